This is an optimization exercise on Yosys and OpenROAD, whose aim is small area, not a production implementation.
Function was checked by simulation only, so behaviour that the tests miss may differ from the original.
Runs are listed by start time; runs that overlapped did not see each other's results, and the first one shown may already differ from the original design.
Not every run is shown, and edits may drop behaviour that the tests do not exercise.
Power figures rest on the tool's default switching activity, not on a simulated workload. The flow treats the clock pin as an ideal source, which a real chip does not have.

<file path="flow/design.v">
package streebog_pkg;
  localparam int BLOCK_BITS = 512;
  localparam int LEN_W      = 10;
  function automatic logic [BLOCK_BITS-1:0] pad_mask(input logic [LEN_W-1:0] len);
    logic [BLOCK_BITS-1:0] ones;
    ones = '1;
    pad_mask = ~(ones << len);
  endfunction
  function automatic logic [BLOCK_BITS-1:0] pad_block(input logic [BLOCK_BITS-1:0] data,
                                                      input logic [LEN_W-1:0]      len);
    logic [BLOCK_BITS-1:0] one;
    one = BLOCK_BITS'(1);
    pad_block = (data & pad_mask(len)) | (one << len);
  endfunction
endpackage
module streebog_block_fifo #(
  parameter int DEPTH = 2,
  parameter int WIDTH = 523
) (
  input  logic             clk_i,
  input  logic             rstn_i,
  input  logic             clear_i,
  input  logic             push_i,
  input  logic [WIDTH-1:0] data_i,
  input  logic             pop_i,
  output logic [WIDTH-1:0] data_o,
  output logic             valid_o,
  output logic             full_o
);
  localparam int PTR_W = (DEPTH > 1) ? $clog2(DEPTH) : 1;
  localparam int CNT_W = $clog2(DEPTH + 1);
  logic [WIDTH-1:0] mem_q [DEPTH];
  logic [PTR_W-1:0] wr_ptr_q, rd_ptr_q;
  logic [CNT_W-1:0] count_q;
  logic             do_push, do_pop;
  function automatic logic [PTR_W-1:0] next_ptr(input logic [PTR_W-1:0] p);
    next_ptr = (p == PTR_W'(DEPTH - 1)) ? '0 : p + PTR_W'(1);
  endfunction
  assign valid_o = (count_q != '0);
  assign full_o  = (count_q == CNT_W'(DEPTH));
  assign data_o  = mem_q[rd_ptr_q];
  assign do_pop  = pop_i && valid_o;
  assign do_push = push_i && (!full_o || do_pop);
  always_ff @(posedge clk_i or negedge rstn_i) begin
    if (!rstn_i) begin
      for (int i = 0; i < DEPTH; i++) mem_q[i] <= '0;
      wr_ptr_q <= '0;
      rd_ptr_q <= '0;
      count_q  <= '0;
    end else if (clear_i) begin
      wr_ptr_q <= '0;
      rd_ptr_q <= '0;
      count_q  <= '0;
    end else begin
      if (do_push) begin
        mem_q[wr_ptr_q] <= data_i;
        wr_ptr_q        <= next_ptr(wr_ptr_q);
      end
      if (do_pop) rd_ptr_q <= next_ptr(rd_ptr_q);
      if (do_push && !do_pop)      count_q <= count_q + CNT_W'(1);
      else if (!do_push && do_pop) count_q <= count_q - CNT_W'(1);
    end
  end
endmodule
module streebog_block_packer #(
  parameter int IN_WIDTH  = 64,
  parameter int OUT_DEPTH = 2
) (
  input  logic                               clk_i,
  input  logic                               rstn_i,
  input  logic                               abort_i,
  input  logic [IN_WIDTH-1:0]                s_data_i,
  input  logic                               s_valid_i,
  output logic                               s_ready_o,
  input  logic                               s_last_i,
  input  logic [$clog2(IN_WIDTH/8+1)-1:0]    s_nbytes_i,
  output logic [511:0]                       m_data_o,
  output logic                               m_valid_o,
  input  logic                               m_ready_i,
  output logic                               m_last_o,
  output logic [9:0]                         m_last_len_o,
  output logic                               busy_o
);
  localparam int WPB     = streebog_pkg::BLOCK_BITS / IN_WIDTH;
  localparam int CNT_W   = (WPB > 1) ? $clog2(WPB) : 1;
  localparam int ENTRY_W = streebog_pkg::BLOCK_BITS + 1 + streebog_pkg::LEN_W;
  logic [CNT_W-1:0]      cnt_q, cnt_d;
  logic [streebog_pkg::BLOCK_BITS-1:0] asm_q, asm_d;
  logic                  ready_q;
  logic                  closes, accept, push;
  logic                  fifo_full, fifo_valid;
  logic [streebog_pkg::BLOCK_BITS-1:0] blk, push_data;
  logic [streebog_pkg::LEN_W-1:0]      last_len, push_len;
  logic                  push_last;
  logic [ENTRY_W-1:0]    fifo_din, fifo_dout;
  assign closes    = s_last_i || (cnt_q == CNT_W'(WPB - 1));
  assign s_ready_o = ready_q && (!closes || !fifo_full || m_ready_i);
  assign accept    = s_valid_i && s_ready_o && !abort_i;
  assign push      = accept && closes;
  always_comb begin
    blk = asm_q;
    for (int k = 0; k < WPB; k++) begin
      if (cnt_q == CNT_W'(k)) blk[k*IN_WIDTH +: IN_WIDTH] = s_data_i;
    end
    asm_d = accept ? blk : asm_q;
    last_len = streebog_pkg::LEN_W'(cnt_q) * streebog_pkg::LEN_W'(IN_WIDTH) + (streebog_pkg::LEN_W'(s_nbytes_i) << 3);
    if (s_last_i) begin
      push_data = streebog_pkg::pad_block(blk, last_len);
      push_len  = last_len;
      push_last = 1'b1;
    end else begin
      push_data = blk;
      push_len  = streebog_pkg::LEN_W'(streebog_pkg::BLOCK_BITS);
      push_last = 1'b0;
    end
    cnt_d = cnt_q;
    if (abort_i)     cnt_d = '0;
    else if (accept) cnt_d = closes ? '0 : cnt_q + CNT_W'(1);
  end
  always_ff @(posedge clk_i or negedge rstn_i) begin
    if (!rstn_i) begin
      cnt_q   <= '0;
      asm_q   <= '0;
      ready_q <= 1'b0;
    end else begin
      cnt_q   <= cnt_d;
      asm_q   <= asm_d;
      ready_q <= 1'b1;
    end
  end
  assign fifo_din = {push_last, push_len, push_data};
  streebog_block_fifo #(
    .DEPTH (OUT_DEPTH),
    .WIDTH (ENTRY_W)
  ) u_fifo (
    .clk_i   (clk_i),
    .rstn_i  (rstn_i),
    .clear_i (abort_i),
    .push_i  (push),
    .data_i  (fifo_din),
    .pop_i   (m_ready_i),
    .data_o  (fifo_dout),
    .valid_o (fifo_valid),
    .full_o  (fifo_full)
  );
  assign m_valid_o    = fifo_valid;
  assign m_data_o     = fifo_dout[streebog_pkg::BLOCK_BITS-1:0];
  assign m_last_len_o = fifo_dout[streebog_pkg::BLOCK_BITS +: streebog_pkg::LEN_W];
  assign m_last_o     = fifo_dout[ENTRY_W-1];
  assign busy_o       = (cnt_q != '0) || fifo_valid;
endmodule
</file>
<file path="flow/run.sh">
#!/bin/bash
# synth_recipe.tcl (not shown) runs the flow's synth.tcl, then flattens the netlist and writes it again
# the make line also repeats each setting of config.mk as NAME=value (left out here)
make -C /OpenROAD-flow-scripts/flow DESIGN_CONFIG=/design/flow/config.mk WORK_HOME=/design/flow/orfs CLKGATE_MAP_FILE= SYNTH_SCRIPT=/design/flow/synth_recipe.tcl finish
</file>
<file path="flow/config.mk">
export PLATFORM = sky130hd
export DESIGN_NAME = streebog_block_packer
export DESIGN_NICKNAME = streebog_block_packer
export VERILOG_FILES = /design/flow/design.v
export SDC_FILE = /design/flow/constraint.sdc
export NUM_CORES = 4
export LEC_CHECK = 0
export CAP_MARGIN = 20
export CORE_MARGIN = 2
export CORE_UTILIZATION = 40
export SLEW_MARGIN = 20
</file>
<file path="flow/constraint.sdc">
create_clock -name core_clock -period 6.0 [get_ports {clk_i}]
set_input_delay 1.2000 -clock core_clock [delete_from_list [all_inputs] [get_ports {clk_i}]]
set_output_delay 1.2000 -clock core_clock [all_outputs]
set_load 0.01 [all_outputs]
</file>
==> results of run 1 <==
worst paths after layout:
kind	to	slack [ns]
max reg2reg	asm_q[18]$_DFFE_PN0N_	1.47
min in group core_clock	u_fifo.mem_q[1][178]$_DFFE_PN0P_	0.47
min reg2reg	u_fifo.mem_q[1][178]$_DFFE_PN0P_	0.47
max in group asynchronous	u_fifo.rd_ptr_q$_DFFE_PN0P_	4.02
max	s_ready_o	0.85
min	asm_q[476]$_DFFE_PN0N_	0.42
per-layer routing:
layer	GRT usage [%]	share of wire, %	vias up
li1	-	-	22096
met5	0	0.0028	-
met1	34.7	43	26737
met3	3.94	4.9	426
met4	13.4	5.3	2
met2	41.8	47	1532
metrics by stage:
step,setup WS (ns),std cells,hold slack (ns)
2_1_floorplan,2.70,5877,0.443
3_3_place_gp,1.42,8448,0.455
3_5_place_dp,1.37,8449,0.461
4_1_cts,0.795,8758,0.408
5_1_grt,0.681,8766,0.444
6_report,0.852,8769,0.417
Yosys cell counts (all sizes together), types with 10 or more instances:
cell       n  share of area (%)
a21o      49               0.50
and3      17               0.15
nand4     10              0.094
a21oi    181                1.3
clkbuf   251                1.3
o21ai    206                1.4
nor3      15               0.13
inv       11              0.056
dfrtp   1560                 53
mux2i    322                4.4
nand2    572                3.0
and2      20               0.17
nor2     158               0.81
nand3     23               0.18
buf      276                2.3
mux2    1508                 23
nor4      23               0.21
a31oi    175                1.5
a221o     31               0.42
a221oi    36               0.43
a22o     283                3.4
o31ai     34               0.35
critical path: stages, from the launching register on:
cell	delay, ns
dfrtp_1	0.91
ha_4	0.78
or2_0	0.41
a21boi_0	0.27
clkdlybuf4s50_1	0.72
layout by cell type (no fill, tap or decap), types with 6 or more instances in the layout:
cell / n
clkbuf_16: 175
a21oi_1: 179
bufinv_16: 7
mux2_2: 1499
inv_6: 6
or2_2: 7
clkdlybuf4s50_1: 589
buf_4: 102
or3_1: 7
clkbuf_1: 41
o21ai_0: 198
nor2_1: 156
a221oi_1: 36
a221o_1: 31
o31ai_1: 28
a211o_1: 9
inv_1: 10
buf_12: 30
clkinv_2: 28
mux2i_1: 322
clkbuf_8: 37
mux2_1: 9
a22o_1: 283
nand2_4: 8
nor3_1: 10
a31oi_1: 169
a21o_1: 49
nand3_1: 20
and2_1: 12
nor4_1: 20
diode_2: 10
o221ai_1: 6
and3_1: 16
nand2_1: 564
a31o_2: 6
dfrtp_1: 1559
o31ai_2: 6
nand4_1: 9
registers in the layout, summed over array words and instances (netlist names):
signal	count
asm_q	512
cnt_q	3
ready_q	1
u_fifo.count_q	2
u_fifo.mem_q	1040
u_fifo.rd_ptr_q	1
u_fifo.wr_ptr_q	1
power breakdown:
part | switching (W) | internal, W | total, W
logic | 0.00168 | 0.00135 | 0.00304
registers | 0.000283 | 0.0111 | 0.0114
clock network | 0.00454 | 0.00616 | 0.0107
final cells by class:
type	count	area, µm²	share of cell area (%)
timing repair buffer	730	7350	8.46
multi-input combinational	3779	31700	36.5
inverter	11	41.3	0.0475
tap	2370	2970	3.41
antenna	10	25.0	0.0288
sequential	1560	39000	45.0
clock inverter	56	657	0.756
clock buffer	253	5040	5.81
cells by family (layout without fill, tap and decap cells):
group | Yosys count | count (layout) | synth area share (%)
multiplexers | 1830 | 1830 | 27.6
flip-flops | 1560 | 1560 | 53.4
XOR/XNOR | 2 | 2 | 0.0240
AO/OA/AOI/OAI | 1055 | 1055 | 10.0
adder cells (fa/ha/maj) | 8 | 8 | 0.137
other | 2 | 14 | 0.0103
buffers and inverters | 538 | 1050 | 3.66
AND/OR/NAND/NOR | 880 | 880 | 5.10
==> run_results.csv, run 1 <==
group,metric,value,unit
global_routing,grt_pass1_wl,361,mm
drt,vias,50793,
yosys,ys.flop_type,"dfrtp_1",
job,drv_cap,0,
critical_path,required,4.80,ns
floorplan,rows,156,
sta,setup_tns,0,ns
critical_path,r2r-start,"cnt_q[2]$_DFFE_PN0P_",
place,gp_congestion,0.824,
critical_path,cp_max_fo,32,
yosys,synth_edf_count,0,
sta,finalCritPeriodShare,85.8,%
global_routing,grt_max_degree,167,
global_routing,antenna_found_initial,14,
sta,finClkSkew,0.0372,ns
cts,cts.sinks,1560,
critical_path,cp-start-kind,"flop",
global_routing,grt_usage,26.2,%
yosys,ys_warn_count,3,
cts,cts_hold_buf,0,
drt,route.detailed.drc,0,
critical_path,crit_path_start,"cnt_q[2]$_DFFE_PN0P_",
critical_path,worstSetupPathType,"flop to output port",
drt,avgViaCountPerCell,5.79,
sta,slew_viol_final,0,
power,power,0.0251,W
cells_and_area,fillers,16128,
global_routing,grt-ovfl-total,0,
sta,rsz0062_at_grt,"false",
cts,cts_tree,"done",
cts,cts_buffer_depth,3,
power,vdd_ir_drop_max,0.000242,V
drt,wirelength,248,mm
cells_and_area,drive_gt1_share,31.1,%
cts,post_cts_buffers,0,
sta,fmax,194,MHz
floorplan,core_area,0.181,mm²
sta,finalHoldViolations,0,
outcome,status,"timing/DRC/antenna clean",
cts,cts_buffers,175,
min_path,hp-class,"input port to async pin",
drt,wl_per_cell,28.3,µm
sta,tightest_slew,1.17,ns
critical_path,cp.arrival,3.95,ns
sta,slew_headroom,21.8,%
cells_and_area,nNetsFinal,6339,
cts,clk_latency,0.84,ns
yosys,synth_area_per_cell,12.4,µm²
place,port_buffers,596,
floorplan,initial_core_util,40.4,%
floorplan,design.die.area,0.186,mm²
floorplan,die_w,432,µm
cells_and_area,post-route-cell-area,0.0868,mm²
power,p_leak,40.0,nW
yosys,yosysUniqueCellTypes,78,
floorplan,die_h,432,µm
drt,drt-pass1-iter-count,6,
power,power_density,289,mW/mm²
floorplan,num_io_pins,600,
cts,cts.root.buffer_cell,"clkbuf_16",
cts,htreeDepth,4,
global_routing,grt_pass1_vias,51521,
cells_and_area,fin_util,47.9,%
cts,ctsResizeCount,0,
cells_and_area,area_growth,18.8,%
drt,antenna_left,0,
yosys,ys_seq_elements,1560,
critical_path,r2r_cells,6,
place,hpwlAfterDp,159,mm
sta,setup_viol_count_final,0,
yosys,ys_seq_area_share,53.4,%
yosys,async_reset_ff_share,100,%
yosys,synth_cells,5875,
cts,path_clk_slew,0.06,ns
sta,fin_crit,5.15,ns
yosys,syn_area,0.0731,mm²
place,place_area,0.0811,mm²
drt,first_iter_violations,3938,
critical_path,setup.worst_path.end_class,"output port",
==> run 2, diff against run 1 <==
==> flow/design.v (replaced) <==
package streebog_pkg;
  localparam int BLOCK_BITS = 512;
  localparam int LEN_W      = 10;
endpackage
module streebog_block_packer #(
  parameter int IN_WIDTH  = 64,
  parameter int OUT_DEPTH = 2
) (
  input  logic                               clk_i,
  input  logic                               rstn_i,
  input  logic                               abort_i,
  input  logic [IN_WIDTH-1:0]                s_data_i,
  input  logic                               s_valid_i,
  output logic                               s_ready_o,
  input  logic                               s_last_i,
  input  logic [$clog2(IN_WIDTH/8+1)-1:0]    s_nbytes_i,
  output logic [511:0]                       m_data_o,
  output logic                               m_valid_o,
  input  logic                               m_ready_i,
  output logic                               m_last_o,
  output logic [9:0]                         m_last_len_o,
  output logic                               busy_o
);
  logic       ready_q;
  logic [2:0] cnt_q;
  logic [1:0] count_q;    
  logic [2:0] head_q;     
  logic [2:0] asm_q;      
  logic       rp_q, wp_q;  
  logic closes, full, accept, push, pop;
  assign full      = count_q[1];
  assign m_valid_o = count_q != 2'd0;
  assign busy_o    = (cnt_q != 3'd0) || m_valid_o;
  assign closes    = s_last_i || (cnt_q == 3'd7);
  assign s_ready_o = ready_q && !(closes && full && !m_ready_i);
  assign accept    = s_valid_i && s_ready_o && !abort_i;
  assign push      = accept && closes;
  assign pop       = m_valid_o && m_ready_i && !abort_i;
  always_ff @(posedge clk_i or negedge rstn_i) begin
    if (!rstn_i) begin
      ready_q <= 1'b0;
      cnt_q   <= 3'd0;
      count_q <= 2'd0;
      head_q  <= 3'b001;
      asm_q   <= 3'b001;
      rp_q    <= 1'b0;
      wp_q    <= 1'b0;
    end else begin
      ready_q <= 1'b1;
      if (abort_i) begin
        cnt_q   <= 3'd0;
        count_q <= 2'd0;
        head_q  <= 3'b001;
        asm_q   <= 3'b001;
        rp_q    <= 1'b0;
        wp_q    <= 1'b0;
      end else begin
        if (accept) cnt_q <= closes ? 3'd0 : cnt_q + 3'd1;
        if (push && !pop) count_q <= count_q + 2'd1;
        else if (!push && pop) count_q <= count_q - 2'd1;
        if (pop)  head_q <= {head_q[1:0], head_q[2]};
        if (push) asm_q  <= {asm_q[1:0], asm_q[2]};
        if (pop)  rp_q   <= !rp_q;
        if (push) wp_q   <= !wp_q;
      end
    end
  end
  logic        partial;
  logic [63:0] wdata;
  assign partial = s_last_i && !s_nbytes_i[3];
  genvar gj;
  generate
    for (gj = 0; gj < 8; gj++) begin : g_byte
      logic keep_b, pad_b;
      assign keep_b = !partial || (3'(gj) < s_nbytes_i[2:0]);
      assign pad_b  = partial && (3'(gj) == s_nbytes_i[2:0]);
      assign wdata[8*gj +: 8] = (s_data_i[8*gj +: 8] & {8{keep_b}}) | {7'd0, pad_b};
    end
  endgenerate
  logic [6:0] len_in;
  assign len_in = s_last_i ? ({1'b0, cnt_q, 3'b000} + {3'b000, s_nbytes_i}) : 7'd64;
  logic [63:0] w_q [3][7];    
  logic [63:0] w7_q [2];      
  logic [6:0]  len_q [2];
  logic        last_q [2];
  always_ff @(posedge clk_i) begin
    for (int s = 0; s < 3; s++)
      for (int k = 0; k < 7; k++)
        if (accept && asm_q[s] && (cnt_q == 3'(k))) w_q[s][k] <= wdata;
    for (int e = 0; e < 2; e++)
      if (push && (wp_q == 1'(e))) begin
        w7_q[e]  <= wdata;
        len_q[e]  <= len_in;
        last_q[e] <= s_last_i;
      end
  end
  logic [6:0] len_h;
  logic [3:0] lw;         
  logic [7:0] keep, padw;
  assign len_h        = rp_q ? len_q[1] : len_q[0];
  assign m_last_o     = rp_q ? last_q[1] : last_q[0];
  assign m_last_len_o = {len_h, 3'b000};
  assign lw           = len_h[6:3];
  always_comb begin
    for (int k = 0; k < 8; k++) begin
      keep[k] = (lw > 4'(k)) || ((lw == 4'(k)) && (len_h[2:0] != 3'd0));
      padw[k] = (lw == 4'(k)) && (len_h[2:0] == 3'd0);
    end
  end
  genvar gk;
  generate
    for (gk = 0; gk < 7; gk++) begin : g_word
      logic [2:0]  sel;
      logic [63:0] word;
      assign sel  = head_q & {3{keep[gk]}};
      assign word = (w_q[0][gk] & {64{sel[0]}}) |
                    (w_q[1][gk] & {64{sel[1]}}) |
                    (w_q[2][gk] & {64{sel[2]}});
      assign m_data_o[64*gk +: 64] = {word[63:1], word[0] | padw[gk]};
    end
  endgenerate
  logic [1:0]  sel7;
  logic [63:0] word7;
  assign sel7  = {rp_q, !rp_q} & {2{keep[7]}};
  assign word7 = (w7_q[0] & {64{sel7[0]}}) | (w7_q[1] & {64{sel7[1]}});
  assign m_data_o[448 +: 64] = {word7[63:1], word7[0] | padw[7]};
endmodule
==> flow/flow/run.sh (new file) <==
#!/bin/bash
# Standard layout, with the port buffers made from the smallest buffer cell.
cat standard.sh > standard_sh.log
export BUFFER_PORTS_ARGS="-buffer_cell sky130_fd_sc_hd__buf_1"
bash standard.sh > standard.log 2>&1
==> flow/standard.sh (new file) <==
#!/bin/bash
# synth_recipe.tcl (not shown) runs the flow's synth.tcl, then flattens the netlist and writes it again
# the make line also repeats each setting of config.mk as NAME=value (left out here)
make -C /OpenROAD-flow-scripts/flow DESIGN_CONFIG=/design/flow/config.mk WORK_HOME=/design/flow/orfs CLKGATE_MAP_FILE= SYNTH_SCRIPT=/design/flow/synth_recipe.tcl "${@:-finish}"
--- a/flow/config.mk
+++ b/flow/config.mk
@@ -8,4 +8,5 @@
 export CAP_MARGIN = 20
 export CORE_MARGIN = 2
-export CORE_UTILIZATION = 40
+export CORE_UTILIZATION = 60
+export CTS_BUF_LIST = sky130_fd_sc_hd__clkbuf_8
 export SLEW_MARGIN = 20
removed: flow/run.sh
==> run_results.csv, run 2 <==
group,metric,value,unit
outcome,status,"timing/DRC/antenna clean",
place,port_buffers,596,
floorplan,initial_core_util,60.4,%
cells_and_area,fillers,6241,
floorplan,die_w,308,µm
place,hpwlAfterDp,96.6,mm
cts,post_cts_buffers,0,
cts,cts_hold_buf,0,
global_routing,grt_pass1_vias,33105,
critical_path,r2r-start,"cnt_q[0]$_DFFE_PN0P_",
cells_and_area,top_register,"w_q",
sta,finClkSkew,0.0428,ns
sta,tightest_slew,1.16,ns
cells_and_area,nNetsFinal,3891,
floorplan,core_area,0.0915,mm²
yosys,synth.most_common_cell,"edfxtp_1",
place,gp_congestion,0.841,
drt,first_iter_violations,6154,
cells_and_area,area_growth,14.1,%
critical_path,r2r_cells,7,
job,drv_cap,0,
cells_and_area,final_common_cell,"edfxtp_1",
yosys,yosysUniqueCellTypes,63,
drt,avgViaCountPerCell,6.59,
floorplan,rows,111,
sta,setup_tns,0,ns
min_path,hp-class,"input port to async pin",
critical_path,cp.arrival,4.34,ns
yosys,synth.area.top_cells,"edfxtp_1 81%, a222oi_1 5.8%, nor2_1 2.8%",
yosys,ys_seq_area_share,81.4,%
critical_path,cp-start-kind,"flop",
floorplan,num_io_pins,600,
cells_and_area,layout_common_cells,"1488 x edfxtp_1, 596 x buf_1, 388 x nor2_1",
drt,route.detailed.drc,0,
critical_path,rrSetupSlack,1.94,ns
drt,wirelength,164,mm
critical_path,worstSetupPathType,"flop to output port",
cts,htreeDepth,4,
power,power_density,338,mW/mm²
cts,cts.root.buffer_cell,"clkbuf_8",
place,place_area,0.0592,mm²
cts,cts_buffer_depth,3,
yosys,ys_warn_count,5,
yosys,synth_area_per_cell,17.7,µm²
power,vdd_ir_drop_max,0.000228,V
cells_and_area,post-route-cell-area,0.0631,mm²
cells_and_area,fin_cells,5176,
floorplan,die_h,308,µm
sta,setup_viol_count_final,0,
cts,cts_tree,"done",
yosys,synthTopCellsByCount,"1488 x edfxtp_1, 411 x nor2_1, 320 x a222oi_1, 155 x nand2_1, 144 x clkbuf_1",
cts,ctsResizeCount,0,
global_routing,grt-ovfl-total,0,
critical_path,slowest_stage,"and2_4",
yosys,synth_cells,3127,
cts,cts.sinks,1502,
critical_path,cp_max_fo,51,
critical_path,setup.worst_path.end_class,"output port",
global_routing,grt_max_degree,136,
critical_path,slowest_delay,0.90,ns
sta,holdWs,0.426,ns
drt,vias,34089,
yosys,syn_area,0.0553,mm²
critical_path,path_common_cell,"buf_4",
yosys,yosys.area.top_type_share,80.8,%
drt,wl_per_cell,31.8,µm
critical_path,required,4.80,ns
sta,slew_headroom,22.4,%
sta,rsz0062_at_grt,"false",
cells_and_area,largest_reg_flops,1344,
floorplan,design.die.area,0.0946,mm²
global_routing,antenna_found_initial,10,
cts,clk_latency,0.88,ns
cells_and_area,drive_gt1_share,10.4,%
cts,path_clk_slew,0.06,ns
yosys,async_reset_ff_share,0.932,%
drt,drt-pass1-iter-count,9,
sta,fin_crit,5.54,ns
place,placedCellCount,4770,
global_routing,grt_pass1_wl,231,mm
critical_path,reg2reg_to,"w_q[18][26]$_DFFE_PP_",
global_routing,grt_usage,34.4,%
yosys,synth_edf_count,1488,
cells_and_area,reg_top3,"w_q x1344, w7_q x128, len_q x14",
critical_path,path_cells,"mux2i_4 > inv_2 > nor3_4 > buf_4 > and2_4 > buf_4 > nor2_1 > buf_1",
drt,antenna_left,0,
yosys,ys.flop_type,"edfxtp_1",
sta,finalCritPeriodShare,92.4,%
sta,finalHoldViolations,0,
power,p_leak,21.3,nW
yosys,yosys.area.top_type,"edfxtp_1",
sta,slew_viol_final,0,
cts,cts_buffers,222,
power,power,0.0213,W
sta,fmax,180,MHz
yosys,ys_seq_elements,1502,
[run 2: cell types whose count changed after synthesis, sizes merged, moves of 106 or more]
cell    previous run  this run
a222oi             0       320
mux2i            322        70
o21ai            206         4
a22o             283         3
buf              276        94
dfrtp           1560        12
mux2            1508         7
nand2            572       155
edfxtp             0      1488
nor2             158       412
a31oi            175         2
clkbuf           251       145
[run 2: layer usage]
layer / global-route usage [%] / wire (µm)
met5: 0 / 43
met4: 15.1 / 6890
met3: 7.97 / 17900
met2: 53.8 / 79000
met1: 46.8 / 60600
[run 2: final cells by class]
type                    instances  area [µm²]  share of cell area [%]
repair buffers                695        3190                    5.05
diodes                          6        15.0                  0.0238
flip-flops and latches       1502       45100                    71.4
clock buffers                 227        3120                    4.95
well taps                    1186        1480                    2.35
multi-input cells            1377        9490                    15.0
clock inverters               172         713                    1.13
inverters                      11        41.3                  0.0654
[run 2: metrics by stage]
step	util (%)	worst slack [ns]
3_3_place_gp	64.7	1.42
6_report	69.0	0.458
3_5_place_dp	64.7	1.30
4_1_cts	68.9	0.355
5_1_grt	68.9	0.245
2_1_floorplan	-	0.114
[run 2: cell families after synthesis]
logic type	Yosys count	share of synthesized area [%]
flip-flops	1502	81.4
XOR/XNOR	3	0.0475
buffers and inverters	250	1.99
AND/OR/NAND/NOR	664	5.00
AO/OA/AOI/OAI	621	9.87
adder cells (fa/ha/maj)	8	0.181
multiplexers	77	1.46
other	2	0.0136
[run 2: worst max path at each step]
stage,depth (start not counted),slack [ns],from,to
2_1_floorplan,2,0.11,s_last_i,last_q[0]$_DFFE_PP_
3_3_place_gp,8,1.42,rp_q$_DFFE_PN0P_,m_data_o[50]
3_5_place_dp,8,1.30,rp_q$_DFFE_PN0P_,m_data_o[50]
5_1_grt,8,0.24,rp_q$_DFFE_PN0P_,m_data_o[50]
6_report,8,0.46,rp_q$_DFFE_PN0P_,m_data_o[50]
4_1_cts,8,0.36,rp_q$_DFFE_PN0P_,m_data_o[50]
[run 2: report_power, final]
| part | switching (W) | internal, W | total, W |
|---|---|---|---|
| registers | 0.0000781 | 0.0116 | 0.0117 |
| logic | 0.00172 | 0.000648 | 0.00237 |
| clock network | 0.00371 | 0.00352 | 0.00723 |
[run 2: worst max-delay path, delay by kind of cell, from the launching register on]
family	cells	cell delay, ns
AND/OR/NAND/NOR	3	1.14
buffers and inverters	4	1.04
flip-flops	1	0.79
multiplexers	1	0.47
==> run 3, diff against run 2 <==
==> flow/run.sh (new file) <==
#!/bin/bash
# synth_recipe.tcl (not shown) runs the flow's synth.tcl, then flattens the netlist and writes it again
# the make line also repeats each setting of config.mk as NAME=value (left out here)
make -C /OpenROAD-flow-scripts/flow DESIGN_CONFIG=/design/flow/config.mk WORK_HOME=/design/flow/orfs CLKGATE_MAP_FILE= SYNTH_SCRIPT=/design/flow/synth_recipe.tcl finish
--- a/flow/config.mk
+++ b/flow/config.mk
@@ -8,5 +8,4 @@
 export CAP_MARGIN = 20
 export CORE_MARGIN = 2
-export CORE_UTILIZATION = 60
-export CTS_BUF_LIST = sky130_fd_sc_hd__clkbuf_8
+export CORE_UTILIZATION = 40
 export SLEW_MARGIN = 20
removed: flow/flow/run.sh
removed: flow/standard.sh
==> run_results.csv, run 3 <==
group,metric,value,unit
sta,finClkSkew,0.0260,ns
drt,first_iter_violations,5386,
floorplan,die_w,376,µm
cts,cts_tree,"done",
power,power_density,347,mW/mm²
cells_and_area,nNetsFinal,3833,
sta,fin_crit,5.73,ns
yosys,async_reset_ff_share,0.932,%
floorplan,num_io_pins,600,
cts,cts.sinks,1502,
cts,cts_buffer_depth,3,
floorplan,rows,136,
drt,avgViaCountPerCell,5.90,
drt,vias,33448,
cts,cts.root.buffer_cell,"clkbuf_16",
cells_and_area,top_register,"w_q",
floorplan,die_h,376,µm
critical_path,slowest_delay,0.64,ns
sta,rsz0062_at_grt,"false",
drt,route.detailed.drc,0,
yosys,ys.flop_type,"edfxtp_1",
place,gp_congestion,0.807,
global_routing,grt_max_degree,116,
place,hpwlAfterDp,106,mm
critical_path,cp.arrival,4.53,ns
yosys,ys_warn_count,5,
global_routing,grt_usage,24.6,%
yosys,synth_edf_count,1488,
sta,slew_headroom,20.6,%
yosys,synth_cells,3127,
sta,slew_viol_final,0,
global_routing,grt_pass1_vias,31768,
drt,drt-pass1-iter-count,8,
cells_and_area,area_growth,24.1,%
sta,fmax,175,MHz
cts,htreeDepth,4,
drt,wirelength,178,mm
cells_and_area,post-route-cell-area,0.0686,mm²
critical_path,cp-start-kind,"flop",
floorplan,initial_core_util,40.3,%
cts,cts_hold_buf,0,
cells_and_area,largest_reg_flops,1344,
drt,wl_per_cell,31.4,µm
critical_path,worstSetupPathType,"flop to output port",
cts,clk_latency,0.80,ns
critical_path,path_cells,"mux2i_4 > inv_2 > nor3_4 > buf_4 > a21boi_4 > buf_4 > a221o_1 > clkdlybuf4s50_1",
cts,post_cts_buffers,0,
floorplan,core_area,0.137,mm²
floorplan,design.die.area,0.141,mm²
yosys,ys_seq_elements,1502,
job,drv_cap,0,
power,vdd_ir_drop_max,0.000257,V
sta,setup_tns,0,ns
cells_and_area,drive_gt1_share,10.0,%
yosys,synth.most_common_cell,"edfxtp_1",
global_routing,grt_pass1_wl,245,mm
critical_path,required,4.80,ns
power,p_leak,23.0,nW
global_routing,antenna_found_initial,11,
cts,cts_buffers,154,
place,place_area,0.0638,mm²
sta,tightest_slew,1.19,ns
yosys,ys_seq_area_share,81.4,%
drt,antenna_left,0,
critical_path,slowest_stage,"buf_4",
yosys,synth_area_per_cell,17.7,µm²
cells_and_area,final_common_cell,"edfxtp_1",
sta,finalCritPeriodShare,95.5,%
cts,ctsResizeCount,0,
sta,finalHoldViolations,0,
global_routing,grt-ovfl-total,0,
cells_and_area,reg_top3,"w_q x1344, w7_q x128, len_q x14",
yosys,yosysUniqueCellTypes,63,
sta,setup_slack,0.272,ns
yosys,synth.area.top_cells,"edfxtp_1 81%, a222oi_1 5.8%, nor2_1 2.8%",
sta,setup_viol_count_final,0,
outcome,status,"timing/DRC/antenna clean",
place,port_buffers,596,
yosys,synthTopCellsByCount,"1488 x edfxtp_1, 411 x nor2_1, 320 x a222oi_1, 155 x nand2_1, 144 x clkbuf_1",
yosys,syn_area,0.0553,mm²
place,pre_cts_ws,1.06,ns
cts,path_clk_slew,0.06,ns
yosys,yosys.area.top_type,"edfxtp_1",
critical_path,setup.worst_path.end_class,"output port",
critical_path,path_common_cell,"buf_4",
yosys,yosys.area.top_type_share,80.8,%
min_path,hp-class,"flop to flop",
critical_path,cp_max_fo,43,
cells_and_area,layout_common_cells,"1488 x edfxtp_1, 596 x clkdlybuf4s50_1, 388 x nor2_1",
==> run 3: cell counts after synthesis <==
Identical to the previous run, type by type.
==> run 3: logic make-up after synthesis <==
| family | count (synthesis) | share of synthesized area, % |
|---|---|---|
| XOR/XNOR | 3 | 0.0475 |
| AND/OR/NAND/NOR | 664 | 5.00 |
| other | 2 | 0.0136 |
| adder cells (fa/ha/maj) | 8 | 0.181 |
| flip-flops | 1502 | 81.4 |
| multiplexers | 77 | 1.46 |
| buffers and inverters | 250 | 1.99 |
| AO/OA/AOI/OAI | 621 | 9.87 |
==> run 3: final cells by class <==
class                           instances  area (µm²)
Antenna cell                            3        7.51
Clock buffer                          192        4060
Clock inverter                         86         649
Fill cell                           11419       68700
Inverter                               11        41.3
Multi-Input combinational cell       1377        9500
Sequential cell                      1502       45100
Tap cell                             1794        2240
Timing Repair Buffer                  705        7050
==> run 3: worst paths after layout <==
kind                       slack [ns]            startpoint  cells past startpoint                endpoint
hold reg to reg                  0.52  asm_q[0]$_DFFE_PN1P_                      2    asm_q[0]$_DFFE_PN1P_
setup / recovery                 0.27      rp_q$_DFFE_PN0P_                      8            m_data_o[74]
max in group asynchronous        4.64                rstn_i                      1   head_q[2]$_DFFE_PN0P_
hold / removal                   0.52  asm_q[0]$_DFFE_PN1P_                      2    asm_q[0]$_DFFE_PN1P_
min in group asynchronous        0.84                rstn_i                      1  count_q[0]$_DFFE_PN0P_
setup reg to reg                 2.20  cnt_q[1]$_DFFE_PN0P_                      7    w_q[8][31]$_DFFE_PP_
==> run 3: per-stage QoR <==
step	utilization (%)	hold slack, ns	cells	power, W
final	50.0	0.525	5670	0.0238
after global routing	50.0	0.556	5668	0.0244
after CTS	49.9	0.528	5665	0.0239
after detailed placement	46.5	0.516	5387	0.0150
after global placement	46.5	0.511	5387	0.0150
after floorplan	-	0.470	3129	0.0132
==> run 3: report_power, final <==
| part | internal (W) | switching, W |
|---|---|---|
| logic | 0.00125 | 0.00182 |
| clock network | 0.00500 | 0.00402 |
| registers | 0.0116 | 0.0000709 |
| total | 0.0179 | 0.00592 |
==> run 3: per-layer routing <==
layer  vias up  GRT usage, %  routed length [µm]
met2      1856          38.8               84200
li1      14061             -                   -
met3       209          5.49               17100
met5         -             0                  80
met4        14          5.89                3300
met1     17308          34.7               73100
==> run 3: critical path: cells and delay by family, from the launching register on <==
family | cells | cell delay (ns)
AOI/OAI and AO/OA | 2 | 0.67
buffers and inverters | 4 | 1.68
DFF | 1 | 0.58
muxes | 1 | 0.44
and+or+nand+nor | 1 | 0.20
==> run 4, diff against run 3 <==
--- a/flow/design.v
+++ b/flow/design.v
@@ -87,8 +87,8 @@
     for (int s = 0; s < 3; s++)
       for (int k = 0; k < 7; k++)
-        if (accept && asm_q[s] && (cnt_q == 3'(k))) w_q[s][k] <= wdata;
+        if (accept && asm_q[s] && (cnt_q == 3'(k))) w_q[s][k] <= (s == 2) ? ~wdata : wdata;
     for (int e = 0; e < 2; e++)
       if (push && (wp_q == 1'(e))) begin
-        w7_q[e]  <= wdata;
+        w7_q[e]  <= ~wdata;
         len_q[e]  <= len_in;
         last_q[e] <= s_last_i;
@@ -116,5 +116,5 @@
       assign word = (w_q[0][gk] & {64{sel[0]}}) |
                     (w_q[1][gk] & {64{sel[1]}}) |
-                    (w_q[2][gk] & {64{sel[2]}});
+                    (~w_q[2][gk] & {64{sel[2]}});
       assign m_data_o[64*gk +: 64] = {word[63:1], word[0] | padw[gk]};
     end
@@ -123,5 +123,5 @@
   logic [63:0] word7;
   assign sel7  = {rp_q, !rp_q} & {2{keep[7]}};
-  assign word7 = (w7_q[0] & {64{sel7[0]}}) | (w7_q[1] & {64{sel7[1]}});
+  assign word7 = ~((w7_q[0] | {64{!sel7[0]}}) & (w7_q[1] | {64{!sel7[1]}}));
   assign m_data_o[448 +: 64] = {word7[63:1], word7[0] | padw[7]};
 endmodule
==> flow/flow/run.sh (new file) <==
#!/bin/bash
# The standard layout (standard.sh) with three changes:
#  - synthesis maps the logic with an area-oriented abc script (flow/abc_area.script);
#    everything else in synthesis, including the flip-flop mapping, is ORFS's own;
#  - the port buffers are the smallest buffer cell;
#  - clock tree: larger sink clusters, no dummy loads.
set -euo pipefail
here=$(pwd)
rm -rf "$here/scripts_abc"
cp -r "$FLOW_HOME/scripts" "$here/scripts_abc"
cp "$here/flow/abc_area.script" "$here/scripts_abc/abc_speed.script"
bash standard.sh \
  "SCRIPTS_DIR=$here/scripts_abc" \
  "BUFFER_PORTS_ARGS=-buffer_cell sky130_fd_sc_hd__buf_1" \
  "CTS_ARGS=-sink_clustering_enable -repair_clock_nets -dont_use_dummy_load -buf_list sky130_fd_sc_hd__clkbuf_16 -sink_clustering_size 25 -sink_clustering_max_diameter 80" \
  finish > "$here/flow.log" 2>&1
==> flow/flow/abc_area.script (new file) <==
strash
dch -f
amap
==> flow/standard.sh (new file) <==
#!/bin/bash
# synth_recipe.tcl (not shown) runs the flow's synth.tcl, then flattens the netlist and writes it again
# the make line also repeats each setting of config.mk as NAME=value (left out here)
make -C /OpenROAD-flow-scripts/flow DESIGN_CONFIG=/design/flow/config.mk WORK_HOME=/design/flow/orfs CLKGATE_MAP_FILE= SYNTH_SCRIPT=/design/flow/synth_recipe.tcl "${@:-finish}"
--- a/flow/config.mk
+++ b/flow/config.mk
@@ -8,4 +8,4 @@
 export CAP_MARGIN = 20
 export CORE_MARGIN = 2
-export CORE_UTILIZATION = 40
+export CORE_UTILIZATION = 60
 export SLEW_MARGIN = 20
removed: flow/run.sh
==> run_results.csv, run 4 <==
group,metric,value,unit
sta,setup_tns,0,ns
yosys,synthTopCellsByCount,"1488 x edfxtp_1, 387 x o21ai_0, 382 x a22oi_1, 96 x clkinv_1, 80 x o22ai_1",
drt,wl_per_cell,37.7,µm
yosys,yosysUniqueCellTypes,27,
cts,cts_tree,"done",
critical_path,cp-start-kind,"flop",
sta,finalHoldViolations,0,
sta,slew_viol_final,0,
floorplan,die_w,300,µm
cells_and_area,largest_reg_flops,1344,
yosys,ys_warn_count,5,
power,power,0.0234,W
place,place_area,0.0576,mm²
drt,wirelength,177,mm
critical_path,path_cells,"clkinv_1 > o22a_1 > nor3_2 > nand3_1 > a31oi_4 > or2_4 > buf_4 > o21ai_0 > buf_1",
cells_and_area,drive_gt1_share,6.63,%
critical_path,slowest_stage,"dfrtp_1",
floorplan,core_area,0.0869,mm²
cells_and_area,post-route-cell-area,0.0594,mm²
global_routing,grt_max_degree,72,
cells_and_area,multi_input_area,0.00761,mm²
drt,vias,32795,
critical_path,required,4.80,ns
job,drv_cap,0,
yosys,async_reset_ff_share,0.932,%
cts,cts.root.buffer_cell,"clkbuf_16",
sta,rsz0062_at_grt,"false",
global_routing,grt_pass1_vias,31367,
cells_and_area,top_register,"w_q",
drt,avgViaCountPerCell,6.97,
cts,htreeDepth,3,
cts,cts_buffers,70,
cts,cts.sinks,1502,
drt,antenna_left,0,
yosys,synth.most_common_cell,"edfxtp_1",
cells_and_area,reg_top3,"w_q x1344, w7_q x128, len_q x14",
global_routing,antenna_found_initial,9,
place,hpwlAfterDp,103,mm
power,vdd_ir_drop_max,0.000312,V
floorplan,design.die.area,0.0901,mm²
yosys,syn_area,0.0527,mm²
sta,holdWs,0.533,ns
floorplan,initial_core_util,60.6,%
sta,fin_crit,5.84,ns
yosys,yosys.area.top_type,"edfxtp_1",
floorplan,rows,108,
yosys,ys_seq_area_share,85.5,%
sta,tightest_slew,1.13,ns
critical_path,setup.worst_path.end_class,"output port",
cells_and_area,fillers,5878,
drt,drt-pass1-iter-count,5,
power,power_density,394,mW/mm²
sta,fmax,171,MHz
yosys,synth_edf_count,1488,
place,port_buffers,596,
yosys,synth_area_per_cell,19.0,µm²
cells_and_area,ff_latch_area,0.0450,mm²
sta,setup_viol_count_final,0,
cells_and_area,layout_common_cells,"1488 x edfxtp_1, 596 x buf_1, 384 x o21ai_0",
min_path,hp-class,"flop to flop",
global_routing,grt_pass1_wl,240,mm
global_routing,grt_usage,38.8,%
floorplan,die_h,300,µm
yosys,ys_seq_elements,1502,
sta,finClkSkew,0.0519,ns
outcome,status,"timing/DRC/antenna clean",
drt,route.detailed.drc,0,
critical_path,slowest_delay,0.57,ns
cts,clk_latency,0.66,ns
floorplan,num_io_pins,600,
cells_and_area,nNetsFinal,3630,
critical_path,cp.arrival,4.64,ns
place,gp_congestion,0.897,
global_routing,grt-ovfl-total,0,
sta,finalCritPeriodShare,97.3,%
cts,path_clk_slew,0.10,ns
cells_and_area,final_common_cell,"edfxtp_1",
yosys,synth.area.top_cells,"edfxtp_1 85%, a22oi_1 5.4%, o21ai_0 3.7%",
critical_path,cp_max_fo,25,
cts,cts_hold_buf,0,
cells_and_area,area_growth,12.9,%
drt,first_iter_violations,5312,
yosys,synth_cells,2770,
yosys,yosys.area.top_type_share,84.9,%
yosys,ys.flop_type,"edfxtp_1",
power,p_leak,18.4,nW
critical_path,worstSetupPathType,"flop to output port",
sta,slew_headroom,24.9,%
cts,cts_buffer_depth,3,
-- run 4: cell count changes after synthesis, moves of 60 or more --
cell,change
clkinv_1,+96
o22ai_1,+79
a22oi_1,+381
nor3_1,+65
o21ai_0,+383
nand2_1,-96
nor2_1,-353
a221o_1,-60
mux2i_1,-68
a222oi_1,-320
clkbuf_1,-144
a21oi_1,-132
buf_2,-63
-- run 4: routing by layer --
layer | vias to the layer above | GRT usage, % | share of wire, %
met4 | 4 | 14.6 | 4.1
met5 | - | 0 | 0.015
met2 | 2692 | 58.6 | 46
met1 | 16725 | 55.4 | 36
met3 | 362 | 9.80 | 14
li1 | 13012 | - | -
-- run 4: cells by family after synthesis --
family | Yosys count | share of synthesized area [%]
AND/OR/NAND/NOR | 221 | 1.86
adder cells (fa/ha/maj) | 8 | 0.190
flip-flops | 1502 | 85.5
other | 2 | 0.0143
buffers and inverters | 99 | 0.727
AO/OA/AOI/OAI | 938 | 11.7
-- run 4: report_power, final --
group | internal (W) | switching, W | leakage, nW
logic | 0.00162 | 0.00501 | 3.96
clock network | 0.00210 | 0.00302 | 0.863
registers | 0.0116 | 0.0000315 | 13.6
-- run 4: what timing repair did --
action,CTS,global route
gates resized for setup,2,5
endpoints found under the setup margin,2,17
gates cloned,1,2
setup buffers,0,0
pin swaps,1,2
-- run 4: final timing paths --
path	start	to	slack [ns]	cells past startpoint
min in group asynchronous	rstn_i	cnt_q[0]$_DFFE_PN0P_	0.67	1
min reg2reg	asm_q[1]$_DFFE_PN0P_	asm_q[1]$_DFFE_PN0P_	0.53	2
max reg2reg	cnt_q[0]$_DFFE_PN0P_	w_q[0][40]$_DFFE_PP_	1.56	9
min	asm_q[1]$_DFFE_PN0P_	asm_q[1]$_DFFE_PN0P_	0.53	2
max in group asynchronous	rstn_i	cnt_q[1]$_DFFE_PN0P_	4.72	1
max	rp_q$_DFFE_PN0P_	m_data_o[394]	0.16	9
-- run 4: stage by stage --
step	setup slack (ns)	util (%)	std cells
floorplan	0.0947	-	2772
global placement	0.674	66.3	4626
detailed placement	0.582	66.3	4628
CTS	0.103	68.4	4699
global route	0.0702	68.4	4705
finish	0.164	68.4	4705
-- run 4: final cells by class --
class / count / area share, %
timing repair buffer: 704 / 5.43
tap: 1155 / 2.43
sequential: 1502 / 75.8
antenna: 4 / 0.0168
inverter: 96 / 0.608
multi-input combinational: 1174 / 12.8
clock buffer: 70 / 2.95
-- run 4: worst max-delay path, delay by kind of cell, from the launching register on --
family | cells | cell delay (ns)
DFF | 1 | 0.57
buffers and inverters | 3 | 1.07
AOI/OAI and AO/OA | 3 | 1.16
and+or+nand+nor | 3 | 1.20
==> run 5, diff against run 4 <==
--- a/flow/flow/run.sh
+++ b/flow/flow/run.sh
@@ -13,4 +13,4 @@
   "SCRIPTS_DIR=$here/scripts_abc" \
   "BUFFER_PORTS_ARGS=-buffer_cell sky130_fd_sc_hd__buf_1" \
-  "CTS_ARGS=-sink_clustering_enable -repair_clock_nets -dont_use_dummy_load -buf_list sky130_fd_sc_hd__clkbuf_16 -sink_clustering_size 25 -sink_clustering_max_diameter 80" \
+  "CTS_ARGS=-sink_clustering_enable -repair_clock_nets -dont_use_dummy_load -buf_list sky130_fd_sc_hd__clkbuf_16 -sink_clustering_size 28 -sink_clustering_max_diameter 85" \
   finish > "$here/flow.log" 2>&1
--- a/flow/config.mk
+++ b/flow/config.mk
@@ -8,4 +8,4 @@
 export CAP_MARGIN = 20
 export CORE_MARGIN = 2
-export CORE_UTILIZATION = 60
+export CORE_UTILIZATION = 75
 export SLEW_MARGIN = 20
==> run_results.csv, run 5 <==
group,metric,value,unit
sta,finalHoldViolations,0,
sta,setup_slack,-0.0454,ns
yosys,synth.most_common_cell,"edfxtp_1",
sta,fin_crit,6.05,ns
yosys,synth_area_per_cell,19.0,µm²
critical_path,cp.arrival,4.85,ns
floorplan,design.die.area,0.0723,mm²
sta,finalCritPeriodShare,101,%
power,power,0.0227,W
global_routing,grt_pass1_vias,32082,
yosys,synth_cells,2770,
job,drv_cap,0,
min_path,hp-class,"flop to flop",
yosys,ys_seq_elements,1502,
drt,wirelength,165,mm
place,pre_cts_ws,0.494,ns
drt,drt-pass1-iter-count,9,
sta,setup_viol_count_final,3,
sta,slew_viol_final,0,
sta,fmax,165,MHz
yosys,synthTopCellsByCount,"1488 x edfxtp_1, 387 x o21ai_0, 382 x a22oi_1, 96 x clkinv_1, 80 x o22ai_1",
yosys,synth.area.mux_share,0,%
yosys,synth-xor-area-share,0,%
global_routing,grt-ovfl-total,0,
cts,cts.root.buffer_cell,"clkbuf_16",
cells_and_area,reg_top3,"w_q x1344, w7_q x128, len_q x14",
min_path,hold_depth,2,
sta,setup_tns,-0.0760,ns
cells_and_area,fin_util,84.4,%
drt,vias,33759,
critical_path,r2r_cells,9,
place,place_area,0.0573,mm²
sta,finClkSkew,0.0346,ns
outcome,status,"failed layout checks",
critical_path,worstSetupPathType,"flop to output port",
power,vdd_ir_drop_max,0.000397,V
yosys,synthAdderAreaFrac,0.190,%
yosys,ys.flop_type,"edfxtp_1",
yosys,synth.area.top_cells,"edfxtp_1 85%, a22oi_1 5.4%, o21ai_0 3.7%",
sta,rsz0062_at_grt,"false",
floorplan,die_w,269,µm
cts,htreeDepth,2,
critical_path,setup.worst_path.end_class,"output port",
cts,clk_latency,0.68,ns
critical_path,slowest_stage,"buf_4",
critical_path,cp_max_fo,47,
cells_and_area,fillers,3268,
cts,cts_tree,"done",
drt,first_iter_violations,6809,
floorplan,initial_core_util,75.4,%
global_routing,grt_usage,45.3,%
floorplan,core_area,0.0698,mm²
global_routing,grt_max_degree,65,
yosys,ys_seq_area_share,85.5,%
outcome,violations,"negative setup slack",
floorplan,num_io_pins,600,
drt,antenna_left,0,
yosys,synth_edf_count,1488,
cells_and_area,drive_gt1_share,6.04,%
cells_and_area,layout_common_cells,"1488 x edfxtp_1, 596 x buf_1, 383 x o21ai_0",
cells_and_area,area_growth,11.9,%
place,gp_congestion,0.935,
drt,route.detailed.drc,0,
global_routing,grt_pass1_wl,224,mm
global_routing,antenna_found_initial,6,
yosys,yosys.area.top_type,"edfxtp_1",
yosys,async_reset_ff_share,0.932,%
yosys,ys_warn_count,5,
cells_and_area,final_common_cell,"edfxtp_1",
floorplan,rows,97,
place,hpwlAfterDp,96.8,mm
cts,cts.sinks,1502,
cts,cts_buffers,59,
power,power_density,385,mW/mm²
cells_and_area,post-route-cell-area,0.0589,mm²
critical_path,required,4.80,ns
yosys,syn_area,0.0527,mm²
cells_and_area,top_register,"w_q",
place,port_buffers,596,
sta,slew_headroom,16.2,%
cells_and_area,nNetsFinal,3608,
critical_path,path_cells,"clkinvlp_4 > o22a_1 > or2_1 > nor2_1 > nor2_4 > buf_4 > a22oi_1 > o21ai_0 > buf_1",
cts,path_clk_slew,0.11,ns
yosys,synth_comb_area_leader,"compound AO/OA/AOI/OAI gates",
drt,avgViaCountPerCell,7.56,
yosys,yosysUniqueCellTypes,27,
critical_path,cp-start-kind,"flop",
yosys,yosys.area.top_type_share,84.9,%
sta,tightest_slew,1.26,ns
floorplan,die_h,269,µm
critical_path,slowest_delay,0.86,ns
yosys,synth_compound_area_share,11.7,%
drt,wl_per_cell,36.9,µm
cts,cts_buffer_depth,3,
yosys,yosys.area_share.simple,1.86,%
cells_and_area,largest_reg_flops,1344,
power,p_leak,18.2,nW
## run 5: final timing paths
kind | start | to | slack (ns)
max in group asynchronous | rstn_i | count_q[0]$_DFFE_PN0P_ | 4.89
max | rp_q$_DFFE_PN0P_ | m_data_o[232] | -0.05
min reg2reg | asm_q[1]$_DFFE_PN0P_ | asm_q[1]$_DFFE_PN0P_ | 0.53
min in group asynchronous | rstn_i | head_q[2]$_DFFE_PN0P_ | 0.58
max reg2reg | cnt_q[0]$_DFFE_PN0P_ | w_q[15][28]$_DFFE_PP_ | 1.58
min | asm_q[1]$_DFFE_PN0P_ | asm_q[1]$_DFFE_PN0P_ | 0.53
## run 5: per-stage QoR
stage | hold slack, ns | std cells
after floorplan | 0.473 | 2772
after global placement | 0.504 | 4399
after detailed placement | 0.520 | 4399
after CTS | 0.535 | 4460
after global routing | 0.565 | 4464
final | 0.535 | 4466
## run 5: cell type report
type	count	area, µm²	share of cell area (%)
Tap cell	940	1180	2.00
Timing Repair Buffer	694	3250	5.51
Sequential cell	1502	45000	76.5
Antenna cell	2	5.00	0.00850
Multi-Input combinational cell	1173	7590	12.9
Clock buffer	59	1480	2.51
Inverter	96	364	0.618
## run 5: where the power goes
part / switching (W) / total (W) / internal (W)
clock network: 0.00284 / 0.00460 / 0.00176
registers: 0.0000361 / 0.0117 / 0.0116
logic: 0.00485 / 0.00639 / 0.00154
## run 5: critical path, delay by kind of cell, from the launching register on
family | cells | cell delay [ns]
simple gates | 3 | 1.37
buf+inv | 3 | 1.37
flops | 1 | 0.57
compound gates | 3 | 0.79
## run 5: repair_timing
item	4_1_cts	5_1_grt
gates resized for setup	4	7
hold buffers	0	0
gates cloned	2	0
setup buffers	0	3
pin swaps	2	1
setup endpoints to repair	62	231
## run 5: kinds of logic after synthesis
| kind of cell | count (synthesis) |
|---|---|
| and+or+nand+nor | 221 |
| other | 2 |
| AOI/OAI and AO/OA | 938 |
| buffers and inverters | 99 |
| DFF | 1502 |
| adders and majority gates | 8 |
## run 5: routing by layer
metal | share of wire [%] | GRT usage, % | up-vias
li1 | - | - | 12949
met1 | 31 | 60.2 | 16287
met2 | 46 | 68.5 | 3855
met3 | 17 | 14.6 | 662
met4 | 6.2 | 24.0 | 6
met5 | 0.022 | 0 | -
==> run 6, diff against run 5 <==
--- a/flow/design.v
+++ b/flow/design.v
@@ -24,7 +24,7 @@
   logic       ready_q;
   logic [2:0] cnt_q;
-  logic [1:0] count_q;    
-  logic [2:0] head_q;     
-  logic [2:0] asm_q;      
+  logic [1:0] count_q;     
+  logic [2:0] head_q;      
+  logic [2:0] asm_q;       
   logic       rp_q, wp_q;  
   logic closes, full, accept, push, pop;
@@ -66,7 +66,8 @@
     end
   end
-  logic        partial;
-  logic [63:0] wdata;
+  logic        partial, first;
+  logic [63:0] wdata, wr0_n, wr1_n;
   assign partial = s_last_i && !s_nbytes_i[3];
+  assign first   = cnt_q == 3'd0;
   genvar gj;
   generate
@@ -78,4 +79,6 @@
     end
   endgenerate
+  assign wr0_n = ~wdata;
+  assign wr1_n = ~(wdata & {64{!first}});
   logic [6:0] len_in;
   assign len_in = s_last_i ? ({1'b0, cnt_q, 3'b000} + {3'b000, s_nbytes_i}) : 7'd64;
@@ -85,10 +88,12 @@
   logic        last_q [2];
   always_ff @(posedge clk_i) begin
-    for (int s = 0; s < 3; s++)
-      for (int k = 0; k < 7; k++)
-        if (accept && asm_q[s] && (cnt_q == 3'(k))) w_q[s][k] <= (s == 2) ? ~wdata : wdata;
+    for (int s = 0; s < 3; s++) begin
+      if (accept && asm_q[s] && first) w_q[s][0] <= wr0_n;
+      for (int k = 1; k < 7; k++)
+        if (accept && asm_q[s] && (first || (cnt_q == 3'(k)))) w_q[s][k] <= wr1_n;
+    end
     for (int e = 0; e < 2; e++)
       if (push && (wp_q == 1'(e))) begin
-        w7_q[e]  <= ~wdata;
+        w7_q[e]   <= wr0_n;
         len_q[e]  <= len_in;
         last_q[e] <= s_last_i;
@@ -97,24 +102,21 @@
   logic [6:0] len_h;
   logic [3:0] lw;         
-  logic [7:0] keep, padw;
+  logic [7:0] padw;
+  logic       keep7;
   assign len_h        = rp_q ? len_q[1] : len_q[0];
   assign m_last_o     = rp_q ? last_q[1] : last_q[0];
   assign m_last_len_o = {len_h, 3'b000};
   assign lw           = len_h[6:3];
-  always_comb begin
-    for (int k = 0; k < 8; k++) begin
-      keep[k] = (lw > 4'(k)) || ((lw == 4'(k)) && (len_h[2:0] != 3'd0));
-      padw[k] = (lw == 4'(k)) && (len_h[2:0] == 3'd0);
-    end
-  end
+  assign keep7        = lw[3] || ((lw == 4'd7) && (len_h[2:0] != 3'd0));
   genvar gk;
   generate
+    for (gk = 0; gk < 8; gk++) begin : g_pad
+      assign padw[gk] = (lw == 4'(gk)) && (len_h[2:0] == 3'd0);
+    end
     for (gk = 0; gk < 7; gk++) begin : g_word
-      logic [2:0]  sel;
       logic [63:0] word;
-      assign sel  = head_q & {3{keep[gk]}};
-      assign word = (w_q[0][gk] & {64{sel[0]}}) |
-                    (w_q[1][gk] & {64{sel[1]}}) |
-                    (~w_q[2][gk] & {64{sel[2]}});
+      assign word = ~((w_q[0][gk] & {64{head_q[0]}}) |
+                      (w_q[1][gk] & {64{head_q[1]}}) |
+                      (w_q[2][gk] & {64{head_q[2]}}));
       assign m_data_o[64*gk +: 64] = {word[63:1], word[0] | padw[gk]};
     end
@@ -122,5 +124,5 @@
   logic [1:0]  sel7;
   logic [63:0] word7;
-  assign sel7  = {rp_q, !rp_q} & {2{keep[7]}};
+  assign sel7  = {rp_q, !rp_q} & {2{keep7}};
   assign word7 = ~((w7_q[0] | {64{!sel7[0]}}) & (w7_q[1] | {64{!sel7[1]}}));
   assign m_data_o[448 +: 64] = {word7[63:1], word7[0] | padw[7]};
--- a/flow/flow/run.sh
+++ b/flow/flow/run.sh
@@ -13,4 +13,4 @@
   "SCRIPTS_DIR=$here/scripts_abc" \
   "BUFFER_PORTS_ARGS=-buffer_cell sky130_fd_sc_hd__buf_1" \
-  "CTS_ARGS=-sink_clustering_enable -repair_clock_nets -dont_use_dummy_load -buf_list sky130_fd_sc_hd__clkbuf_16 -sink_clustering_size 28 -sink_clustering_max_diameter 85" \
+  "CTS_ARGS=-sink_clustering_enable -repair_clock_nets -dont_use_dummy_load -buf_list sky130_fd_sc_hd__clkbuf_16 -sink_clustering_size 25 -sink_clustering_max_diameter 80" \
   finish > "$here/flow.log" 2>&1
--- a/flow/config.mk
+++ b/flow/config.mk
@@ -8,4 +8,4 @@
 export CAP_MARGIN = 20
 export CORE_MARGIN = 2
-export CORE_UTILIZATION = 75
+export CORE_UTILIZATION = 60
 export SLEW_MARGIN = 20
==> run_results.csv, run 6 <==
group,metric,value,unit
critical_path,rrSetupSlack,1.93,ns
cells_and_area,final_common_cell,"edfxtp_1",
yosys,synth.area.top_cells,"edfxtp_1 87%, a222oi_1 8.7%, o22ai_1 0.88%",
min_path,min_from,"asm_q[0]$_DFFE_PN1P_",
cells_and_area,fin_util,68.0,%
yosys,synth_area_per_cell,22.4,µm²
critical_path,cp_max_fo,64,
yosys,async_reset_ff_share,0.932,%
global_routing,grt_pass1_vias,28246,
cells_and_area,top_register,"w_q",
outcome,status,"timing/DRC/antenna clean",
floorplan,die_h,297,µm
cts,cts_hold_buf,0,
yosys,synth_cells,2295,
yosys,yosys.area.top_type,"edfxtp_1",
drt,first_iter_violations,5979,
yosys,ys_seq_area_share,87.7,%
sta,finalCritPeriodShare,91.9,%
place,hpwlAfterDp,88.3,mm
power,power_density,369,mW/mm²
floorplan,die_w,297,µm
drt,wirelength,151,mm
cells_and_area,nNetsFinal,3112,
cts,path_clk_slew,0.10,ns
floorplan,rows,107,
yosys,syn_area,0.0514,mm²
sta,finalHoldViolations,0,
job,drv_cap,0,
yosys,ys_seq_elements,1502,
yosys,synthTopCellsByCount,"1488 x edfxtp_1, 448 x a222oi_1, 72 x o22ai_1, 52 x nand3_1, 51 x nor2_1",
place,port_buffers,596,
sta,setup_tns,0,ns
place,gp_congestion,0.848,
cts,cts_tree,"done",
yosys,ys.flop_type,"edfxtp_1",
cells_and_area,reg_top3,"w_q x1344, w7_q x128, len_q x14",
critical_path,cp.arrival,4.31,ns
sta,tightest_slew,1.13,ns
cts,cts.sinks,1502,
critical_path,r2r-start,"cnt_q[0]$_DFFE_PN0P_",
drt,avgViaCountPerCell,7.08,
cts,cts_buffer_depth,3,
power,p_leak,16.5,nW
yosys,yosysUniqueCellTypes,32,
sta,setup_viol_count_final,0,
global_routing,grt_usage,33.4,%
critical_path,crit_path_start,"rp_q$_DFFE_PN0P_",
drt,antenna_left,0,
sta,fin_crit,5.51,ns
drt,drt-pass1-iter-count,14,
drt,route.detailed.drc,0,
cells_and_area,layout_common_cells,"1488 x edfxtp_1, 596 x buf_1, 448 x a222oi_1",
floorplan,design.die.area,0.0880,mm²
cts,htreeDepth,3,
global_routing,antenna_found_initial,22,
global_routing,grt_pass1_wl,205,mm
cts,post_cts_buffers,0,
sta,finClkSkew,0.0344,ns
critical_path,required,4.80,ns
yosys,synth_edf_count,1488,
cts,clk_latency,0.65,ns
cells_and_area,drive_gt1_share,5.65,%
critical_path,setup.worst_path.end_class,"output port",
global_routing,grt-ovfl-total,0,
sta,slew_headroom,24.6,%
yosys,ys_warn_count,5,
min_path,hp-class,"flop to flop",
cts,ctsResizeCount,0,
floorplan,num_io_pins,600,
drt,vias,29650,
critical_path,cp-start-kind,"flop",
drt,met2_wirelength,72.7,mm
sta,rsz0062_at_grt,"false",
sta,slew_viol_final,0,
cells_and_area,fillers,5619,
cells_and_area,largest_reg_flops,1344,
drt,wl_met1,53.2,mm
critical_path,worstSetupPathType,"flop to output port",
floorplan,initial_core_util,60.4,%
drt,top_layer_used,"met5",
cells_and_area,area_growth,12.5,%
yosys,yosys.area.top_type_share,87.0,%
sta,fmax,181,MHz
cts,cts.root.buffer_cell,"clkbuf_16",
floorplan,core_area,0.0850,mm²
cts,cts_buffers,70,
yosys,synth.most_common_cell,"edfxtp_1",
power,vdd_ir_drop_max,0.000269,V
drt,dr_wl_met3,17.9,mm
drt,wl_per_cell,36.0,µm
global_routing,grt_max_degree,163,
[run 6: cell types whose count changed after synthesis, moves of 8 or more]
cell and delta:
a222oi_1 +448, a22oi_1 -381, o21ai_0 -375, a221o_1 -69
clkinv_1 -68, nor3_1 -65, nand3_1 +31, or2_0 +13
nand2_1 -9, o22ai_1 -8
[run 6: area by class of cell]
cell class	instances	area (µm²)	share of cell area, %
antenna	16	40.0	0.0693
clock buffer	70	1750	3.03
inverter	28	106	0.184
multi-input combinational	764	6410	11.1
sequential	1502	45000	78.0
tap	1144	1430	2.48
timing repair buffer	664	2990	5.17
[run 6: worst paths after layout]
check / end / cells after the start
setup / recovery: m_data_o[448] / 8
hold / removal: asm_q[0]$_DFFE_PN1P_ / 1
setup reg to reg: w_q[4][55]$_DFFE_PP_ / 9
hold reg to reg: asm_q[0]$_DFFE_PN1P_ / 1
max in group asynchronous: head_q[1]$_DFFE_PN0P_ / 1
min in group asynchronous: head_q[2]$_DFFE_PN0P_ / 1
[run 6: where the power goes]
group / switching [W] / internal (W)
Combinational: 0.00316 / 0.00124
Clock: 0.00296 / 0.00210
Sequential: 0.000206 / 0.0116
[run 6: stage by stage]
| stage | total power [W] | worst slack (ns) | instance area [µm²] | hold slack [ns] | std cells |
|---|---|---|---|---|---|
| 6_report | 0.0213 | 0.488 | 57800 | 0.542 | 4188 |
| 5_1_grt | 0.0219 | 0.280 | 57800 | 0.553 | 4183 |
| 4_1_cts | 0.0213 | 0.528 | 57700 | 0.541 | 4172 |
| 3_5_place_dp | 0.0164 | 1.20 | 56000 | 0.527 | 4102 |
| 3_3_place_gp | 0.0164 | 1.48 | 56000 | 0.511 | 4102 |
| 2_1_floorplan | 0.0143 | 0.00850 | 51400 | 0.473 | 2297 |
[run 6: routing by layer]
layer / GRT usage [%] / up-vias
li1: - / 11969
met1: 45.4 / 15400
met2: 52.3 / 1986
met3: 7.90 / 281
met4: 14.9 / 14
met5: 0 / -
[run 6: logic make-up after synthesis]
family | Yosys count | share of synthesized area, %
flops | 1502 | 87.7
compound gates | 566 | 10.2
simple gates | 186 | 1.64
fa+ha+maj | 8 | 0.195
other cells | 2 | 0.0146
buf+inv | 31 | 0.248
[run 6: critical path: stages, from the launching register on]
cell and delay [ns]:
dfrtp_1 0.55, clkinv_1 0.30, o22a_1 0.26, nor3_1 0.80, clkinv_1 0.15, a31oi_1 0.25
or2_4 0.90, o221ai_1 0.27, buf_1 0.20
==> run 7, diff against run 6 <==
--- a/flow/flow/run.sh
+++ b/flow/flow/run.sh
@@ -13,4 +13,4 @@
   "SCRIPTS_DIR=$here/scripts_abc" \
   "BUFFER_PORTS_ARGS=-buffer_cell sky130_fd_sc_hd__buf_1" \
-  "CTS_ARGS=-sink_clustering_enable -repair_clock_nets -dont_use_dummy_load -buf_list sky130_fd_sc_hd__clkbuf_16 -sink_clustering_size 25 -sink_clustering_max_diameter 80" \
+  "CTS_ARGS=-sink_clustering_enable -repair_clock_nets -dont_use_dummy_load -buf_list sky130_fd_sc_hd__clkbuf_16 -sink_clustering_size 28 -sink_clustering_max_diameter 85" \
   finish > "$here/flow.log" 2>&1
--- a/flow/config.mk
+++ b/flow/config.mk
@@ -8,4 +8,4 @@
 export CAP_MARGIN = 20
 export CORE_MARGIN = 2
-export CORE_UTILIZATION = 60
+export CORE_UTILIZATION = 75
 export SLEW_MARGIN = 20
==> run_results.csv, run 7 <==
group,metric,value,unit
cts,cts.sinks,1502,
drt,vias,31135,
yosys,ys.flop_type,"edfxtp_1",
global_routing,grt_usage,41.2,%
yosys,async_reset_ff_share,0.932,%
global_routing,grt_util_met3,12.5,%
sta,setup_tns,0,ns
floorplan,design.die.area,0.0706,mm²
sta,finalCritPeriodShare,97.2,%
global_routing,antenna_found_initial,25,
critical_path,worstSetupPathType,"flop to output port",
global_routing,grt_max_degree,159,
yosys,synthTopCellsByCount,"1488 x edfxtp_1, 448 x a222oi_1, 72 x o22ai_1, 52 x nand3_1, 51 x nor2_1",
yosys,synth.most_common_cell,"edfxtp_1",
power,power_density,369,mW/mm²
sta,finalHoldViolations,0,
cts,cts_hold_buf,0,
place,placedCellCount,3819,
place,hpwlAfterDp,85.8,mm
critical_path,cp-start-kind,"flop",
cts,path_clk_slew,0.11,ns
global_routing,grt_use_met1,56.0,%
cells_and_area,fillers,3003,
cts,cts_buffers,59,
yosys,ys_warn_count,5,
job,drv_cap,0,
sta,setup_viol_count_final,0,
drt,first_iter_violations,8422,
drt,avgViaCountPerCell,7.98,
yosys,yosys.area.top_type,"edfxtp_1",
cells_and_area,drive_gt1_share,5.22,%
cts,post_cts_buffers,0,
min_path,hp-class,"flop to flop",
yosys,syn_area,0.0514,mm²
global_routing,gr-usage-met2,62.5,%
global_routing,grt-ovfl-total,0,
sta,fin_crit,5.83,ns
sta,tightest_slew,1.20,ns
yosys,ys_seq_elements,1502,
cells_and_area,ff_latch_area,0.0450,mm²
cells_and_area,layout_common_cells,"1488 x edfxtp_1, 596 x buf_1, 448 x a222oi_1",
power,p_leak,16.3,nW
drt,antenna_left,0,
outcome,status,"timing/DRC/antenna clean",
cells_and_area,largest_reg_flops,1344,
drt,route.detailed.drc,0,
cells_and_area,top_register,"w_q",
global_routing,grt_pass1_vias,28755,
cells_and_area,fin_cells,3903,
critical_path,crit_path_start,"rp_q$_DFFE_PN0P_",
critical_path,cp_max_fo,16,
yosys,synth.area.top_cells,"edfxtp_1 87%, a222oi_1 8.7%, o22ai_1 0.88%",
critical_path,r2r-start,"cnt_q[1]$_DFFE_PN0P_",
place,gp_congestion,0.871,
place,port_buffers,596,
cts,cts_buffer_depth,3,
power,vdd_ir_drop_max,0.000348,V
floorplan,die_w,266,µm
cells_and_area,fin_util,84.6,%
sta,slew_headroom,19.7,%
global_routing,grt.busiest_layer,"met2",
cts,ctsResizeCount,0,
cells_and_area,multi_input_area,0.00646,mm²
floorplan,num_io_pins,600,
cts,htreeDepth,2,
cells_and_area,reg_top3,"w_q x1344, w7_q x128, len_q x14",
min_path,min_from,"asm_q[2]$_DFFE_PN0P_",
cts,cts_tree,"done",
critical_path,cp.arrival,4.63,ns
drt,wirelength,152,mm
sta,rsz0062_at_grt,"false",
critical_path,required,4.80,ns
place,pre_cts_ws,0.930,ns
floorplan,core_area,0.0675,mm²
drt,drt-pass1-iter-count,21,
yosys,synth_edf_count,1488,
floorplan,rows,95,
floorplan,die_h,266,µm
cts,cts.root.buffer_cell,"clkbuf_16",
yosys,yosys.area.top_type_share,87.0,%
cells_and_area,area_growth,11.2,%
floorplan,initial_core_util,76.1,%
cells_and_area,final_common_cell,"edfxtp_1",
yosys,synth_cells,2295,
yosys,synth_area_per_cell,22.4,µm²
global_routing,grt_pass1_wl,204,mm
sta,fmax,171,MHz
cts,clk_latency,0.69,ns
yosys,yosysUniqueCellTypes,32,
sta,finClkSkew,0.0254,ns
critical_path,setup.worst_path.end_class,"output port",
sta,setup_slack,0.165,ns
drt,wl_per_cell,38.8,µm
sta,slew_viol_final,0,
yosys,ys_seq_area_share,87.7,%
cells_and_area,nNetsFinal,3094,
critical_path,rrSetupSlack,1.67,ns
-- run 7: cells by family after synthesis --
logic type,count (synthesis),share of synthesized area [%]
other,2,0.0146
buffers and inverters,31,0.248
flip-flops,1502,87.7
AO/OA/AOI/OAI,566,10.2
AND/OR/NAND/NOR,186,1.64
adder cells (fa/ha/maj),8,0.195
-- run 7: cell type report --
class | count | area share [%]
sequential | 1502 | 78.9
timing repair buffer | 652 | 5.06
multi-input combinational | 769 | 11.3
tap | 873 | 1.91
inverter | 28 | 0.191
antenna | 20 | 0.0876
clock buffer | 59 | 2.58
-- run 7: stage by stage --
stage          hold WS, ns  instance area [µm²]  total power, W
6_report             0.543                57100          0.0211
5_1_grt              0.558                57100          0.0215
2_1_floorplan        0.473                51400          0.0143
3_5_place_dp         0.521                55500          0.0164
4_1_cts              0.543                57000          0.0207
3_3_place_gp         0.508                55500          0.0163
-- run 7: path summary, 6_finish.rpt --
path	end	cells after the start
hold / removal	asm_q[0]$_DFFE_PN1P_	1
setup / recovery	m_data_o[448]	8
setup reg to reg	w_q[7][56]$_DFFE_PP_	7
max in group asynchronous	head_q[2]$_DFFE_PN0P_	1
hold reg to reg	asm_q[0]$_DFFE_PN1P_	1
min in group asynchronous	cnt_q[1]$_DFFE_PN0P_	1
-- run 7: metal layers --
metal	vias to the layer above	share of wire [%]
met5	-	0.11
met2	3358	46
met4	24	6.1
met1	15296	30
li1	11948	-
met3	509	17
-- run 7: critical path, cell delays in order (launching register included) --
cell and delay, ns:
dfrtp_2 0.66, clkinvlp_4 0.41, o22a_1 0.31, nor3_2 0.54, clkinv_1 0.17, a31oi_2 0.68, or2_4 0.68, o221ai_1 0.31
buf_1 0.20
-- run 7: report_power, final --
| part | internal [W] | switching [W] |
|---|---|---|
| Combinational | 0.00124 | 0.00342 |
| Sequential | 0.0116 | 0.000202 |
| Clock | 0.00176 | 0.00284 |
==> run 8, diff against run 7 <==
--- a/flow/flow/run.sh
+++ b/flow/flow/run.sh
@@ -13,4 +13,4 @@
   "SCRIPTS_DIR=$here/scripts_abc" \
   "BUFFER_PORTS_ARGS=-buffer_cell sky130_fd_sc_hd__buf_1" \
-  "CTS_ARGS=-sink_clustering_enable -repair_clock_nets -dont_use_dummy_load -buf_list sky130_fd_sc_hd__clkbuf_16 -sink_clustering_size 28 -sink_clustering_max_diameter 85" \
+  "CTS_ARGS=-sink_clustering_enable -repair_clock_nets -dont_use_dummy_load -buf_list sky130_fd_sc_hd__clkbuf_16 -sink_clustering_size 30 -sink_clustering_max_diameter 85" \
   finish > "$here/flow.log" 2>&1
==> run_results.csv, run 8 <==
group,metric,value,unit
outcome,status,"timing/DRC/antenna clean",
floorplan,num_io_pins,600,
place,hpwlAfterDp,85.8,mm
cells_and_area,nNetsFinal,3088,
yosys,synth.area.top_cells,"edfxtp_1 87%, a222oi_1 8.7%, o22ai_1 0.88%",
sta,finalCritPeriodShare,97.0,%
yosys,synth_cells,2295,
floorplan,rows,95,
cells_and_area,largest_reg_flops,1344,
global_routing,grt_usage,41.5,%
yosys,synth.most_common_cell,"edfxtp_1",
global_routing,grt_max_degree,159,
cells_and_area,layout_common_cells,"1488 x edfxtp_1, 596 x buf_1, 448 x a222oi_1",
power,power,0.0208,W
cts,clk_latency,0.65,ns
global_routing,grt_pass1_vias,28845,
sta,slew_viol_final,0,
min_path,min_from,"asm_q[2]$_DFFE_PN0P_",
cts,cts_tree,"done",
critical_path,cp-start-kind,"flop",
cells_and_area,drive_gt1_share,4.93,%
cells_and_area,reg_top3,"w_q x1344, w7_q x128, len_q x14",
job,drv_cap,0,
yosys,ys_seq_area_share,87.7,%
yosys,synthTopCellsByCount,"1488 x edfxtp_1, 448 x a222oi_1, 72 x o22ai_1, 52 x nand3_1, 51 x nor2_1",
sta,fin_crit,5.82,ns
cts,cts_buffer_depth,3,
yosys,yosysUniqueCellTypes,32,
yosys,ys_seq_elements,1502,
yosys,syn_area,0.0514,mm²
yosys,async_reset_ff_share,0.932,%
sta,slew_headroom,18.1,%
global_routing,grt_pass1_wl,205,mm
power,vdd_ir_drop_max,0.000295,V
place,gp_congestion,0.871,
yosys,ys_warn_count,5,
cts,cts.root.buffer_cell,"clkbuf_16",
cells_and_area,area_growth,11.0,%
sta,rsz0062_at_grt,"false",
sta,fmax,172,MHz
floorplan,design.die.area,0.0706,mm²
drt,vias,30914,
sta,tightest_slew,1.23,ns
yosys,synth_area_per_cell,22.4,µm²
floorplan,initial_core_util,76.1,%
sta,finalHoldViolations,0,
cells_and_area,fin_util,84.4,%
cells_and_area,ff_latch_area,0.0450,mm²
critical_path,r2r-start,"cnt_q[1]$_DFFE_PN0P_",
sta,finClkSkew,0.0565,ns
cts,post_cts_buffers,0,
cts,cts_hold_buf,0,
global_routing,grt-ovfl-total,0,
cts,cts.sinks,1502,
min_path,hp-class,"flop to flop",
drt,antenna_left,0,
drt,drt-pass1-iter-count,17,
cts,cts_buffers,56,
floorplan,die_h,266,µm
drt,route.detailed.drc,0,
critical_path,required,4.80,ns
floorplan,die_w,266,µm
floorplan,core_area,0.0675,mm²
cts,path_clk_slew,0.09,ns
global_routing,antenna_found_initial,18,
sta,setup_viol_count_final,0,
cells_and_area,multi_input_area,0.00643,mm²
critical_path,cp_max_fo,32,
cts,htreeDepth,2,
drt,first_iter_violations,8408,
drt,wirelength,150,mm
cells_and_area,final_common_cell,"edfxtp_1",
sta,setup_tns,0,ns
cells_and_area,fillers,3010,
yosys,yosys.area.top_type_share,87.0,%
power,power_density,366,mW/mm²
critical_path,worstSetupPathType,"flop to output port",
cells_and_area,top_register,"w_q",
cts,ctsResizeCount,0,
critical_path,setup.worst_path.end_class,"output port",
critical_path,cp.arrival,4.62,ns
drt,wl_per_cell,38.4,µm
yosys,synth_edf_count,1488,
yosys,ys.flop_type,"edfxtp_1",
place,port_buffers,596,
power,p_leak,16.2,nW
drt,avgViaCountPerCell,7.93,
critical_path,crit_path_start,"rp_q$_DFFE_PN0P_",
yosys,yosys.area.top_type,"edfxtp_1",
-- run 8: cell count changes in the layout (fill, tap and decap cells not counted), sizes merged --
| cell | before | now |
|---|---|---|
| clkbuf | 59 | 56 |
| or2 | 30 | 27 |
| clkinv | 26 | 27 |
| clkinvlp | 1 | 0 |
| diode | 20 | 19 |
-- run 8: stage by stage --
stage          instances  hold WS, ns  area (µm²)  setup slack, ns
6_report            3896        0.539       57000            0.178
5_1_grt             3888        0.554       57000          0.00867
4_1_cts             3875        0.540       56900            0.129
3_5_place_dp        3819        0.521       55500            0.930
3_3_place_gp        3819        0.508       55500             1.17
2_1_floorplan       2297        0.473       51400          0.00850
-- run 8: cells by family after synthesis --
logic type      count (synthesis)  synth area share (%)
compound gates                566                  10.2
fa+ha+maj                       8                 0.195
buf+inv                        31                 0.248
flops                        1502                  87.7
other cells                     2                0.0146
simple gates                  186                  1.64
-- run 8: final timing paths --
check / cells after the start / end / slack, ns
max in group asynchronous: 1 / head_q[2]$_DFFE_PN0P_ / 4.83
worst max-delay path: 8 / m_data_o[448] / 0.18
worst max register to register: 7 / w_q[7][7]$_DFFE_PP_ / 1.66
min in group asynchronous: 1 / cnt_q[1]$_DFFE_PN0P_ / 0.60
worst min register to register: 1 / asm_q[0]$_DFFE_PN1P_ / 0.54
worst min-delay path: 1 / asm_q[0]$_DFFE_PN1P_ / 0.54
-- run 8: where the power goes --
group / switching (W) / internal (W) / leakage, nW
combinational: 0.00330 / 0.00123 / 2.59
clock: 0.00280 / 0.00168 / 0.690
sequential: 0.000193 / 0.0116 / 13.0
total: 0.00629 / 0.0146 / 16.2
-- run 8: final cells by class --
cell class / count / share of cell area (%)
multi-input cells: 766 / 11.3
repair buffers: 652 / 5.07
diodes: 19 / 0.0834
flip-flops and latches: 1502 / 79.0
well taps: 873 / 1.92
clock buffers: 56 / 2.46
inverters: 28 / 0.184
-- run 8: worst max-delay path, cell delays in order, from the launching register on --
cell	delay [ns]
dfrtp_1	0.66
clkinv_1	0.43
o22a_1	0.32
nor3_2	0.54
clkinv_1	0.18
a31oi_1	0.51
or2_4	0.74
o221ai_1	0.36
buf_1	0.22
-- run 8: layer usage --
metal	vias to the layer above	track usage (%)	routed length, µm
met1	15153	56.2	45800
met3	494	12.4	25500
li1	11926	-	-
met5	-	0	24
met2	3337	63.8	70100
met4	4	19.3	8420

==> port drivers added, routing unchanged <==
The flow's constraints put no driver on any port. The routed layouts listed below were extracted and timed again, unchanged, in two steps. Step 1, drivers: a clkbuf_16 drives clk_i and a buf_2 each remaining input, both assumed. Step 2 moves the port delays by t, midway between the first and last clock arrival at a register: inputs arrive t later, outputs are due t later. That takes back most of the time a late clock gives input paths. Three values: ideal, step 1, step 2; two values: the first two.
run | shift t [ns] | slack for setup (ns) | hold slack, ns | latest minus earliest clock arrival (ns)
run 1 | 0.913 | 0.852 / 0.760 / 1.207 | 0.417 / 0.414 / 0.473 | 0.041 / 0.041
run 2 | 0.927 | 0.458 / 0.390 / 1.298 | 0.426 / 0.445 / 0.513 | 0.043 / 0.043
run 3 | 0.862 | 0.272 / 0.194 / 1.014 | 0.525 / 0.525 / 0.525 | 0.034 / 0.034
run 4 | 0.707 | 0.164 / 0.090 / 0.754 | 0.533 / 0.533 / 0.533 | 0.054 / 0.053
run 5 | 0.740 | -0.045 / -0.119 / 0.407 | 0.535 / 0.535 / 0.535 | 0.037 / 0.036
run 6 | 0.694 | 0.488 / 0.420 / 1.050 | 0.542 / 0.542 / 0.542 | 0.051 / 0.051
run 7 | 0.735 | 0.165 / 0.096 / 0.723 | 0.543 / 0.543 / 0.543 | 0.038 / 0.038
run 8 | 0.704 | 0.178 / 0.105 / 0.779 | 0.539 / 0.539 / 0.539 | 0.072 / 0.072
